From an optimization exercise on the open Yosys and OpenROAD flow, aimed at small area and a short achievable clock period; shortcuts taken in it are not production practice. RTL that was checked went through simulation tests only; none was proved equivalent to the original. Order is by start time. A run may have started before the one above it ended, and the first run may already hold edits. Not every run is shown, and edits may drop behaviour that the tests do not exercise. The RTL of runs 2 to 5 and 7 was laid out without a check of its function. No activity file was given, so power comes from the tool's default toggle rates.

$ cat flow/design.v
package ldpc_dec_pkg;
  localparam int ZC              = 32;
  localparam int DEC_OUT_LIFTING = 16;
  localparam int BLK_NUM         = 8;
  localparam int WORDS_23        = 4;
  localparam int WORDS_78        = 2;
  localparam logic [2:0] ILS_23 = 3'd1;
  localparam logic [2:0] ILS_78 = 3'd2;
  typedef logic [0:0] ser_state_t;
  localparam ser_state_t ST_IDLE = 1'b0;
  localparam ser_state_t ST_SEND = 1'b1;
endpackage
module ldpc_word_fifo #(
  parameter int WIDTH = 8,
  parameter int DEPTH = 4
) (
  input  logic                     clk,
  input  logic                     rst,
  input  logic                     push,
  input  logic                     pop,
  input  logic [WIDTH-1:0]         din,
  output logic [WIDTH-1:0]         dout,
  output logic                     full,
  output logic                     empty,
  output logic [$clog2(DEPTH):0]   count
);
  localparam int AW = $clog2(DEPTH);
  logic [WIDTH-1:0] mem [DEPTH];
  logic [AW-1:0]    wr_ptr;
  logic [AW-1:0]    rd_ptr;
  logic             do_push;
  logic             do_pop;
  assign full    = (count == (AW+1)'(DEPTH));
  assign empty   = (count == '0);
  assign do_pop  = pop && !empty;
  assign do_push = push && (!full || do_pop);
  assign dout    = mem[rd_ptr];
  always_ff @(posedge clk) begin
    if (rst) begin
      wr_ptr <= '0;
      rd_ptr <= '0;
      count  <= '0;
    end else begin
      if (do_push) wr_ptr <= wr_ptr + 1'b1;
      if (do_pop)  rd_ptr <= rd_ptr + 1'b1;
      if (do_push && !do_pop)      count <= count + 1'b1;
      else if (do_pop && !do_push) count <= count - 1'b1;
    end
  end
  always_ff @(posedge clk) begin
    if (do_push) mem[wr_ptr] <= din;
  end
endmodule
module ldpc_dec_out_serializer #(
  parameter int ZC              = ldpc_dec_pkg::ZC,
  parameter int DEC_OUT_LIFTING = ldpc_dec_pkg::DEC_OUT_LIFTING,
  parameter int OUT_W           = 64,
  parameter int FIFO_DEPTH      = 4,
  parameter int WORDS_23        = ldpc_dec_pkg::WORDS_23,
  parameter int WORDS_78        = ldpc_dec_pkg::WORDS_78,
  parameter int BLK_NUM         = ldpc_dec_pkg::BLK_NUM
) (
  input  logic                        clk,
  input  logic                        rst,
  input  logic [2:0]                  iLs,
  input  logic                        dec_valid,
  input  logic [2:0]                  dec_valid_cnt,
  input  logic [ZC*DEC_OUT_LIFTING-1:0] dec_data,
  output logic [OUT_W-1:0]            m_tdata,
  output logic                        m_tvalid,
  input  logic                        m_tready,
  output logic                        m_tlast,
  output logic [2:0]                  m_tuser,
  output logic                        ovf,
  output logic                        mode_err,
  output logic                        blk_done,
  output logic                        done_all
);
  localparam int IN_W  = ZC * DEC_OUT_LIFTING;
  localparam int BEATS = IN_W / OUT_W;
  localparam int BCW   = (BEATS > 1) ? $clog2(BEATS) : 1;
  localparam int MAXW  = (WORDS_23 > WORDS_78) ? WORDS_23 : WORDS_78;
  localparam int WCW   = $clog2(MAXW + 1);
  localparam int EW    = IN_W + 4;
  localparam int CW    = $clog2(FIFO_DEPTH) + 1;
  localparam int BKW   = $clog2(BLK_NUM + 1);
  logic [WCW-1:0]               wcnt;
  logic [WCW-1:0]               words_q;
  logic [WCW-1:0]               words_cur;
  logic                         mode_ok;
  logic                         word_in;
  logic                         word_last;
  logic                         fifo_push;
  logic                         fifo_pop;
  logic                         fifo_full;
  logic                         fifo_empty;
  logic [CW-1:0]                fifo_count;
  logic [EW-1:0]                fifo_dout;
  ldpc_dec_pkg::ser_state_t     state;
  logic [BEATS-1:0][OUT_W-1:0]  sreg;
  logic [BCW-1:0]               bcnt;
  logic                         cur_last;
  logic [2:0]                   cur_user;
  logic                         hs;
  logic                         end_of_word;
  logic [BKW-1:0]               blk_cnt;
  always_comb begin
    words_cur = words_q;
    mode_ok   = 1'b1;
    if (wcnt == '0) begin
      mode_ok = 1'b0;
      if (iLs == ldpc_dec_pkg::ILS_23) begin
        words_cur = WCW'(WORDS_23);
        mode_ok   = 1'b1;
      end else if (iLs == ldpc_dec_pkg::ILS_78) begin
        words_cur = WCW'(WORDS_78);
        mode_ok   = 1'b1;
      end
    end
  end
  assign word_in     = dec_valid && !done_all && mode_ok;
  assign word_last   = (wcnt == words_cur - 1'b1);
  assign hs          = m_tvalid && m_tready;
  assign end_of_word = hs && (bcnt == BCW'(BEATS - 1));
  assign fifo_pop    = ((state == ldpc_dec_pkg::ST_IDLE) && !fifo_empty) ||
                       (end_of_word && (fifo_count != '0));
  assign fifo_push   = word_in && (!fifo_full || fifo_pop);
  ldpc_word_fifo #(
    .WIDTH (EW),
    .DEPTH (FIFO_DEPTH)
  ) u_fifo (
    .clk   (clk),
    .rst   (rst),
    .push  (fifo_push),
    .pop   (fifo_pop),
    .din   ({dec_data, dec_valid_cnt, word_last}),
    .dout  (fifo_dout),
    .full  (fifo_full),
    .empty (fifo_empty),
    .count (fifo_count)
  );
  always_ff @(posedge clk) begin
    if (rst) begin
      wcnt     <= '0;
      words_q  <= '0;
      ovf      <= 1'b0;
      mode_err <= 1'b0;
    end else if (dec_valid && !done_all) begin
      if (!mode_ok) begin
        mode_err <= 1'b1;
      end else begin
        if (wcnt == '0) words_q <= words_cur;
        wcnt <= word_last ? '0 : wcnt + 1'b1;
        if (!fifo_push) ovf <= 1'b1;
      end
    end
  end
  always_ff @(posedge clk) begin
    if (rst) begin
      state    <= ldpc_dec_pkg::ST_IDLE;
      sreg     <= '0;
      bcnt     <= '0;
      cur_last <= 1'b0;
      cur_user <= '0;
    end else if (fifo_pop) begin
      state    <= ldpc_dec_pkg::ST_SEND;
      sreg     <= fifo_dout[EW-1:4];
      cur_user <= fifo_dout[3:1];
      cur_last <= fifo_dout[0];
      bcnt     <= '0;
    end else if (end_of_word) begin
      state <= ldpc_dec_pkg::ST_IDLE;
      bcnt  <= '0;
    end else if (hs) begin
      bcnt <= bcnt + 1'b1;
    end
  end
  always_ff @(posedge clk) begin
    if (rst) begin
      blk_done <= 1'b0;
      done_all <= 1'b0;
      blk_cnt  <= '0;
    end else begin
      blk_done <= hs && m_tlast;
      if (hs && m_tlast) begin
        blk_cnt <= blk_cnt + 1'b1;
        if (blk_cnt == BKW'(BLK_NUM - 1)) done_all <= 1'b1;
      end
    end
  end
  assign m_tvalid = (state == ldpc_dec_pkg::ST_SEND);
  assign m_tdata  = sreg[bcnt];
  assign m_tuser  = cur_user;
  assign m_tlast  = m_tvalid && cur_last && (bcnt == BCW'(BEATS - 1));
endmodule
$ cat flow/run.sh
#!/bin/bash
# synth_recipe.tcl (not shown) runs the flow's synth.tcl, then flattens the netlist and writes it again
# the make line also repeats each setting of config.mk as NAME=value (left out here)
make -C /OpenROAD-flow-scripts/flow DESIGN_CONFIG=/design/flow/config.mk WORK_HOME=/design/flow/orfs CLKGATE_MAP_FILE= SYNTH_SCRIPT=/design/flow/synth_recipe.tcl finish
$ cat flow/config.mk
export PLATFORM = sky130hd
export DESIGN_NAME = ldpc_dec_out_serializer
export DESIGN_NICKNAME = ldpc_dec_out_serializer
export VERILOG_FILES = /design/flow/design.v
export SDC_FILE = /design/flow/constraint.sdc
export NUM_CORES = 4
export LEC_CHECK = 0
export CAP_MARGIN = 20
export CORE_MARGIN = 2
export CORE_UTILIZATION = 40
export SLEW_MARGIN = 20
$ cat flow/constraint.sdc
create_clock -name core_clock -period 5.0 [get_ports {clk}]
set_input_delay 1.0000 -clock core_clock [delete_from_list [all_inputs] [get_ports {clk}]]
set_output_delay 1.0000 -clock core_clock [all_outputs]
set_load 0.01 [all_outputs]
==> impl_metrics.env, run 1 <==
export IMPL_finalWeightedCongestion=0.7707
export IMPL_layout_cells_most_common="sky130_fd_sc_hd__edfxtp_1"
export IMPL_synthDominantCellAreaShare=0.6409
export IMPL_timing_critical_path_buf_inv=2
export IMPL_synth_to_final_area_change_pct=20.31
export IMPL_vias=50206
export IMPL_synth_area_um2=96700
export IMPL_ctsRootBufferMaster="sky130_fd_sc_hd__clkbuf_16"
export IMPL_netlist_instances=5308
export IMPL_synth_largest_area_cell="sky130_fd_sc_hd__edfxtp_1"
export IMPL_timing_critical_path_cells="buf_12 > mux4_2 > mux2_2 > clkdlybuf4s50_1"
export IMPL_viasPerCell=5.332
export IMPL_synth_lib_cells_used_distinct=48
export IMPL_worstSetupStartpointType="flop"
export IMPL_grt_use_met1=0.2506
export IMPL_gr_total_overflow=0
export IMPL_fmax_mhz=218.0
export IMPL_synthTopCellsByArea="sky130_fd_sc_hd__edfxtp_1 (64%), sky130_fd_sc_hd__mux4_2 (15%), sky130_fd_sc_hd__dfxtp_1 (11%)"
export IMPL_criticalPathCategory="reg -> out"
export IMPL_cts_path_max_buffers=4
export IMPL_finalNetCount=6524
export IMPL_clk_pin_slew_ns=0.06
export IMPL_finalHoldViolations=0
export IMPL_postRouteAntennaNets=0
export IMPL_drtPass1Iterations=5
export IMPL_max_vdd_ir_drop_uv=501.5
export IMPL_fin_skew_ns=0.07305
export IMPL_fin_crit_ns=4.587
export IMPL_p_seq_frac=0.450
export IMPL_synth_fp_nets=5842
export IMPL_worst_slew_pin_slew_ns=1.008
export IMPL_final_cells=9416
export IMPL_period_share=0.9174
export IMPL_max_cap_violations=0
export IMPL_chipHeight_um=495.7
export IMPL_floorplan_initialDensity=0.4020
export IMPL_place_inst=8884
export IMPL_tritoncts_num_buffers=289
export IMPL_outcome="no timing/DRC/antenna violations"
export IMPL_die_width_um=495.7
export IMPL_timing_max_transition_violations_final=0
export IMPL_postCtsSetupBuffers=0
export IMPL_final_cell_mix="sky130_fd_sc_hd__edfxtp_1 (2064), sky130_fd_sc_hd__nand2_1 (1044), sky130_fd_sc_hd__mux4_2 (644)"
export IMPL_power_internal_mw=43.47
export IMPL_syn_avg_cell_area_um2=18.22
export IMPL_synth_seq_cells=2605
export IMPL_grt_start_max_net_pins=171
export IMPL_p_comb_frac=0.210
export IMPL_groute_usage_overall=0.1977
export IMPL_timing_critical_path_to_type="output port"
export IMPL_grt_met2_usage=0.3360
export IMPL_clkPwrFrac=0.340
export IMPL_synth_yosys_warnings=2
export IMPL_fin_tns_setup_ns=0
export IMPL_rsz0062_at_grt="false"
export IMPL_critPathRequiredTime_ns=4.00
export IMPL_per_cell_routed_wire_length_um=26.05
export IMPL_detailed_place_hpwl_mm=152.6
export IMPL_grt_busiest_layer="met2"
export IMPL_drt_first_iter_violations=4039
export IMPL_async_reset_ff_frac=0
export IMPL_core_um2=240500
export IMPL_critical_path_slowest_cell="sky130_fd_sc_hd__mux4_2"
export IMPL_critical_path_arrival_ns=3.59
export IMPL_slew_headroom=0.3281
export IMPL_io_pins=595
export IMPL_htreeDepth=5
export IMPL_postCtsHoldBufs=0
export IMPL_yosys_most_used_dff="sky130_fd_sc_hd__edfxtp_1"
export IMPL_dieArea_um2=245700
export IMPL_timing_critical_path_max_delay_family="buffers and inverters"
export IMPL_holdCritPathClass="reg -> reg"
export IMPL_synth_yosys_seq_area_share=0.7529
export IMPL_cts_tree="built"
export IMPL_antenna_found_initial=95
export IMPL_placementRows=180
export IMPL_clk_latency_ns=0.95
export IMPL_grt_pass1_vias=51288
export IMPL_power_density_nw_per_um2=516.4
export IMPL_drt_drc_violations_left=0
export IMPL_detail_route_wirelength_mm=245.3
export IMPL_groute_layer_met3_usage=0.05056
export IMPL_clock_sink_count=2605
export IMPL_grt_first_pass_wirelength_mm=353.3
export IMPL_switching_power_as_a_share_of_total_power=0.2764
export IMPL_netSwitchingPower_mw=16.60
export IMPL_fraction_of_layout_instances_using_a_drive_strength_above_1=0.2017
export IMPL_number_of_flops_mapped_to_enable_cells_by_yosys=2064
export IMPL_cts_repair_resized=0
export IMPL_worst_path_max_fanout=42
export IMPL_placement_io_buffers=594
export IMPL_setup_violations_final=0
export IMPL_critPathMaxStageDelay_ns=0.68
export IMPL_total_leakage_power_nw=36.77
==> cell families after synthesis <==
group                      share of synthesized area
buffers and inverters                        0.01462
AOI/OAI and AO/OA                            0.02871
DFF                                           0.7529
and+or+nand+nor                              0.04328
xor gates and xnor gates                    0.001177
adders and majority gates                   0.001630
muxes                                         0.1576
==> worst register-to-register path: stages (launching register included) <==
cell	delay (ns)
sky130_fd_sc_hd__dfxtp_4	0.58
sky130_fd_sc_hd__buf_12	0.31
sky130_fd_sc_hd__ha_1	0.22
sky130_fd_sc_hd__ha_1	0.17
sky130_fd_sc_hd__a21boi_1	0.15
sky130_fd_sc_hd__and3_1	0.27
sky130_fd_sc_hd__nor3b_4	0.47
sky130_fd_sc_hd__and2_4	0.48
sky130_fd_sc_hd__buf_12	0.32
sky130_fd_sc_hd__buf_4	0.38
==> path summary, 6_finish.rpt <==
check	start	end	slack, ns	cells after the start
max	bcnt[0]	m_tdata[28]	0.41	4
min	sreg[142]	sreg[142]	0.45	2
max reg2reg	bcnt[0]	u_fifo.mem[1][264]	1.31	9
min reg2reg	sreg[142]	sreg[142]	0.45	2
==> state kept, by name, summed over array words and instances (netlist names) <==
register       flops
u_fifo.mem      2064
sreg             512
blk_cnt            4
bcnt               3
cur_user           3
u_fifo.count       3
wcnt               3
words_q            3
u_fifo.rd_ptr      2
u_fifo.wr_ptr      2
blk_done           1
cur_last           1
done_all           1
mode_err           1
ovf                1
state              1
==> through the flow <==
step	cell area [um2]	util	worst slack [ns]	power [mW]	hold WS, ns
global placement	107200	0.4456	0.9608	40.29	0.4385
global route	116300	0.4835	0.1952	62.74	0.4660
detailed placement	107200	0.4456	0.9268	40.48	0.4436
finish	116300	0.4837	0.4131	60.07	0.4500
CTS	116300	0.4834	0.2663	60.98	0.4514
floorplan	96740	-	-0.7304	35.44	0.4321
==> cell usage after synthesis, types with 2 or more instances <==
master	count
sky130_fd_sc_hd__a21oi_1	526
sky130_fd_sc_hd__and2_1	5
sky130_fd_sc_hd__and3_1	2
sky130_fd_sc_hd__buf_1	53
sky130_fd_sc_hd__buf_2	113
sky130_fd_sc_hd__buf_4	5
sky130_fd_sc_hd__clkbuf_1	155
sky130_fd_sc_hd__dfxtp_1	541
sky130_fd_sc_hd__edfxtp_1	2064
sky130_fd_sc_hd__ha_1	11
sky130_fd_sc_hd__inv_1	7
sky130_fd_sc_hd__mux2_2	64
sky130_fd_sc_hd__mux2i_1	2
sky130_fd_sc_hd__mux4_2	644
sky130_fd_sc_hd__nand2_1	1044
sky130_fd_sc_hd__nand2b_1	2
sky130_fd_sc_hd__nand3_1	4
sky130_fd_sc_hd__nor2_1	20
sky130_fd_sc_hd__nor2b_1	2
sky130_fd_sc_hd__nor3b_2	2
sky130_fd_sc_hd__o21ai_0	4
sky130_fd_sc_hd__xnor2_1	8
sky130_fd_sc_hd__xor2_1	5
==> area by class of cell <==
cell class,instances,area (um2)
Antenna cell,28,70.07
Clock inverter,90,833.3
Inverter,8,37.54
Multi-Input combinational cell,2369,22520
Fill cell,20095,124200
Timing Repair Buffer,717,7800
Tap cell,3185,3985
Sequential cell,2605,72830
Clock buffer,414,8260
==> layer usage <==
layer  wire length, um  up-vias
li1                  -    22016
met1             97390    26180
met2            123900     1422
met3             16740      492
met4              6586       96
met5               621        -
==> power groups by stage <==
stage	Clock, mW	Sequential (mW)	Combinational, mW
global route	21.7	27.3	13.8
detailed placement	0	27.5	13.0
global placement	0	27.4	12.9
finish	20.4	27.0	12.6
CTS	20.9	27.1	13.0
floorplan	0	27.0	8.47
==> inputs of run 2 (changes only) <==
==> flow/design.v (replaced) <==
package ldpc_dec_pkg;
  localparam int ZC              = 32;
  localparam int DEC_OUT_LIFTING = 16;
  localparam int BLK_NUM         = 8;
  localparam int WORDS_23        = 4;
  localparam int WORDS_78        = 2;
  localparam logic [2:0] ILS_23 = 3'd1;
  localparam logic [2:0] ILS_78 = 3'd2;
  typedef logic [0:0] ser_state_t;
  localparam ser_state_t ST_IDLE = 1'b0;
  localparam ser_state_t ST_SEND = 1'b1;
endpackage
module ldpc_word_fifo #(
  parameter int WIDTH = 8,
  parameter int DEPTH = 5
) (
  input  logic                    clk,
  input  logic [DEPTH-1:0]        wen,
  input  logic [WIDTH-1:0]        din,
  output logic [DEPTH-1:0][WIDTH-1:0] q
);
  for (genvar i = 0; i < DEPTH; i++) begin : g_slot
    always_ff @(posedge clk) begin
      if (wen[i]) q[i] <= din;
    end
  end
endmodule
module ldpc_dec_out_serializer #(
  parameter int ZC              = ldpc_dec_pkg::ZC,
  parameter int DEC_OUT_LIFTING = ldpc_dec_pkg::DEC_OUT_LIFTING,
  parameter int OUT_W           = 64,
  parameter int FIFO_DEPTH      = 4,
  parameter int WORDS_23        = ldpc_dec_pkg::WORDS_23,
  parameter int WORDS_78        = ldpc_dec_pkg::WORDS_78,
  parameter int BLK_NUM         = ldpc_dec_pkg::BLK_NUM
) (
  input  logic                        clk,
  input  logic                        rst,
  input  logic [2:0]                  iLs,
  input  logic                        dec_valid,
  input  logic [2:0]                  dec_valid_cnt,
  input  logic [ZC*DEC_OUT_LIFTING-1:0] dec_data,
  output logic [OUT_W-1:0]            m_tdata,
  output logic                        m_tvalid,
  input  logic                        m_tready,
  output logic                        m_tlast,
  output logic [2:0]                  m_tuser,
  output logic                        ovf,
  output logic                        mode_err,
  output logic                        blk_done,
  output logic                        done_all
);
  localparam int IN_W  = ZC * DEC_OUT_LIFTING;
  localparam int BEATS = IN_W / OUT_W;
  localparam int BCW   = (BEATS > 1) ? $clog2(BEATS) : 1;
  localparam int MAXW  = (WORDS_23 > WORDS_78) ? WORDS_23 : WORDS_78;
  localparam int WCW   = $clog2(MAXW + 1);
  localparam int EW    = IN_W + 4;
  localparam int NS    = FIFO_DEPTH + 1;
  localparam int CW    = $clog2(FIFO_DEPTH + 1);
  localparam int BKW   = $clog2(BLK_NUM + 1);
  logic [WCW-1:0]               wcnt;
  logic [WCW-1:0]               words_q;
  logic [WCW-1:0]               words_cur;
  logic                         mode_ok;
  logic                         word_in;
  logic                         word_last;
  logic                         snd;       
  logic [BCW-1:0]               bcnt;      
  logic [CW-1:0]                qcnt;      
  logic [NS-1:0]                hd;        
  logic [NS-1:0]                wp;        
  logic [NS-1:0]                wen;       
  logic [NS-1:0][EW-1:0]        slot;
  logic                         tlast_q;
  logic [BKW-1:0]               blk_cnt;
  logic                         hs, eow, pop, push, full, load, last_beat;
  logic                         snd_n;
  logic [BCW-1:0]               bcnt_n;
  logic [CW-1:0]                qcnt_n;
  logic [NS-1:0]                hd_n, wp_n, rsel, rsel_n;
  logic [BEATS-1:0]             csel, csel_n;
  logic                         lastb;     
  logic                         lastb_n;
  logic [OUT_W-1:0]             nxt_data;
  logic [2:0]                   nxt_user;
  logic                         nxt_last;
  always_comb begin
    words_cur = words_q;
    mode_ok   = 1'b1;
    if (wcnt == '0) begin
      mode_ok = 1'b0;
      if (iLs == ldpc_dec_pkg::ILS_23) begin
        words_cur = WCW'(WORDS_23);
        mode_ok   = 1'b1;
      end else if (iLs == ldpc_dec_pkg::ILS_78) begin
        words_cur = WCW'(WORDS_78);
        mode_ok   = 1'b1;
      end
    end
  end
  assign word_in   = dec_valid && !done_all && mode_ok;
  assign word_last = (wcnt == words_cur - 1'b1);
  assign last_beat = lastb;
  assign hs        = snd && m_tready;
  assign eow       = hs && last_beat;
  assign pop       = (qcnt != '0) && (!snd || eow);
  assign full      = (qcnt == CW'(FIFO_DEPTH));
  assign push      = word_in && (!full || pop);
  assign load      = !snd || hs;
  always_ff @(posedge clk) begin
    if (rst) begin
      wcnt     <= '0;
      words_q  <= '0;
      ovf      <= 1'b0;
      mode_err <= 1'b0;
    end else if (dec_valid && !done_all) begin
      if (!mode_ok) begin
        mode_err <= 1'b1;
      end else begin
        if (wcnt == '0) words_q <= words_cur;
        wcnt <= word_last ? '0 : wcnt + 1'b1;
        if (!push) ovf <= 1'b1;
      end
    end
  end
  always_comb begin
    snd_n  = snd;
    bcnt_n = bcnt;
    hd_n   = hd;
    if (pop) begin
      snd_n  = 1'b1;
      bcnt_n = '0;
    end else if (eow) begin
      snd_n  = 1'b0;
      bcnt_n = '0;
    end else if (hs) begin
      bcnt_n = bcnt + 1'b1;
    end
    if (eow) hd_n = {hd[NS-2:0], hd[NS-1]};
    lastb_n = snd_n && (bcnt_n == BCW'(BEATS - 1));
    rsel_n = lastb_n ? {hd_n[NS-2:0], hd_n[NS-1]} : hd_n;
    csel_n = '0;
    if (!snd_n || lastb_n) csel_n[0] = 1'b1;
    else                   csel_n[bcnt_n + 1'b1] = 1'b1;
    qcnt_n = qcnt + CW'(push) - CW'(pop);
    wp_n   = push ? {wp[NS-2:0], wp[NS-1]} : wp;
  end
  always_ff @(posedge clk) begin
    if (rst) begin
      snd  <= 1'b0;
      bcnt <= '0;
      qcnt <= '0;
      hd   <= NS'(1);
      wp   <= NS'(1);
      wen  <= NS'(1);
      rsel <= NS'(1);
      csel <= BEATS'(1);
      lastb <= 1'b0;
    end else begin
      rsel <= rsel_n;
      csel <= csel_n;
      lastb <= lastb_n;
      snd  <= snd_n;
      bcnt <= bcnt_n;
      qcnt <= qcnt_n;
      hd   <= hd_n;
      wp   <= wp_n;
      wen  <= ((qcnt_n != CW'(FIFO_DEPTH)) || !snd_n || (bcnt_n == BCW'(BEATS - 1))) ? wp_n : '0;
    end
  end
  ldpc_word_fifo #(
    .WIDTH (EW),
    .DEPTH (NS)
  ) u_fifo (
    .clk  (clk),
    .wen  (wen),
    .din  ({dec_data, dec_valid_cnt, word_last}),
    .q    (slot)
  );
  always_comb begin
    nxt_data = '0;
    nxt_user = '0;
    for (int i = 0; i < NS; i++) begin
      for (int c = 0; c < BEATS; c++) begin
        nxt_data = nxt_data | ({OUT_W{rsel[i] & csel[c]}} & slot[i][4 + c*OUT_W +: OUT_W]);
      end
      nxt_user = nxt_user | ({3{rsel[i]}} & slot[i][3:1]);
    end
    nxt_last = 1'b0;
    for (int i = 0; i < NS; i++) nxt_last = nxt_last | (hd[i] & slot[i][0]);
    nxt_last = nxt_last && csel[BEATS-1];
  end
  always_ff @(posedge clk) begin
    if (load) begin
      m_tdata <= nxt_data;
      if (csel[0]) m_tuser <= nxt_user;
    end
  end
  always_ff @(posedge clk) begin
    if (rst)       tlast_q <= 1'b0;
    else if (load) tlast_q <= nxt_last;
  end
  always_ff @(posedge clk) begin
    if (rst) begin
      blk_done <= 1'b0;
      done_all <= 1'b0;
      blk_cnt  <= '0;
    end else begin
      blk_done <= hs && tlast_q;
      if (hs && tlast_q) begin
        blk_cnt <= blk_cnt + 1'b1;
        if (blk_cnt == BKW'(BLK_NUM - 1)) done_all <= 1'b1;
      end
    end
  end
  assign m_tvalid = snd;
  assign m_tlast  = tlast_q;
endmodule
--- a/flow/config.mk
+++ b/flow/config.mk
@@ -7,5 +7,7 @@
 export LEC_CHECK = 0
 export CAP_MARGIN = 20
 export CORE_MARGIN = 2
-export CORE_UTILIZATION = 40
+export CORE_UTILIZATION = 55
+export PLACE_DENSITY = 0.65
+export SETUP_SLACK_MARGIN = 2.5
 export SLEW_MARGIN = 20
==> impl_metrics.env, run 2 <==
export IMPL_yosys_most_used_dff="sky130_fd_sc_hd__edfxtp_1"
export IMPL_synthTopCellsByArea="sky130_fd_sc_hd__edfxtp_1 (81%), sky130_fd_sc_hd__a22oi_1 (6.3%), sky130_fd_sc_hd__a22o_1 (2.2%)"
export IMPL_floorplan_initialDensity=0.5521
export IMPL_drtPass1Iterations=9
export IMPL_synthDominantCellAreaShare=0.8095
export IMPL_seq_area_um2=80590
export IMPL_timing_critical_path_max_delay_family="simple AND/OR/NAND/NOR gates"
export IMPL_synth_yosys_seq_area_share=0.8199
export IMPL_finalWeightedCongestion=0.8140
export IMPL_synth_largest_area_cell="sky130_fd_sc_hd__edfxtp_1"
export IMPL_critical_path_slowest_cell="sky130_fd_sc_hd__clkdlybuf4s50_1"
export IMPL_library_cell_with_the_highest_instance_count_after_synthesis="sky130_fd_sc_hd__edfxtp_1"
export IMPL_synth_commonest_cells="sky130_fd_sc_hd__edfxtp_1 (2647), sky130_fd_sc_hd__a22oi_1 (827), sky130_fd_sc_hd__a22o_1 (245)"
export IMPL_layout_cells_most_common="sky130_fd_sc_hd__edfxtp_1"
export IMPL_clock_sink_count=2698
export IMPL_grt_start_max_net_pins=136
export IMPL_final_cell_mix="sky130_fd_sc_hd__edfxtp_1 (2647), sky130_fd_sc_hd__a22oi_1 (827), sky130_fd_sc_hd__clkdlybuf4s50_1 (517)"
export IMPL_max_vdd_ir_drop_uv=368.0
export IMPL_fmax_mhz=381.8
export IMPL_worst_path_max_fanout=6
export IMPL_io_pins=595
export IMPL_timing_critical_path_buf_inv=2
export IMPL_fin_skew_ns=0.05133
export IMPL_synth_fp_nets=5860
export IMPL_die_width_um=426.5
export IMPL_fillCellCount=12066
export IMPL_number_of_flops_mapped_to_enable_cells_by_yosys=2647
export IMPL_core_um2=177800
export IMPL_clk_latency_ns=0.93
export IMPL_antenna_found_initial=105
export IMPL_timing_critical_path_to_type="flop"
export IMPL_cts_tree="built"
export IMPL_finalHoldViolations=0
export IMPL_rsz0062_at_grt="true"
export IMPL_synth_area_um2=98190
export IMPL_timing_critical_path_cells="clkdlybuf4s50_1 > nor2b_2 > and2_4 > nor3_4 > a21o_1 > ha_2 > inv_2 > fa_2 > xor2_2 > xnor2_2 > nor4_4 > or2_4 > nor2_1"
export IMPL_timing_max_transition_violations_final=0
export IMPL_fin_crit_ns=2.619
export IMPL_total_leakage_power_nw=36.99
export IMPL_critPathMaxStageDelay_ns=0.39
export IMPL_placementRows=155
export IMPL_netlist_instances=5326
export IMPL_gr_total_overflow=0
export IMPL_groute_usage_overall=0.3131
export IMPL_dieArea_um2=181900
export IMPL_critical_path_arrival_ns=3.44
export IMPL_grt_first_pass_wirelength_mm=408.7
export IMPL_ctsRootBufferMaster="sky130_fd_sc_hd__clkbuf_16"
export IMPL_detailed_place_hpwl_mm=164.0
export IMPL_slew_headroom=0.2317
export IMPL_holdCritPathClass="reg -> reg"
export IMPL_power_density_nw_per_um2=472.7
export IMPL_detail_route_wirelength_mm=293.6
export IMPL_synth_to_final_area_change_pct=18.35
export IMPL_placement_io_buffers=594
export IMPL_syn_avg_cell_area_um2=18.44
export IMPL_drt_drc_violations_left=0
export IMPL_drt_first_iter_violations=7966
export IMPL_synth_seq_cells=2698
export IMPL_finalNetCount=6523
export IMPL_criticalPathCategory="in -> reg"
export IMPL_viasPerCell=6.750
export IMPL_hold_slack_ns=0.4830
export IMPL_largest_register="u_fifo.q"
export IMPL_async_reset_ff_frac=0
export IMPL_per_cell_routed_wire_length_um=34.16
export IMPL_fraction_of_layout_instances_using_a_drive_strength_above_1=0.1131
export IMPL_multi_input_comb_area_um2=16150
export IMPL_fin_tns_setup_ns=0
export IMPL_synth_lib_cells_used_distinct=71
export IMPL_worst_slew_pin_slew_ns=1.153
export IMPL_reg_largest_list="u_fifo.q x2580, m_tdata x64, csel x8"
export IMPL_setup_violations_final=0
export IMPL_postRouteAntennaNets=0
export IMPL_outcome="no timing/DRC/antenna violations"
export IMPL_cts_path_max_buffers=4
export IMPL_grt_pass1_vias=57870
export IMPL_clk_pin_slew_ns=0.06
export IMPL_vias=58015
export IMPL_critPathRequiredTime_ns=5.82
export IMPL_tritoncts_num_buffers=285
export IMPL_period_share=0.5238
export IMPL_chipHeight_um=426.5
export IMPL_htreeDepth=5
export IMPL_max_cap_violations=0
export IMPL_worstSetupStartpointType="primary input"
export IMPL_max_reg_flops=2580
export IMPL_synth_yosys_warnings=2
-- run 2: per-layer routing --
layer / up-vias / track usage / wire, um
li1: 23952 / - / -
met1: 29853 / 0.4165 / 109900
met2: 3527 / 0.5074 / 144200
met3: 631 / 0.05477 / 27300
met4: 52 / 0.1461 / 11800
met5: - / 0 / 341
-- run 2: through the flow --
step	setup WS (ns)	cells	power (mW)	instance area (um2)	utilization
global route	2.254	8587	56.52	116200	0.6534
finish	2.381	8595	54.93	116200	0.6535
CTS	2.331	8515	54.77	115700	0.6503
detailed placement	0.6735	8014	35.51	107000	0.6018
global placement	0.6519	8014	35.37	107000	0.6017
floorplan	0.7722	5326	32.36	98210	-
-- run 2: kinds of logic (layout without fill, tap and decap cells) --
kind of cell	after synthesis	count (layout)	synth area share
buffers and inverters	408	1256	0.01795
XOR/XNOR	13	13	0.001160
other	0	66	0
adder cells (fa/ha/maj)	12	12	0.001606
AND/OR/NAND/NOR	452	452	0.02221
AO/OA/AOI/OAI	1736	1736	0.1365
flip-flops	2698	2698	0.8199
multiplexers	7	7	0.0007136
-- run 2: final cells by class --
type | instances | share of cell area
antenna | 66 | 0.001421
clock buffer | 352 | 0.06463
clock inverter | 120 | 0.008107
inverter | 28 | 0.001335
multi-input combinational | 2220 | 0.1389
sequential | 2698 | 0.6934
tap | 2355 | 0.02535
timing repair buffer | 756 | 0.06677
-- run 2: what timing repair did --
action | 4_1_cts | 5_1_grt
resized for setup | 389 | 51
endpoints found under the setup margin | 163 | 89
setup buffers | 29 | 10
gates cloned | 0 | 4
pin swaps | 11 | 5
hold buffers | 0 | 0
-- run 2: worst reg2reg max path, cell delays in order, from the launching register on --
cell and delay [ns]:
sky130_fd_sc_hd__dfxtp_2 0.32, sky130_fd_sc_hd__inv_2 0.07, sky130_fd_sc_hd__ha_4 0.14, sky130_fd_sc_hd__nor2b_4 0.13, sky130_fd_sc_hd__o21ai_2 0.06, sky130_fd_sc_hd__and2_4 0.16, sky130_fd_sc_hd__nor3_4 0.19, sky130_fd_sc_hd__a21o_1 0.11
sky130_fd_sc_hd__ha_2 0.16, sky130_fd_sc_hd__inv_2 0.04, sky130_fd_sc_hd__fa_2 0.35, sky130_fd_sc_hd__xor2_2 0.17, sky130_fd_sc_hd__xnor2_2 0.22, sky130_fd_sc_hd__nor4_4 0.06, sky130_fd_sc_hd__or2_4 0.28, sky130_fd_sc_hd__nor2_1 0.09
-- run 2: path summary, 6_finish.rpt --
check	from	endpoint	cells after the start	slack [ns]
setup / recovery	dec_valid	wen[3]	13	2.38
hold / removal	words_q[0]	words_q[0]	1	0.48
setup reg to reg	wcnt[0]	wen[3]	15	2.39
hold reg to reg	words_q[0]	words_q[0]	1	0.48
-- run 2: where the power goes --
| part | switching, mW | total [mW] | internal, mW |
|---|---|---|---|
| Combinational | 4.22 | 6.59 | 2.37 |
| Clock | 8.25 | 19.6 | 11.4 |
| Sequential | 0.977 | 28.7 | 27.7 |
==> inputs of run 3 (changes only) <==
--- a/flow/config.mk
+++ b/flow/config.mk
@@ -9,5 +9,5 @@
 export CORE_MARGIN = 2
 export CORE_UTILIZATION = 55
 export PLACE_DENSITY = 0.65
-export SETUP_SLACK_MARGIN = 2.5
+export SETUP_SLACK_MARGIN = 2.0
 export SLEW_MARGIN = 20
==> impl_metrics.env, run 3 <==
export IMPL_finalNetCount=6487
export IMPL_tritoncts_num_buffers=285
export IMPL_clock_sink_count=2698
export IMPL_synth_to_final_area_change_pct=17.85
export IMPL_viasPerCell=6.718
export IMPL_placement_setup_worst_slack_ns=0.6735
export IMPL_worst_path_max_fanout=34
export IMPL_setup_violations_final=0
export IMPL_grt_pass1_vias=57747
export IMPL_gr_total_overflow=0
export IMPL_finalWeightedCongestion=0.8140
export IMPL_holdCritPathClass="reg -> reg"
export IMPL_power_density_nw_per_um2=472.9
export IMPL_dieArea_um2=181900
export IMPL_rsz0062_at_grt="true"
export IMPL_largest_register="u_fifo.q"
export IMPL_synthTopCellsByArea="sky130_fd_sc_hd__edfxtp_1 (81%), sky130_fd_sc_hd__a22oi_1 (6.3%), sky130_fd_sc_hd__a22o_1 (2.2%)"
export IMPL_synth_largest_area_cell="sky130_fd_sc_hd__edfxtp_1"
export IMPL_clk_pin_slew_ns=0.06
export IMPL_outcome="no timing/DRC/antenna violations"
export IMPL_slew_headroom=0.1672
export IMPL_postRouteAntennaNets=0
export IMPL_detailed_place_hpwl_mm=164.0
export IMPL_critical_path_arrival_ns=3.68
export IMPL_netlist_instances=5326
export IMPL_total_leakage_power_nw=36.63
export IMPL_critPathRequiredTime_ns=5.64
export IMPL_library_cell_with_the_highest_instance_count_after_synthesis="sky130_fd_sc_hd__edfxtp_1"
export IMPL_max_vdd_ir_drop_uv=367.3
export IMPL_finalHoldViolations=0
export IMPL_ctsRootBufferMaster="sky130_fd_sc_hd__clkbuf_16"
export IMPL_groute_usage_overall=0.3112
export IMPL_vias=57475
export IMPL_die_width_um=426.5
export IMPL_antenna_found_initial=105
export IMPL_synth_fp_nets=5860
export IMPL_detail_route_wirelength_mm=286.6
export IMPL_drtPass1Iterations=8
export IMPL_clk_latency_ns=0.93
export IMPL_drt_first_iter_violations=7948
export IMPL_synthDominantCellAreaShare=0.8095
export IMPL_placementRows=155
export IMPL_placement_io_buffers=594
export IMPL_number_of_flops_mapped_to_enable_cells_by_yosys=2647
export IMPL_yosys_most_used_dff="sky130_fd_sc_hd__edfxtp_1"
export IMPL_grt_first_pass_wirelength_mm=406.5
export IMPL_max_cap_violations=0
export IMPL_drt_drc_violations_left=0
export IMPL_io_pins=595
export IMPL_worst_slew_pin_slew_ns=1.249
export IMPL_worstSetupStartpointType="flop"
export IMPL_final_cell_mix="sky130_fd_sc_hd__edfxtp_1 (2647), sky130_fd_sc_hd__a22oi_1 (827), sky130_fd_sc_hd__clkdlybuf4s50_1 (584)"
export IMPL_synth_seq_cells=2698
export IMPL_hold_slack_ns=0.4827
export IMPL_layout_cells_most_common="sky130_fd_sc_hd__edfxtp_1"
export IMPL_fin_skew_ns=0.04410
export IMPL_synth_yosys_seq_area_share=0.8199
export IMPL_period_share=0.6078
export IMPL_chipHeight_um=426.5
export IMPL_cts_path_max_buffers=4
export IMPL_fin_crit_ns=3.039
export IMPL_syn_avg_cell_area_um2=18.44
export IMPL_synth_yosys_warnings=2
export IMPL_async_reset_ff_frac=0
export IMPL_fmax_mhz=329.1
export IMPL_synth_lib_cells_used_distinct=71
export IMPL_timing_critical_path_to_type="flop"
export IMPL_synth_area_um2=98190
export IMPL_reg_largest_list="u_fifo.q x2580, m_tdata x64, csel x8"
export IMPL_synth_commonest_cells="sky130_fd_sc_hd__edfxtp_1 (2647), sky130_fd_sc_hd__a22oi_1 (827), sky130_fd_sc_hd__a22o_1 (245)"
export IMPL_fraction_of_layout_instances_using_a_drive_strength_above_1=0.08977
export IMPL_finalWorstSetupSlack_ns=1.961
export IMPL_criticalPathCategory="reg -> reg"
export IMPL_htreeDepth=5
export IMPL_core_um2=177800
export IMPL_max_reg_flops=2580
export IMPL_per_cell_routed_wire_length_um=33.49
export IMPL_floorplan_initialDensity=0.5521
export IMPL_grt_start_max_net_pins=136
export IMPL_fin_tns_setup_ns=0
export IMPL_timing_max_transition_violations_final=0
export IMPL_cts_tree="built"
==> run 3: cell counts after synthesis <==
Identical to the previous run, type by type.
==> run 3: what timing repair did <==
item,in CTS,in global routing
gates resized for setup,18,4
setup buffers,5,2
hold buffers,0,0
endpoints found under the setup margin,24,15
pin swaps,3,3
==> run 3: critical path: stages, from the launching register on <==
cell,delay (ns)
sky130_fd_sc_hd__dfxtp_4,0.53
sky130_fd_sc_hd__inv_2,0.56
sky130_fd_sc_hd__buf_4,0.57
sky130_fd_sc_hd__o22a_1,0.23
sky130_fd_sc_hd__nand4_1,0.09
sky130_fd_sc_hd__a2111oi_0,0.61
sky130_fd_sc_hd__nand2_1,0.12
==> run 3: area by class of cell <==
class	instances	area [um2]
Antenna cell	63	157.7
Clock buffer	352	7511
Clock inverter	120	942.2
Fill cell	12095	62120
Inverter	28	118.9
Multi-Input combinational cell	2220	15990
Sequential cell	2698	80580
Tap cell	2355	2947
Timing Repair Buffer	720	7483
==> run 3: path summary, 6_finish.rpt <==
path	depth (start not counted)	endpoint	slack, ns	from
setup / recovery	6	m_tdata[24]	1.96	csel[1]
hold reg to reg	1	words_q[0]	0.48	words_q[0]
hold / removal	1	words_q[0]	0.48	words_q[0]
setup reg to reg	6	m_tdata[24]	1.96	csel[1]
==> run 3: metrics by stage <==
step,util,power (mW),cell area (um2),cells
6_report,0.6507,54.72,115700,8556
5_1_grt,0.6506,56.35,115700,8552
4_1_cts,0.6497,54.88,115500,8491
3_5_place_dp,0.6018,35.51,107000,8014
3_3_place_gp,0.6017,35.37,107000,8014
2_1_floorplan,-,32.36,98210,5326
==> run 3: cell families after synthesis <==
group	count (synthesis)	share of synthesized area
flip-flops	2698	0.8199
AO/OA/AOI/OAI	1736	0.1365
AND/OR/NAND/NOR	452	0.02221
buffers and inverters	408	0.01795
XOR/XNOR	13	0.001160
adder cells (fa/ha/maj)	12	0.001606
multiplexers	7	0.0007136
==> run 3: power by group <==
group          internal [mW]  switching, mW
sequential              27.7          0.975
clock                   11.4           8.22
combinational           2.38           4.04
total                   41.5           13.2
==> run 3: metal layers <==
layer  GRT usage  up-vias  wire length, um
met1      0.4124    29575           108200
met3     0.05648      635            25240
met4      0.1491       52            12190
li1            -    23879                -
met2      0.5025     3334           140600
met5           0        -              331
==> inputs of run 4 (changes only) <==
--- a/flow/design.v
+++ b/flow/design.v
@@ -57,31 +57,35 @@
   localparam int WCW   = $clog2(MAXW + 1);
   localparam int EW    = IN_W + 4;
   localparam int NS    = FIFO_DEPTH + 1;
-  localparam int CW    = $clog2(FIFO_DEPTH + 1);
   localparam int BKW   = $clog2(BLK_NUM + 1);
   logic [WCW-1:0]               wcnt;
   logic [WCW-1:0]               words_q;
   logic [WCW-1:0]               words_cur;
   logic                         mode_ok;
+  logic                         offer;
   logic                         word_in;
   logic                         word_last;
   logic                         snd;       
   logic [BCW-1:0]               bcnt;      
-  logic [CW-1:0]                qcnt;      
+  logic                         lastb;     
+  logic [FIFO_DEPTH-1:0]        qth;       
   logic [NS-1:0]                hd;        
   logic [NS-1:0]                wp;        
   logic [NS-1:0]                wen;       
+  logic [NS-1:0]                rsel;      
+  logic [BEATS-1:0]             csel;      
   logic [NS-1:0][EW-1:0]        slot;
-  logic                         tlast_q;
   logic [BKW-1:0]               blk_cnt;
-  logic                         hs, eow, pop, push, full, load, last_beat;
-  logic                         snd_n;
+  logic [OUT_W-1:0]             tdata_h;
+  logic [2:0]                   tuser_h;
+  logic                         tlast_h;
+  logic                         ovf_h, merr_h, done_h;
+  logic                         hs, eow, pop, push, full, qne, load;
+  logic                         snd_n, lastb_n, done_set;
   logic [BCW-1:0]               bcnt_n;
-  logic [CW-1:0]                qcnt_n;
-  logic [NS-1:0]                hd_n, wp_n, rsel, rsel_n;
-  logic [BEATS-1:0]             csel, csel_n;
-  logic                         lastb;     
-  logic                         lastb_n;
+  logic [FIFO_DEPTH-1:0]        qth_n;
+  logic [NS-1:0]                hd_n, wp_n, rsel_n;
+  logic [BEATS-1:0]             csel_n;
   logic [OUT_W-1:0]             nxt_data;
   logic [2:0]                   nxt_user;
   logic                         nxt_last;
@@ -99,29 +103,36 @@
       end
     end
   end
-  assign word_in   = dec_valid && !done_all && mode_ok;
+  assign offer     = dec_valid && !done_h;
+  assign word_in   = offer && mode_ok;
   assign word_last = (wcnt == words_cur - 1'b1);
-  assign last_beat = lastb;
   assign hs        = snd && m_tready;
-  assign eow       = hs && last_beat;
-  assign pop       = (qcnt != '0) && (!snd || eow);
-  assign full      = (qcnt == CW'(FIFO_DEPTH));
+  assign eow       = hs && lastb;
+  assign qne       = qth[0];
+  assign full      = qth[FIFO_DEPTH-1];
+  assign pop       = qne && (!snd || eow);
   assign push      = word_in && (!full || pop);
   assign load      = !snd || hs;
   always_ff @(posedge clk) begin
     if (rst) begin
       wcnt     <= '0;
       words_q  <= '0;
+    end else if (word_in) begin
+      if (wcnt == '0) words_q <= words_cur;
+      wcnt <= word_last ? '0 : wcnt + 1'b1;
+    end
+  end
+  always_ff @(posedge clk) begin
+    if (rst) begin
+      ovf_h    <= 1'b0;
+      merr_h   <= 1'b0;
       ovf      <= 1'b0;
       mode_err <= 1'b0;
-    end else if (dec_valid && !done_all) begin
-      if (!mode_ok) begin
-        mode_err <= 1'b1;
-      end else begin
-        if (wcnt == '0) words_q <= words_cur;
-        wcnt <= word_last ? '0 : wcnt + 1'b1;
-        if (!push) ovf <= 1'b1;
-      end
+    end else begin
+      if (word_in && !push) ovf_h <= 1'b1;
+      if (offer && !mode_ok) merr_h <= 1'b1;
+      ovf      <= ovf_h || (word_in && !push);
+      mode_err <= merr_h || (offer && !mode_ok);
     end
   end
   always_comb begin
@@ -139,34 +150,36 @@
     end
     if (eow) hd_n = {hd[NS-2:0], hd[NS-1]};
     lastb_n = snd_n && (bcnt_n == BCW'(BEATS - 1));
+    qth_n = qth;
+    if (push && !pop)      qth_n = {qth[FIFO_DEPTH-2:0], 1'b1};
+    else if (pop && !push) qth_n = {1'b0, qth[FIFO_DEPTH-1:1]};
+    wp_n = push ? {wp[NS-2:0], wp[NS-1]} : wp;
     rsel_n = lastb_n ? {hd_n[NS-2:0], hd_n[NS-1]} : hd_n;
     csel_n = '0;
     if (!snd_n || lastb_n) csel_n[0] = 1'b1;
     else                   csel_n[bcnt_n + 1'b1] = 1'b1;
-    qcnt_n = qcnt + CW'(push) - CW'(pop);
-    wp_n   = push ? {wp[NS-2:0], wp[NS-1]} : wp;
-  end
-  always_ff @(posedge clk) begin
-    if (rst) begin
-      snd  <= 1'b0;
-      bcnt <= '0;
-      qcnt <= '0;
-      hd   <= NS'(1);
-      wp   <= NS'(1);
-      wen  <= NS'(1);
-      rsel <= NS'(1);
-      csel <= BEATS'(1);
+  end
+  always_ff @(posedge clk) begin
+    if (rst) begin
+      snd   <= 1'b0;
+      bcnt  <= '0;
       lastb <= 1'b0;
-    end else begin
-      rsel <= rsel_n;
-      csel <= csel_n;
+      qth   <= '0;
+      hd    <= NS'(1);
+      wp    <= NS'(1);
+      wen   <= NS'(1);
+      rsel  <= NS'(1);
+      csel  <= BEATS'(1);
+    end else begin
+      snd   <= snd_n;
+      bcnt  <= bcnt_n;
       lastb <= lastb_n;
-      snd  <= snd_n;
-      bcnt <= bcnt_n;
-      qcnt <= qcnt_n;
-      hd   <= hd_n;
-      wp   <= wp_n;
-      wen  <= ((qcnt_n != CW'(FIFO_DEPTH)) || !snd_n || (bcnt_n == BCW'(BEATS - 1))) ? wp_n : '0;
+      qth   <= qth_n;
+      hd    <= hd_n;
+      wp    <= wp_n;
+      rsel  <= rsel_n;
+      csel  <= csel_n;
+      wen   <= (qth_n[FIFO_DEPTH-1] && snd_n && !lastb_n) ? '0 : wp_n;
     end
   end
   ldpc_word_fifo #(
@@ -181,39 +194,47 @@
   always_comb begin
     nxt_data = '0;
     nxt_user = '0;
+    nxt_last = 1'b0;
     for (int i = 0; i < NS; i++) begin
       for (int c = 0; c < BEATS; c++) begin
         nxt_data = nxt_data | ({OUT_W{rsel[i] & csel[c]}} & slot[i][4 + c*OUT_W +: OUT_W]);
       end
       nxt_user = nxt_user | ({3{rsel[i]}} & slot[i][3:1]);
-    end
-    nxt_last = 1'b0;
-    for (int i = 0; i < NS; i++) nxt_last = nxt_last | (hd[i] & slot[i][0]);
+      nxt_last = nxt_last | (rsel[i] & slot[i][0]);
+    end
     nxt_last = nxt_last && csel[BEATS-1];
   end
   always_ff @(posedge clk) begin
     if (load) begin
-      m_tdata <= nxt_data;
-      if (csel[0]) m_tuser <= nxt_user;
-    end
-  end
-  always_ff @(posedge clk) begin
-    if (rst)       tlast_q <= 1'b0;
-    else if (load) tlast_q <= nxt_last;
-  end
+      tdata_h <= nxt_data;
+      tlast_h <= nxt_last;
+      if (csel[0]) tuser_h <= nxt_user;
+    end
+  end
+  always_ff @(posedge clk) begin
+    if (rst) begin
+      m_tdata <= '0;
+      m_tuser <= '0;
+      m_tlast <= 1'b0;
+    end else begin
+      m_tdata <= load ? nxt_data : tdata_h;
+      m_tuser <= (load && csel[0]) ? nxt_user : tuser_h;
+      m_tlast <= load ? nxt_last : tlast_h;
+    end
+  end
+  assign done_set = hs && tlast_h && (blk_cnt == BKW'(BLK_NUM - 1));
   always_ff @(posedge clk) begin
     if (rst) begin
       blk_done <= 1'b0;
+      done_h   <= 1'b0;
       done_all <= 1'b0;
       blk_cnt  <= '0;
     end else begin
-      blk_done <= hs && tlast_q;
-      if (hs && tlast_q) begin
-        blk_cnt <= blk_cnt + 1'b1;
-        if (blk_cnt == BKW'(BLK_NUM - 1)) done_all <= 1'b1;
-      end
+      blk_done <= hs && tlast_h;
+      if (hs && tlast_h) blk_cnt <= blk_cnt + 1'b1;
+      if (done_set) done_h <= 1'b1;
+      done_all <= done_h || done_set;
     end
   end
   assign m_tvalid = snd;
-  assign m_tlast  = tlast_q;
 endmodule
--- a/flow/config.mk
+++ b/flow/config.mk
@@ -8,6 +8,8 @@
 export CAP_MARGIN = 20
 export CORE_MARGIN = 2
 export CORE_UTILIZATION = 55
+export CTS_CLUSTER_DIAMETER = 80
+export CTS_CLUSTER_SIZE = 25
 export PLACE_DENSITY = 0.65
-export SETUP_SLACK_MARGIN = 2.0
+export SETUP_SLACK_MARGIN = 2.7
 export SLEW_MARGIN = 20
==> impl_metrics.env, run 4 <==
export IMPL_reg_largest_list="u_fifo.q x2580, m_tdata x64, tdata_h x64"
export IMPL_wl_met2_mm=160.5
export IMPL_max_reg_flops=2580
export IMPL_placement_setup_worst_slack_ns=0.7991
export IMPL_io_pins=595
export IMPL_fin_tns_setup_ns=0
export IMPL_grt_pass1_vias=59497
export IMPL_period_share=0.4779
export IMPL_grt_first_pass_wirelength_mm=460.1
export IMPL_htreeDepth=4
export IMPL_synth_yosys_warnings=2
export IMPL_switching_power_as_a_share_of_total_power=0.2139
export IMPL_critPathMaxStageDelay_ns=0.44
export IMPL_synth_area_um2=100300
export IMPL_finalNetCount=6854
export IMPL_critical_path_slowest_cell="sky130_fd_sc_hd__dfxtp_4"
export IMPL_synth_largest_area_cell="sky130_fd_sc_hd__edfxtp_1"
export IMPL_core_um2=180900
export IMPL_drt_first_iter_violations=10815
export IMPL_grt_start_max_net_pins=152
export IMPL_yosys_most_used_dff="sky130_fd_sc_hd__edfxtp_1"
export IMPL_ctsRootBufferMaster="sky130_fd_sc_hd__clkbuf_16"
export IMPL_fraction_of_layout_instances_using_a_drive_strength_above_1=0.1159
export IMPL_synthTopCellsByArea="sky130_fd_sc_hd__edfxtp_1 (77%), sky130_fd_sc_hd__a22oi_1 (6.7%), sky130_fd_sc_hd__dfxtp_1 (3.7%)"
export IMPL_cts_tree="built"
export IMPL_antenna_found_initial=120
export IMPL_worst_slew_pin_slew_ns=1.333
export IMPL_setup_slack_on_the_worst_flop_to_flop_path_ns=2.62
export IMPL_timing_critical_path_max_delay_family="flip-flops"
export IMPL_dieArea_um2=185800
export IMPL_fin_skew_ns=0.03297
export IMPL_max_cap_violations=0
export IMPL_die_width_um=431.0
export IMPL_worstSetupStartpointType="flop"
export IMPL_syn_avg_cell_area_um2=17.54
export IMPL_placement_io_buffers=594
export IMPL_timing_critical_path_cells="buf_6"
export IMPL_number_of_flops_mapped_to_enable_cells_by_yosys=2583
export IMPL_rsz0062_at_grt="true"
export IMPL_worst_path_max_fanout=1
export IMPL_layout_cells_most_common="sky130_fd_sc_hd__edfxtp_1"
export IMPL_dr_max_layer_used="met5"
export IMPL_finalWeightedCongestion=0.8495
export IMPL_critical_path_arrival_ns=1.39
export IMPL_clkPwrFrac=0.308
export IMPL_floorplan_initialDensity=0.5542
export IMPL_hold_slack_ns=0.4711
export IMPL_critPathRequiredTime_ns=4.00
export IMPL_timing_max_transition_violations_final=0
export IMPL_finalPower_mw=41.74
export IMPL_clock_sink_count=2770
export IMPL_place_inst=8388
export IMPL_criticalPathCategory="reg -> out"
export IMPL_power_density_nw_per_um2=357.3
export IMPL_p_seq_frac=0.640
export IMPL_wl_met3_mm=41.18
export IMPL_detailed_place_hpwl_mm=175.0
export IMPL_fin_crit_ns=2.390
export IMPL_final_cells=8864
export IMPL_p_comb_frac=0.052
export IMPL_max_vdd_ir_drop_uv=366.0
export IMPL_fmax_mhz=418.5
export IMPL_viasPerCell=7.104
export IMPL_library_cell_with_the_highest_instance_count_after_synthesis="sky130_fd_sc_hd__edfxtp_1"
export IMPL_gr_total_overflow=0
export IMPL_synth_fp_nets=6252
export IMPL_slew_headroom=0.1113
export IMPL_finalWorstSetupSlack_ns=2.610
export IMPL_synth_lib_cells_used_distinct=74
export IMPL_holdCritPathClass="reg -> reg"
export IMPL_async_reset_ff_frac=0
export IMPL_final_cell_mix="sky130_fd_sc_hd__edfxtp_1 (2583), sky130_fd_sc_hd__a22oi_1 (888), sky130_fd_sc_hd__clkdlybuf4s50_1 (516)"
export IMPL_clk_pin_slew_ns=0.10
export IMPL_vias=62970
export IMPL_synth_yosys_seq_area_share=0.8108
export IMPL_synth_seq_cells=2770
export IMPL_tritoncts_num_buffers=136
export IMPL_groute_usage_overall=0.3537
export IMPL_outcome="no timing/DRC/antenna violations"
export IMPL_drt_drc_violations_left=0
export IMPL_per_cell_routed_wire_length_um=38.79
export IMPL_postRouteAntennaNets=0
export IMPL_total_leakage_power_nw=36.46
export IMPL_drtPass1Iterations=9
export IMPL_synthDominantCellAreaShare=0.7734
export IMPL_timing_critical_path_to_type="output port"
export IMPL_cts_path_max_buffers=3
export IMPL_clk_latency_ns=0.83
export IMPL_netlist_instances=5718
export IMPL_setup_violations_final=0
export IMPL_netSwitchingPower_mw=8.927
export IMPL_finalHoldViolations=0
export IMPL_placementRows=156
export IMPL_chipHeight_um=431.0
export IMPL_detail_route_wirelength_mm=343.8
export IMPL_power_internal_mw=32.81
export IMPL_largest_register="u_fifo.q"
export IMPL_wirelength_met1_mm=124.1
export IMPL_synth_commonest_cells="sky130_fd_sc_hd__edfxtp_1 (2583), sky130_fd_sc_hd__a22oi_1 (892), sky130_fd_sc_hd__a21oi_1 (288)"
export IMPL_postCtsHoldBufs=0
export IMPL_synth_to_final_area_change_pct=16.49
export IMPL_timing_critical_path_buf_inv=1
==> run 4: cell types whose count changed after synthesis, moves of 45 or more <==
cell	before	now
sky130_fd_sc_hd__o22ai_1	50	142
sky130_fd_sc_hd__nor2_1	56	219
sky130_fd_sc_hd__dfxtp_1	51	187
sky130_fd_sc_hd__edfxtp_1	2647	2583
sky130_fd_sc_hd__a21oi_1	180	288
sky130_fd_sc_hd__nor4_1	10	55
sky130_fd_sc_hd__a22o_1	245	99
sky130_fd_sc_hd__a22oi_1	827	892
sky130_fd_sc_hd__buf_2	124	188
sky130_fd_sc_hd__a221oi_1	84	28
sky130_fd_sc_hd__nor3_1	20	92
sky130_fd_sc_hd__nand2_1	169	32
sky130_fd_sc_hd__buf_1	148	92
==> run 4: what timing repair did <==
item | in CTS | in global routing
pin swaps | 15 | 44
setup endpoints to repair | 245 | 149
setup buffers | 73 | 55
gates resized for setup | 635 | 89
gates cloned | 21 | 15
==> run 4: logic make-up (layout without fill, tap and decap cells) <==
kind of cell / count (synthesis) / in the layout / synth area share
other: 0 / 76 / 0
XOR/XNOR: 8 / 8 / 0.0006987
AND/OR/NAND/NOR: 700 / 701 / 0.03644
adder cells (fa/ha/maj): 12 / 12 / 0.001497
flip-flops: 2770 / 2770 / 0.8108
buffers and inverters: 440 / 1139 / 0.01943
AO/OA/AOI/OAI: 1778 / 1778 / 0.1301
multiplexers: 10 / 10 / 0.001023
==> run 4: layout make-up <==
class	count	area, um2
flip-flops and latches	2770	81560
clock buffers	210	3892
fillers	12467	64120
repair inverters	2	17.52
multi-input cells	2509	17620
diodes	76	190.2
clock inverters	26	261.5
inverters	28	247.7
well taps	2370	2965
repair buffers	873	10070
==> run 4: routing by layer <==
metal  vias up  GRT usage
li1      25002          -
met1     32183     0.4853
met2      4950     0.5454
met3       785    0.06679
met4        50     0.1826
met5         -          0
==> run 4: final timing paths <==
check	start	end	cells past startpoint
hold reg to reg	tdata_h[25]	tdata_h[25]	2
setup reg to reg	wcnt[0]	wen[4]	12
hold / removal	tdata_h[25]	tdata_h[25]	2
setup / recovery	m_tdata[42]	m_tdata[42]	1
==> run 4: stage by stage <==
stage	area, um2	utilization
after floorplan	100300	-
after global placement	109000	0.6022
after detailed placement	109000	0.6022
after CTS	115300	0.6371
after global routing	116800	0.6455
final	116800	0.6457
==> run 4: power groups by stage <==
stage                     Clock (mW)  Combinational [mW]  Sequential [mW]
after floorplan                    0               0.507             27.5
after global placement             0                1.99             27.2
after detailed placement           0                2.03             27.2
after CTS                       12.8                2.09             26.7
after global routing            13.6                2.28             26.8
final                           12.8                2.17             26.7
==> inputs of run 5 (changes only) <==
--- a/flow/config.mk
+++ b/flow/config.mk
@@ -8,8 +8,8 @@
 export CAP_MARGIN = 20
 export CORE_MARGIN = 2
 export CORE_UTILIZATION = 55
-export CTS_CLUSTER_DIAMETER = 80
-export CTS_CLUSTER_SIZE = 25
+export CTS_CLUSTER_DIAMETER = 100
+export CTS_CLUSTER_SIZE = 30
 export PLACE_DENSITY = 0.65
 export SETUP_SLACK_MARGIN = 2.7
 export SLEW_MARGIN = 20
==> impl_metrics.env, run 5 <==
export IMPL_outcome="no timing/DRC/antenna violations"
export IMPL_drt_first_iter_violations=11439
export IMPL_detail_route_wirelength_mm=341.2
export IMPL_worst_path_max_fanout=4
export IMPL_die_width_um=431.0
export IMPL_critPathLaunch="iLs[2]"
export IMPL_largest_register="u_fifo.q"
export IMPL_groute_layer_met3_usage=0.06126
export IMPL_floorplan_initialDensity=0.5542
export IMPL_power_density_nw_per_um2=344.1
export IMPL_critPathMaxStageDelay_ns=0.35
export IMPL_synth_yosys_seq_area_share=0.8108
export IMPL_drtPass1Iterations=7
export IMPL_grt_busiest_layer="met2"
export IMPL_drt_drc_violations_left=0
export IMPL_placement_io_buffers=594
export IMPL_critical_path_most_common_cell="sky130_fd_sc_hd__nor2_1"
export IMPL_postCtsHoldBufs=0
export IMPL_crit_reg2reg_capture="m_tdata[39]"
export IMPL_grt_start_max_net_pins=152
export IMPL_synth_seq_cells=2770
export IMPL_viasPerCell=7.090
export IMPL_critical_path_reg2reg_startpoint="csel[4]"
export IMPL_groute_usage_overall=0.3531
export IMPL_grt_use_met1=0.4906
export IMPL_antenna_found_initial=121
export IMPL_fin_skew_ns=0.02855
export IMPL_fraction_of_layout_instances_using_a_drive_strength_above_1=0.1128
export IMPL_netlist_instances=5718
export IMPL_max_cap_violations=0
export IMPL_rsz0062_at_grt="true"
export IMPL_number_of_flops_mapped_to_enable_cells_by_yosys=2583
export IMPL_postRouteAntennaNets=0
export IMPL_synth_largest_area_cell="sky130_fd_sc_hd__edfxtp_1"
export IMPL_slew_headroom=0.2011
export IMPL_timing_critical_path_to_type="flop"
export IMPL_syn_avg_cell_area_um2=17.54
export IMPL_clock_sink_count=2770
export IMPL_finish_utilization=0.6414
export IMPL_clk_latency_ns=0.81
export IMPL_critical_path_slowest_cell="sky130_fd_sc_hd__a211oi_4"
export IMPL_placementRows=156
export IMPL_core_um2=180900
export IMPL_timing_max_transition_violations_final=0
export IMPL_critical_path_arrival_ns=3.15
export IMPL_grt_first_pass_wirelength_mm=459.9
export IMPL_worstSetupStartpointType="primary input"
export IMPL_synth_yosys_warnings=2
export IMPL_final_cell_mix="sky130_fd_sc_hd__edfxtp_1 (2583), sky130_fd_sc_hd__a22oi_1 (881), sky130_fd_sc_hd__clkdlybuf4s50_1 (516)"
export IMPL_io_pins=595
export IMPL_clk_pin_slew_ns=0.12
export IMPL_cts_path_max_buffers=3
export IMPL_timing_critical_path_to="wcnt[0]"
export IMPL_async_reset_ff_frac=0
export IMPL_detailed_place_hpwl_mm=175.0
export IMPL_tritoncts_num_buffers=104
export IMPL_setup_slack_on_the_worst_flop_to_flop_path_ns=2.58
export IMPL_synth_area_um2=100300
export IMPL_per_cell_routed_wire_length_um=38.60
export IMPL_max_vdd_ir_drop_uv=340.2
export IMPL_synthTopCellsByArea="sky130_fd_sc_hd__edfxtp_1 (77%), sky130_fd_sc_hd__a22oi_1 (6.7%), sky130_fd_sc_hd__dfxtp_1 (3.7%)"
export IMPL_synth_to_final_area_change_pct=15.73
export IMPL_layout_cells_most_common="sky130_fd_sc_hd__edfxtp_1"
export IMPL_finalPower_mw=39.93
export IMPL_dieArea_um2=185800
export IMPL_fin_tns_setup_ns=0
export IMPL_total_leakage_power_nw=36.06
export IMPL_synth_fp_nets=6252
export IMPL_vias=62666
export IMPL_cts_tree="built"
export IMPL_synthDominantCellAreaShare=0.7734
export IMPL_max_reg_flops=2580
export IMPL_grt_met2_usage=0.5449
export IMPL_timing_critical_path_buf_inv=2
export IMPL_criticalPathCategory="in -> reg"
export IMPL_synth_commonest_cells="sky130_fd_sc_hd__edfxtp_1 (2583), sky130_fd_sc_hd__a22oi_1 (892), sky130_fd_sc_hd__a21oi_1 (288)"
export IMPL_worst_slew_pin_slew_ns=1.198
export IMPL_holdCritPathClass="reg -> reg"
export IMPL_critPathRequiredTime_ns=5.71
export IMPL_yosys_most_used_dff="sky130_fd_sc_hd__edfxtp_1"
export IMPL_finalNetCount=6838
export IMPL_fmax_mhz=410.2
export IMPL_chipHeight_um=431.0
export IMPL_reg_largest_list="u_fifo.q x2580, m_tdata x64, tdata_h x64"
export IMPL_timing_critical_path_cells="dlygate4sd2_1 > nor4b_4 > nor2_1 > nor2_1 > inv_1 > ha_4 > xnor2_4 > and3_4 > a211oi_4 > o211ai_1 > a21oi_1"
export IMPL_timing_critical_path_max_delay_family="simple AND/OR/NAND/NOR gates"
export IMPL_gr_total_overflow=0
export IMPL_period_share=0.4875
export IMPL_ctsRootBufferMaster="sky130_fd_sc_hd__clkbuf_16"
export IMPL_fin_crit_ns=2.438
export IMPL_path_depth=11
export IMPL_finalWeightedCongestion=0.8495
export IMPL_finalHoldViolations=0
export IMPL_synth_lib_cells_used_distinct=74
export IMPL_worst_r2r_path_depth=7
export IMPL_htreeDepth=3
export IMPL_setup_violations_final=0
export IMPL_library_cell_with_the_highest_instance_count_after_synthesis="sky130_fd_sc_hd__edfxtp_1"
export IMPL_grt_pass1_vias=59074
[run 5: cell counts after synthesis]
Identical to the previous run, type by type.
[run 5: worst min-delay path, delay by kind of cell (launching register included)]
family / cells / cell delay (ns)
simple gates: 2 / 0.12
flops: 1 / 0.33
[run 5: power breakdown]
| group | switching (mW) | total [mW] | internal, mW |
|---|---|---|---|
| registers | 0.346 | 26.7 | 26.4 |
| logic | 1.31 | 2.17 | 0.858 |
| clock network | 6.88 | 11.0 | 4.15 |
| total | 8.54 | 39.9 | 31.4 |
[run 5: area by class of cell]
class	count	area (um2)
clock inverters	12	118.9
flip-flops and latches	2770	81560
well taps	2370	2965
repair buffers	890	10300
diodes	76	190.2
clock buffers	183	2973
inverters	28	247.7
fillers	12554	64880
repair inverters	1	8.758
multi-input cells	2509	17690
[run 5: worst min path at each step]
| stage | start | depth (start not counted) | to | slack (ns) |
|---|---|---|---|---|
| detailed placement | tdata_h[59] | 2 | tdata_h[59] | 0.45 |
| CTS | tdata_h[59] | 2 | tdata_h[59] | 0.47 |
| global route | ovf_h | 2 | ovf_h | 0.49 |
| finish | tdata_h[22] | 2 | tdata_h[22] | 0.48 |
| floorplan | merr_h | 2 | merr_h | 0.42 |
| global placement | merr_h | 2 | merr_h | 0.43 |
[run 5: cells by family (layout without fill, tap and decap cells)]
| group | after synthesis | count (layout) | synth area share |
|---|---|---|---|
| flops | 2770 | 2770 | 0.8108 |
| compound gates | 1778 | 1778 | 0.1301 |
| simple gates | 700 | 701 | 0.03644 |
| buf+inv | 440 | 1114 | 0.01943 |
| fa+ha+maj | 12 | 12 | 0.001497 |
| mux | 10 | 10 | 0.001023 |
| xor+xnor | 8 | 8 | 0.0006987 |
| other cells | 0 | 76 | 0 |
[run 5: per-layer routing]
metal	vias up	part of all wire	wire, um
met3	664	0.12	40450
met1	32131	0.36	123600
met2	4867	0.47	160800
met4	52	0.047	15920
met5	-	0.00097	331
li1	24952	-	-
[run 5: repair_timing]
item                       in CTS  in global routing
pin swaps                      22                 56
resized for setup             642                110
setup endpoints to repair     242                141
gates cloned                   24                 10
setup buffers                  81                 65
[run 5: stage by stage]
step / setup slack, ns / area (um2) / hold slack (ns) / std cells
after global placement: 0.8611 / 109000 / 0.4344 / 8388
after CTS: 2.584 / 114500 / 0.4745 / 8688
after global routing: 2.499 / 116000 / 0.4904 / 8830
final: 2.562 / 116100 / 0.4751 / 8839
after floorplan: 0.7722 / 100300 / 0.4239 / 5718
after detailed placement: 0.7991 / 109000 / 0.4487 / 8388
==> inputs of run 6 (changes only) <==
--- a/flow/design.v
+++ b/flow/design.v
@@ -74,6 +74,7 @@
   logic [NS-1:0]                wen;       
   logic [NS-1:0]                rsel;      
   logic [BEATS-1:0]             csel;      
+  logic [NS-1:0][BEATS-1:0]     sel;       
   logic [NS-1:0][EW-1:0]        slot;
   logic [BKW-1:0]               blk_cnt;
   logic [OUT_W-1:0]             tdata_h;
@@ -170,7 +171,9 @@
       wen   <= NS'(1);
       rsel  <= NS'(1);
       csel  <= BEATS'(1);
-    end else begin
+      sel   <= (NS*BEATS)'(1);
+    end else begin
+      for (int i = 0; i < NS; i++) sel[i] <= rsel_n[i] ? csel_n : '0;
       snd   <= snd_n;
       bcnt  <= bcnt_n;
       lastb <= lastb_n;
@@ -197,7 +200,7 @@
     nxt_last = 1'b0;
     for (int i = 0; i < NS; i++) begin
       for (int c = 0; c < BEATS; c++) begin
-        nxt_data = nxt_data | ({OUT_W{rsel[i] & csel[c]}} & slot[i][4 + c*OUT_W +: OUT_W]);
+        nxt_data = nxt_data | ({OUT_W{sel[i][c]}} & slot[i][4 + c*OUT_W +: OUT_W]);
       end
       nxt_user = nxt_user | ({3{rsel[i]}} & slot[i][3:1]);
       nxt_last = nxt_last | (rsel[i] & slot[i][0]);
==> flow/flow/run.sh (new file) <==
#!/bin/bash
set -euo pipefail
cat >> config.mk <<'EOF'
export BUFFER_PORTS_ARGS = -buffer_cell sky130_fd_sc_hd__buf_1
EOF
bash standard.sh finish > standard_flow.log 2>&1
==> flow/standard.sh (new file) <==
#!/bin/bash
# synth_recipe.tcl (not shown) runs the flow's synth.tcl, then flattens the netlist and writes it again
# the make line also repeats each setting of config.mk as NAME=value (left out here)
make -C /OpenROAD-flow-scripts/flow DESIGN_CONFIG=/design/flow/config.mk WORK_HOME=/design/flow/orfs CLKGATE_MAP_FILE= SYNTH_SCRIPT=/design/flow/synth_recipe.tcl "${@:-finish}"
--- a/flow/config.mk
+++ b/flow/config.mk
@@ -13,3 +13,4 @@
 export PLACE_DENSITY = 0.65
 export SETUP_SLACK_MARGIN = 2.7
 export SLEW_MARGIN = 20
+export BUFFER_PORTS_ARGS = -buffer_cell sky130_fd_sc_hd__buf_1
removed: flow/run.sh
==> impl_metrics.env, run 6 <==
export IMPL_synth_commonest_cells="sky130_fd_sc_hd__edfxtp_1 (2583), sky130_fd_sc_hd__a22oi_1 (712), sky130_fd_sc_hd__a22o_1 (223)"
export IMPL_synth_area_um2=98220
export IMPL_per_cell_routed_wire_length_um=41.29
export IMPL_critical_path_arrival_ns=1.35
export IMPL_hold_slack_ns=0.4762
export IMPL_synth_yosys_warnings=2
export IMPL_synth_seq_cells=2804
export IMPL_layout_cells_most_common="sky130_fd_sc_hd__edfxtp_1"
export IMPL_max_vdd_ir_drop_uv=314.8
export IMPL_groute_layer_met3_usage=0.07322
export IMPL_synthDominantCellAreaShare=0.7897
export IMPL_placement_io_buffers=594
export IMPL_timing_critical_path_max_delay_family="flip-flops"
export IMPL_finalWeightedCongestion=0.8478
export IMPL_grt_busiest_layer="met2"
export IMPL_timing_critical_path_to="m_tdata[62]"
export IMPL_finish_utilization=0.6119
export IMPL_io_pins=595
export IMPL_critPathMaxStageDelay_ns=0.43
export IMPL_ctsRootBufferMaster="sky130_fd_sc_hd__clkbuf_16"
export IMPL_placementRows=155
export IMPL_grt_start_max_net_pins=116
export IMPL_worst_r2r_path_depth=6
export IMPL_crit_reg2reg_capture="m_tdata[34]"
export IMPL_critical_path_reg2reg_startpoint="sel[17]"
export IMPL_setup_violations_final=0
export IMPL_grt_first_pass_wirelength_mm=452.8
export IMPL_number_of_flops_mapped_to_enable_cells_by_yosys=2583
export IMPL_criticalPathCategory="reg -> out"
export IMPL_worst_path_max_fanout=1
export IMPL_cts_tree="built"
export IMPL_gr_total_overflow=0
export IMPL_finalHoldViolations=0
export IMPL_dieArea_um2=182000
export IMPL_clock_sink_count=2804
export IMPL_groute_usage_overall=0.3624
export IMPL_timing_max_transition_violations_final=0
export IMPL_library_cell_with_the_highest_instance_count_after_synthesis="sky130_fd_sc_hd__edfxtp_1"
export IMPL_synth_largest_area_cell="sky130_fd_sc_hd__edfxtp_1"
export IMPL_vias=59847
export IMPL_clk_latency_ns=0.80
export IMPL_fin_crit_ns=2.348
export IMPL_synthTopCellsByArea="sky130_fd_sc_hd__edfxtp_1 (79%), sky130_fd_sc_hd__a22oi_1 (5.4%), sky130_fd_sc_hd__dfxtp_1 (4.5%)"
export IMPL_timing_critical_path_buf_inv=1
export IMPL_placement_setup_worst_slack_ns=1.203
export IMPL_timing_critical_path_to_type="output port"
export IMPL_antenna_found_initial=120
export IMPL_holdCritPathClass="reg -> reg"
export IMPL_finalPower_mw=40.41
export IMPL_die_width_um=426.6
export IMPL_total_leakage_power_nw=33.63
export IMPL_tritoncts_num_buffers=105
export IMPL_synth_to_final_area_change_pct=10.92
export IMPL_timing_critical_path_cells="buf_6"
export IMPL_fraction_of_layout_instances_using_a_drive_strength_above_1=0.09337
export IMPL_chipHeight_um=426.6
export IMPL_max_cap_violations=0
export IMPL_critPathRequiredTime_ns=4.00
export IMPL_drt_drc_violations_left=0
export IMPL_fmax_mhz=425.9
export IMPL_async_reset_ff_frac=0
export IMPL_synth_yosys_seq_area_share=0.8347
export IMPL_worst_slew_pin_slew_ns=1.161
export IMPL_grt_use_met1=0.4933
export IMPL_netlist_instances=5198
export IMPL_grt_met2_usage=0.5624
export IMPL_synth_lib_cells_used_distinct=57
export IMPL_detailed_place_hpwl_mm=182.2
export IMPL_viasPerCell=7.208
export IMPL_critPathLaunch="m_tdata[62]"
export IMPL_syn_avg_cell_area_um2=18.90
export IMPL_finalNetCount=6311
export IMPL_final_cell_mix="sky130_fd_sc_hd__edfxtp_1 (2583), sky130_fd_sc_hd__a22oi_1 (712), sky130_fd_sc_hd__buf_1 (520)"
export IMPL_core_um2=178000
export IMPL_postRouteAntennaNets=0
export IMPL_cts_path_max_buffers=3
export IMPL_yosys_most_used_dff="sky130_fd_sc_hd__edfxtp_1"
export IMPL_largest_register="u_fifo.q"
export IMPL_outcome="no timing/DRC/antenna violations"
export IMPL_rsz0062_at_grt="true"
export IMPL_drtPass1Iterations=8
export IMPL_fin_skew_ns=0.03205
export IMPL_path_depth=1
export IMPL_critical_path_slowest_cell="sky130_fd_sc_hd__dfxtp_4"
export IMPL_drt_first_iter_violations=11089
export IMPL_grt_pass1_vias=55498
export IMPL_finalWorstSetupSlack_ns=2.652
export IMPL_period_share=0.4696
export IMPL_detail_route_wirelength_mm=342.8
export IMPL_power_density_nw_per_um2=370.9
export IMPL_slew_headroom=0.2259
export IMPL_htreeDepth=3
export IMPL_max_reg_flops=2580
export IMPL_floorplan_initialDensity=0.5517
export IMPL_worstSetupStartpointType="flop"
export IMPL_clk_pin_slew_ns=0.12
export IMPL_synth_fp_nets=5732
export IMPL_reg_largest_list="u_fifo.q x2580, m_tdata x64, tdata_h x64"
export IMPL_setup_slack_on_the_worst_flop_to_flop_path_ns=2.68
export IMPL_fin_tns_setup_ns=0
## run 6: cell types whose count changed in the layout (fill, tap and decap cells not counted), sizes merged, moves of 166 or more
cell	before	now
a21oi	288	73
a221oi	29	222
a22oi	892	712
buf	344	781
clkdlybuf4s50	516	0
nand4	27	193
## run 6: through the flow
step	cells	instance area, um2
floorplan	5198	98240
global placement	7965	103700
detailed placement	7965	103700
CTS	8194	108100
global route	8286	108900
finish	8303	108900
## run 6: repair_timing
item / in CTS / in global routing
endpoints found under the setup margin: 264 / 146
gates resized for setup: 269 / 54
gates cloned: 0 / 1
setup buffers: 30 / 29
hold buffers: 0 / 0
pin swaps: 7 / 18
## run 6: power breakdown
part           internal, mW  total, mW  switching (mW)  leakage, nW
clock network          4.22       11.1            6.92         1.49
logic                 0.500       1.91            1.41         6.22
registers              26.9       27.4           0.433         25.9
total                  31.6       40.4            8.76         33.6
## run 6: worst reg2reg max path, delay by kind of cell (launching register included)
kind	cells	cell delay (ns)
AO/OA/AOI/OAI	2	0.60
AND/OR/NAND/NOR	3	0.65
flip-flops	1	0.53
buffers and inverters	1	0.38
## run 6: worst min-delay path by stage
stage / start / end / slack, ns / cells after the start
after floorplan: ovf_h / ovf / 0.42 / 2
after global placement: merr_h / merr_h / 0.45 / 2
after detailed placement: ovf_h / ovf_h / 0.45 / 2
after CTS: dec_data[143] / u_fifo.q[2211] / 0.46 / 1
after global routing: tdata_h[4] / tdata_h[4] / 0.50 / 2
final: ovf_h / ovf_h / 0.48 / 2
## run 6: logic make-up (layout without fill, tap and decap cells)
kind of cell,after synthesis,in the layout,synth area share
AND/OR/NAND/NOR,697,697,0.03841
XOR/XNOR,10,10,0.0008917
other,0,79,0
buffers and inverters,327,998,0.01521
AO/OA/AOI/OAI,1334,1334,0.1078
multiplexers,14,14,0.001439
adder cells (fa/ha/maj),12,12,0.001529
flip-flops,2804,2804,0.8347
## run 6: area by class of cell
type | count | area [um2]
Sequential cell | 2804 | 82280
Fill cell | 12856 | 69090
Multi-Input combinational cell | 2067 | 15090
Timing Repair Buffer | 784 | 5238
Clock buffer | 190 | 3032
Tap cell | 2355 | 2947
Antenna cell | 79 | 197.7
Clock inverter | 9 | 103.9
Inverter | 15 | 58.81
## run 6: metal layers
metal  vias up  wire length [um]
li1      23006                 -
met1     30878            119000
met2      5063            159100
met3       820             45300
met4        80             18880
met5         -               506
==> inputs of run 7 (changes only) <==
--- a/flow/design.v
+++ b/flow/design.v
@@ -52,11 +52,12 @@
 );
   localparam int IN_W  = ZC * DEC_OUT_LIFTING;
   localparam int BEATS = IN_W / OUT_W;
-  localparam int BCW   = (BEATS > 1) ? $clog2(BEATS) : 1;
   localparam int MAXW  = (WORDS_23 > WORDS_78) ? WORDS_23 : WORDS_78;
   localparam int WCW   = $clog2(MAXW + 1);
-  localparam int EW    = IN_W + 4;
+  localparam int BW    = IN_W - OUT_W;      
+  localparam int HW    = OUT_W + 4;         
   localparam int NS    = FIFO_DEPTH + 1;
+  localparam int NH    = FIFO_DEPTH;
   localparam int BKW   = $clog2(BLK_NUM + 1);
   logic [WCW-1:0]               wcnt;
   logic [WCW-1:0]               words_q;
@@ -66,30 +67,37 @@
   logic                         word_in;
   logic                         word_last;
   logic                         snd;       
-  logic [BCW-1:0]               bcnt;      
+  logic [BEATS-1:0]             bsel;      
   logic                         lastb;     
   logic [FIFO_DEPTH-1:0]        qth;       
   logic [NS-1:0]                hd;        
   logic [NS-1:0]                wp;        
   logic [NS-1:0]                wen;       
-  logic [NS-1:0]                rsel;      
+  logic [NH-1:0]                hh;        
+  logic [NH-1:0]                hw;        
+  logic                         hw_free;   
+  logic                         hw_end;    
+  logic [NH-1:0]                hen;
   logic [BEATS-1:0]             csel;      
-  logic [NS-1:0][BEATS-1:0]     sel;       
-  logic [NS-1:0][EW-1:0]        slot;
+  logic [NS-1:0][BEATS-1:1]     sel;       
+  logic [NH-1:0]                sel0;      
+  logic [NS-1:0][BW-1:0]        slot;
+  logic [NH-1:0][HW-1:0]        head;
+  logic                         cur_last;  
   logic [BKW-1:0]               blk_cnt;
   logic [OUT_W-1:0]             tdata_h;
   logic [2:0]                   tuser_h;
   logic                         tlast_h;
   logic                         ovf_h, merr_h, done_h;
-  logic                         hs, eow, pop, push, full, qne, load;
-  logic                         snd_n, lastb_n, done_set;
-  logic [BCW-1:0]               bcnt_n;
+  logic                         hs, eow, pop, push, full, qne, load, done_set;
+  logic                         snd_n, lastb_n;
+  logic [BEATS-1:0]             bsel_n, csel_n;
   logic [FIFO_DEPTH-1:0]        qth_n;
-  logic [NS-1:0]                hd_n, wp_n, rsel_n;
-  logic [BEATS-1:0]             csel_n;
+  logic [NS-1:0]                hd_n, wp_n;
+  logic [NH-1:0]                hh_n, hw_n;
   logic [OUT_W-1:0]             nxt_data;
   logic [2:0]                   nxt_user;
-  logic                         nxt_last;
+  logic                         nxt_last, head_last;
   always_comb begin
     words_cur = words_q;
     mode_ok   = 1'b1;
@@ -138,80 +146,103 @@
   end
   always_comb begin
     snd_n  = snd;
-    bcnt_n = bcnt;
+    bsel_n = bsel;
     hd_n   = hd;
     if (pop) begin
       snd_n  = 1'b1;
-      bcnt_n = '0;
+      bsel_n = BEATS'(1);
     end else if (eow) begin
       snd_n  = 1'b0;
-      bcnt_n = '0;
+      bsel_n = BEATS'(1);
     end else if (hs) begin
-      bcnt_n = bcnt + 1'b1;
+      bsel_n = {bsel[BEATS-2:0], bsel[BEATS-1]};
     end
     if (eow) hd_n = {hd[NS-2:0], hd[NS-1]};
-    lastb_n = snd_n && (bcnt_n == BCW'(BEATS - 1));
+    lastb_n = snd_n && bsel_n[BEATS-1];
+    hh_n  = pop ? {hh[NH-2:0], hh[NH-1]} : hh;
     qth_n = qth;
     if (push && !pop)      qth_n = {qth[FIFO_DEPTH-2:0], 1'b1};
     else if (pop && !push) qth_n = {1'b0, qth[FIFO_DEPTH-1:1]};
     wp_n = push ? {wp[NS-2:0], wp[NS-1]} : wp;
-    rsel_n = lastb_n ? {hd_n[NS-2:0], hd_n[NS-1]} : hd_n;
-    csel_n = '0;
-    if (!snd_n || lastb_n) csel_n[0] = 1'b1;
-    else                   csel_n[bcnt_n + 1'b1] = 1'b1;
-  end
-  always_ff @(posedge clk) begin
-    if (rst) begin
-      snd   <= 1'b0;
-      bcnt  <= '0;
-      lastb <= 1'b0;
-      qth   <= '0;
-      hd    <= NS'(1);
-      wp    <= NS'(1);
-      wen   <= NS'(1);
-      rsel  <= NS'(1);
-      csel  <= BEATS'(1);
-      sel   <= (NS*BEATS)'(1);
-    end else begin
-      for (int i = 0; i < NS; i++) sel[i] <= rsel_n[i] ? csel_n : '0;
-      snd   <= snd_n;
-      bcnt  <= bcnt_n;
-      lastb <= lastb_n;
-      qth   <= qth_n;
-      hd    <= hd_n;
-      wp    <= wp_n;
-      rsel  <= rsel_n;
-      csel  <= csel_n;
-      wen   <= (qth_n[FIFO_DEPTH-1] && snd_n && !lastb_n) ? '0 : wp_n;
-    end
-  end
+    hw_n = push ? {hw[NH-2:0], hw[NH-1]} : hw;
+    csel_n = (!snd_n || lastb_n) ? BEATS'(1) : {bsel_n[BEATS-2:0], bsel_n[BEATS-1]};
+  end
+  always_ff @(posedge clk) begin
+    if (rst) begin
+      snd     <= 1'b0;
+      bsel    <= BEATS'(1);
+      lastb   <= 1'b0;
+      qth     <= '0;
+      hd      <= NS'(1);
+      wp      <= NS'(1);
+      wen     <= NS'(1);
+      hh      <= NH'(1);
+      hw      <= NH'(1);
+      hw_free <= 1'b1;
+      hw_end  <= 1'b0;
+      csel    <= BEATS'(1);
+      sel     <= '0;
+      sel0    <= NH'(1);
+    end else begin
+      snd     <= snd_n;
+      bsel    <= bsel_n;
+      lastb   <= lastb_n;
+      qth     <= qth_n;
+      hd      <= hd_n;
+      wp      <= wp_n;
+      hh      <= hh_n;
+      hw      <= hw_n;
+      csel    <= csel_n;
+      for (int i = 0; i < NS; i++) sel[i] <= hd_n[i] ? csel_n[BEATS-1:1] : '0;
+      sel0    <= csel_n[0] ? hh_n : '0;
+      wen     <= (qth_n[FIFO_DEPTH-1] && snd_n && !lastb_n) ? '0 : wp_n;
+      hw_free <= !qth_n[FIFO_DEPTH-1] || (qth_n[0] && !snd_n);
+      hw_end  <= qth_n[0] && lastb_n;
+    end
+  end
+  assign hen = (hw_free || (hw_end && m_tready)) ? hw : '0;
   ldpc_word_fifo #(
-    .WIDTH (EW),
+    .WIDTH (BW),
     .DEPTH (NS)
   ) u_fifo (
     .clk  (clk),
     .wen  (wen),
-    .din  ({dec_data, dec_valid_cnt, word_last}),
+    .din  (dec_data[IN_W-1:OUT_W]),
     .q    (slot)
   );
+  ldpc_word_fifo #(
+    .WIDTH (HW),
+    .DEPTH (NH)
+  ) u_head (
+    .clk  (clk),
+    .wen  (hen),
+    .din  ({dec_data[OUT_W-1:0], dec_valid_cnt, word_last}),
+    .q    (head)
+  );
   always_comb begin
-    nxt_data = '0;
-    nxt_user = '0;
-    nxt_last = 1'b0;
+    nxt_data  = '0;
+    nxt_user  = '0;
+    head_last = 1'b0;
     for (int i = 0; i < NS; i++) begin
-      for (int c = 0; c < BEATS; c++) begin
-        nxt_data = nxt_data | ({OUT_W{sel[i][c]}} & slot[i][4 + c*OUT_W +: OUT_W]);
+      for (int c = 1; c < BEATS; c++) begin
+        nxt_data = nxt_data | ({OUT_W{sel[i][c]}} & slot[i][(c-1)*OUT_W +: OUT_W]);
       end
-      nxt_user = nxt_user | ({3{rsel[i]}} & slot[i][3:1]);
-      nxt_last = nxt_last | (rsel[i] & slot[i][0]);
-    end
-    nxt_last = nxt_last && csel[BEATS-1];
+    end
+    for (int j = 0; j < NH; j++) begin
+      nxt_data  = nxt_data | ({OUT_W{sel0[j]}} & head[j][HW-1:4]);
+      nxt_user  = nxt_user | ({3{sel0[j]}} & head[j][3:1]);
+      head_last = head_last | (sel0[j] & head[j][0]);
+    end
+    nxt_last = cur_last && csel[BEATS-1];
   end
   always_ff @(posedge clk) begin
     if (load) begin
       tdata_h <= nxt_data;
       tlast_h <= nxt_last;
-      if (csel[0]) tuser_h <= nxt_user;
+      if (csel[0]) begin
+        tuser_h  <= nxt_user;
+        cur_last <= head_last;
+      end
     end
   end
   always_ff @(posedge clk) begin
--- a/flow/config.mk
+++ b/flow/config.mk
@@ -8,8 +8,8 @@
 export CAP_MARGIN = 20
 export CORE_MARGIN = 2
 export CORE_UTILIZATION = 55
-export CTS_CLUSTER_DIAMETER = 100
-export CTS_CLUSTER_SIZE = 30
+export CTS_CLUSTER_DIAMETER = 80
+export CTS_CLUSTER_SIZE = 25
 export PLACE_DENSITY = 0.65
 export SETUP_SLACK_MARGIN = 2.7
 export SLEW_MARGIN = 20
==> impl_metrics.env, run 7 <==
export IMPL_synthDominantCellAreaShare=0.7795
export IMPL_synth_compound_area_share=0.1276
export IMPL_timing_critical_path_buf_inv=1
export IMPL_viasPerCell=7.327
export IMPL_reg_largest_list="u_fifo.q x2240, u_head.q x272"
export IMPL_p_seq_frac=0.637
export IMPL_vias=59496
export IMPL_criticalPathCategory="reg -> out"
export IMPL_timing_critical_path_cells="buf_6"
export IMPL_clk_pin_slew_ns=0.10
export IMPL_detail_route_wirelength_mm=350.2
export IMPL_setup_violations_final=0
export IMPL_max_vdd_ir_drop_uv=361.2
export IMPL_power_internal_mw=32.86
export IMPL_layout_cells_most_common="sky130_fd_sc_hd__edfxtp_1"
export IMPL_post_synth_mux_area_share=0.001614
export IMPL_htreeDepth=4
export IMPL_slew_headroom=0.3082
export IMPL_total_leakage_power_nw=33.40
export IMPL_critPathMaxStageDelay_ns=0.43
export IMPL_per_cell_routed_wire_length_um=43.13
export IMPL_netSwitchingPower_mw=9.853
export IMPL_critical_path_arrival_ns=1.39
export IMPL_synthTopCellsByArea="sky130_fd_sc_hd__edfxtp_1 (78%), sky130_fd_sc_hd__dfxtp_1 (4.8%), sky130_fd_sc_hd__a22o_1 (4.6%)"
export IMPL_period_share=0.4785
export IMPL_grt_pass1_vias=55887
export IMPL_finalHoldViolations=0
export IMPL_floorplan_initialDensity=0.5522
export IMPL_synth_area_um2=96920
export IMPL_clkPwrFrac=0.299
export IMPL_antenna_found_initial=125
export IMPL_synth_to_final_area_change_pct=12.07
export IMPL_rsz0062_at_grt="true"
export IMPL_timing_critical_path_max_delay_family="flip-flops"
export IMPL_synth_yosys_seq_area_share=0.8270
export IMPL_switching_power_as_a_share_of_total_power=0.2307
export IMPL_max_reg_flops=2240
export IMPL_synth_commonest_cells="sky130_fd_sc_hd__edfxtp_1 (2516), sky130_fd_sc_hd__a22o_1 (513), sky130_fd_sc_hd__a221oi_1 (448)"
export IMPL_finalWeightedCongestion=0.8546
export IMPL_fin_tns_setup_ns=0
export IMPL_finalPower_mw=42.71
export IMPL_final_cell_mix="sky130_fd_sc_hd__edfxtp_1 (2516), sky130_fd_sc_hd__buf_1 (519), sky130_fd_sc_hd__a22o_1 (513)"
export IMPL_netlist_instances=4994
export IMPL_synth_largest_area_cell="sky130_fd_sc_hd__edfxtp_1"
export IMPL_hold_slack_ns=0.4171
export IMPL_synth_yosys_warnings=3
export IMPL_largest_register="u_fifo.q"
export IMPL_drt_drc_violations_left=0
export IMPL_cts_tree="built"
export IMPL_timing_critical_path_to_type="output port"
export IMPL_tritoncts_num_buffers=135
export IMPL_dominant_combinational_cell_family_by_area_after_synthesis="compound AO/OA/AOI/OAI gates"
export IMPL_io_pins=595
export IMPL_groute_usage_overall=0.3824
export IMPL_timing_max_transition_violations_final=0
export IMPL_fmax_mhz=418.0
export IMPL_die_width_um=423.8
export IMPL_cts_path_max_buffers=3
export IMPL_core_um2=175500
export IMPL_synth_seq_cells=2746
export IMPL_critical_path_slowest_cell="sky130_fd_sc_hd__dfxtp_4"
export IMPL_max_cap_violations=0
export IMPL_clk_latency_ns=0.85
export IMPL_synthAdderAreaFrac=0.0007746
export IMPL_worst_slew_pin_slew_ns=1.038
export IMPL_grt_first_pass_wirelength_mm=467.1
export IMPL_postRouteAntennaNets=0
export IMPL_critPathRequiredTime_ns=4.00
export IMPL_placement_io_buffers=594
export IMPL_syn_avg_cell_area_um2=19.41
export IMPL_ctsRootBufferMaster="sky130_fd_sc_hd__clkbuf_16"
export IMPL_drtPass1Iterations=8
export IMPL_fin_skew_ns=0.05416
export IMPL_chipHeight_um=423.8
export IMPL_drt_first_iter_violations=9900
export IMPL_gr_total_overflow=0
export IMPL_dieArea_um2=179600
export IMPL_power_density_nw_per_um2=393.2
export IMPL_outcome="no timing/DRC/antenna violations"
export IMPL_fin_crit_ns=2.392
export IMPL_clock_sink_count=2746
export IMPL_library_cell_with_the_highest_instance_count_after_synthesis="sky130_fd_sc_hd__edfxtp_1"
export IMPL_fraction_of_layout_instances_using_a_drive_strength_above_1=0.1025
export IMPL_worstSetupStartpointType="flop"
export IMPL_finish_utilization=0.6188
export IMPL_synth_lib_cells_used_distinct=58
export IMPL_postLayoutCellArea_um2=108600
export IMPL_placementRows=154
export IMPL_dpl_cell_area_um2=102200
export IMPL_holdCritPathClass="in -> reg"
export IMPL_grt_start_max_net_pins=111
export IMPL_async_reset_ff_frac=0
export IMPL_finalNetCount=6118
export IMPL_detailed_place_hpwl_mm=178.5
export IMPL_worst_path_max_fanout=1
export IMPL_number_of_flops_mapped_to_enable_cells_by_yosys=2516
export IMPL_yosys_most_used_dff="sky130_fd_sc_hd__edfxtp_1"
export IMPL_synth_xor_area_frac=0.0007229
export IMPL_synth_simple_gate_area_share=0.02685
export IMPL_p_comb_frac=0.064
export IMPL_synth_fp_nets=5522
==> run 7: cell types whose count changed after synthesis, moves of 64 or more <==
cell	previous run	this run
sky130_fd_sc_hd__a22oi_1	712	265
sky130_fd_sc_hd__a22o_1	223	513
sky130_fd_sc_hd__a221oi_1	222	448
sky130_fd_sc_hd__nand4_1	193	1
sky130_fd_sc_hd__and4_1	62	192
sky130_fd_sc_hd__nor3_1	100	2
sky130_fd_sc_hd__nor2_1	207	122
sky130_fd_sc_hd__a211oi_1	2	78
sky130_fd_sc_hd__a222oi_1	68	0
sky130_fd_sc_hd__edfxtp_1	2583	2516
sky130_fd_sc_hd__a311oi_1	3	68
sky130_fd_sc_hd__a31oi_1	1	65
==> run 7: stage by stage <==
step	instances	setup slack, ns
floorplan	4994	1.242
global placement	7726	1.473
detailed placement	7726	1.457
CTS	8019	2.554
global route	8101	2.487
finish	8120	2.608
==> run 7: worst paths after layout <==
kind / from / endpoint / slack (ns) / cells past startpoint
max: m_tdata[2] / m_tdata[2] / 2.61 / 1
max reg2reg: wcnt[0] / wcnt[2] / 2.61 / 11
min: dec_data[47] / u_head.q[255] / 0.42 / 1
min reg2reg: merr_h / merr_h / 0.47 / 2
==> run 7: final cells by class <==
| cell class | instances | area, um2 |
|---|---|---|
| fillers | 12500 | 66920 |
| flip-flops and latches | 2746 | 80470 |
| clock buffers | 200 | 3699 |
| diodes | 92 | 230.2 |
| well taps | 2340 | 2928 |
| repair buffers | 771 | 5343 |
| multi-input cells | 1922 | 15400 |
| clock inverters | 35 | 491.7 |
| inverters | 14 | 57.56 |
==> run 7: routing by layer <==
metal	global-route usage	wire length (um)	vias up
met2	0.5754	160300	5194
met4	0.2323	22180	62
li1	-	-	22657
met1	0.5105	120800	30634
met5	0	406	-
met3	0.09011	46490	949
==> run 7: kinds of logic (layout without fill, tap and decap cells) <==
group,after synthesis,after routing
DFF,2746,2746
muxes,15,15
xor gates and xnor gates,8,8
and+or+nand+nor,398,398
adders and majority gates,6,6
other,0,92
AOI/OAI and AO/OA,1495,1495
buffers and inverters,326,1020
==> run 7: repair_timing <==
item	4_1_cts	5_1_grt
pin swaps	4	1
resized for setup	262	16
setup buffers	58	9
endpoints found under the setup margin	380	105
hold buffers	0	0
cloned	0	0
hold endpoints to repair	0	0
==> run 7: power by group through the flow <==
| stage | logic [mW] | registers [mW] | clock network (mW) |
|---|---|---|---|
| after floorplan | 0.850 | 27.9 | 0 |
| after global placement | 2.37 | 27.6 | 0 |
| after detailed placement | 2.42 | 27.7 | 0 |
| after CTS | 2.63 | 27.2 | 12.8 |
| after global routing | 2.85 | 27.3 | 13.5 |
| final | 2.73 | 27.2 | 12.8 |
==> inputs of run 8 (changes only) <==
--- a/flow/design.v
+++ b/flow/design.v
@@ -24,6 +24,13 @@
       if (wen[i]) q[i] <= din;
     end
   end
+endmodule
+module ldpc_sel_aoi3 (
+  input  logic [2:0] s,
+  input  logic [2:0] d,
+  output logic       y
+);
+  assign y = ~|(s & d);
 endmodule
 module ldpc_dec_out_serializer #(
   parameter int ZC              = ldpc_dec_pkg::ZC,
@@ -85,7 +92,7 @@
   logic [NH-1:0][HW-1:0]        head;
   logic                         cur_last;  
   logic [BKW-1:0]               blk_cnt;
-  logic [OUT_W-1:0]             tdata_h;
+  logic [OUT_W-1:0]             tdata_hn;
   logic [2:0]                   tuser_h;
   logic                         tlast_h;
   logic                         ovf_h, merr_h, done_h;
@@ -114,7 +121,7 @@
   end
   assign offer     = dec_valid && !done_h;
   assign word_in   = offer && mode_ok;
-  assign word_last = (wcnt == words_cur - 1'b1);
+  assign word_last = (wcnt == '0) ? (words_cur == WCW'(1)) : (wcnt == words_q - 1'b1);
   assign hs        = snd && m_tready;
   assign eow       = hs && lastb;
   assign qne       = qth[0];
@@ -219,17 +226,39 @@
     .din  ({dec_data[OUT_W-1:0], dec_valid_cnt, word_last}),
     .q    (head)
   );
+  localparam int NSRC = NS * (BEATS - 1) + NH;
+  localparam int NGRP = (NSRC + 2) / 3;
+  logic [3*NGRP-1:0]            src_sel;
+  logic [OUT_W-1:0][3*NGRP-1:0] src_dat;
+  logic [OUT_W-1:0][NGRP-1:0]   grp_n;
   always_comb begin
-    nxt_data  = '0;
+    src_sel = '0;
+    src_dat = '0;
+    for (int i = 0; i < NS; i++) begin
+      for (int c = 1; c < BEATS; c++) begin
+        src_sel[i*(BEATS-1) + c - 1] = sel[i][c];
+        for (int b = 0; b < OUT_W; b++) src_dat[b][i*(BEATS-1) + c - 1] = slot[i][(c-1)*OUT_W + b];
+      end
+    end
+    for (int j = 0; j < NH; j++) begin
+      src_sel[NS*(BEATS-1) + j] = sel0[j];
+      for (int b = 0; b < OUT_W; b++) src_dat[b][NS*(BEATS-1) + j] = head[j][4 + b];
+    end
+  end
+  for (genvar b = 0; b < OUT_W; b++) begin : g_bit
+    for (genvar g = 0; g < NGRP; g++) begin : g_grp
+      ldpc_sel_aoi3 u_aoi (
+        .s (src_sel[3*g +: 3]),
+        .d (src_dat[b][3*g +: 3]),
+        .y (grp_n[b][g])
+      );
+    end
+    assign nxt_data[b] = ~&grp_n[b];
+  end
+  always_comb begin
     nxt_user  = '0;
     head_last = 1'b0;
-    for (int i = 0; i < NS; i++) begin
-      for (int c = 1; c < BEATS; c++) begin
-        nxt_data = nxt_data | ({OUT_W{sel[i][c]}} & slot[i][(c-1)*OUT_W +: OUT_W]);
-      end
-    end
     for (int j = 0; j < NH; j++) begin
-      nxt_data  = nxt_data | ({OUT_W{sel0[j]}} & head[j][HW-1:4]);
       nxt_user  = nxt_user | ({3{sel0[j]}} & head[j][3:1]);
       head_last = head_last | (sel0[j] & head[j][0]);
     end
@@ -237,7 +266,7 @@
   end
   always_ff @(posedge clk) begin
     if (load) begin
-      tdata_h <= nxt_data;
+      tdata_hn <= ~nxt_data;
       tlast_h <= nxt_last;
       if (csel[0]) begin
         tuser_h  <= nxt_user;
@@ -247,14 +276,15 @@
   end
   always_ff @(posedge clk) begin
     if (rst) begin
-      m_tdata <= '0;
       m_tuser <= '0;
       m_tlast <= 1'b0;
     end else begin
-      m_tdata <= load ? nxt_data : tdata_h;
       m_tuser <= (load && csel[0]) ? nxt_user : tuser_h;
       m_tlast <= load ? nxt_last : tlast_h;
     end
+  end
+  always_ff @(posedge clk) begin
+    m_tdata <= load ? nxt_data : ~tdata_hn;
   end
   assign done_set = hs && tlast_h && (blk_cnt == BKW'(BLK_NUM - 1));
   always_ff @(posedge clk) begin
--- a/flow/config.mk
+++ b/flow/config.mk
@@ -13,4 +13,6 @@
 export PLACE_DENSITY = 0.65
 export SETUP_SLACK_MARGIN = 2.7
 export SLEW_MARGIN = 20
+export SYNTH_HIERARCHICAL = 1
+export SYNTH_MINIMUM_KEEP_SIZE = 0
 export BUFFER_PORTS_ARGS = -buffer_cell sky130_fd_sc_hd__buf_1
==> impl_metrics.env, run 8 <==
export IMPL_cts_path_max_buffers=3
export IMPL_fin_skew_ns=0.03952
export IMPL_async_reset_ff_frac=0
export IMPL_detailed_place_hpwl_mm=172.7
export IMPL_criticalPathCategory="reg -> out"
export IMPL_critPathRequiredTime_ns=4.00
export IMPL_slew_headroom=0.2091
export IMPL_dieArea_um2=172800
export IMPL_timing_critical_path_buf_inv=1
export IMPL_vias=55393
export IMPL_postRouteAntennaNets=0
export IMPL_grt_pass1_vias=51868
export IMPL_critical_path_slowest_cell="sky130_fd_sc_hd__dfxtp_4"
export IMPL_synth_largest_area_cell="sky130_fd_sc_hd__edfxtp_1"
export IMPL_fin_crit_ns=2.353
export IMPL_yosys_most_used_dff="sky130_fd_sc_hd__edfxtp_1"
export IMPL_synth_fp_nets=4780
export IMPL_fillCellCount=11757
export IMPL_finalHoldViolations=0
export IMPL_largest_register="u_fifo.q"
export IMPL_max_reg_flops=2240
export IMPL_cts_tree="built"
export IMPL_grt_first_pass_wirelength_mm=420.9
export IMPL_layout_cells_most_common="sky130_fd_sc_hd__edfxtp_1"
export IMPL_library_cell_with_the_highest_instance_count_after_synthesis="sky130_fd_sc_hd__edfxtp_1"
export IMPL_fmax_mhz=424.9
export IMPL_timing_critical_path_to_type="output port"
export IMPL_critPathMaxStageDelay_ns=0.41
export IMPL_min_delay_path_depth=1
export IMPL_max_vdd_ir_drop_uv=416.8
export IMPL_fin_tns_setup_ns=0
export IMPL_timing_max_transition_violations_final=0
export IMPL_synth_commonest_cells="sky130_fd_sc_hd__edfxtp_1 (2580), sky130_fd_sc_hd__a222oi_1 (832), sky130_fd_sc_hd__dfxtp_1 (166)"
export IMPL_period_share=0.4707
export IMPL_multi_input_comb_area_um2=12890
export IMPL_grt_start_max_net_pins=172
export IMPL_antenna_found_initial=118
export IMPL_finalPower_mw=42.05
export IMPL_finish_utilization=0.6272
export IMPL_critical_path_arrival_ns=1.35
export IMPL_worst_slew_pin_slew_ns=1.186
export IMPL_max_cap_violations=0
export IMPL_placement_io_buffers=594
export IMPL_groute_usage_overall=0.3548
export IMPL_synth_to_final_area_change_pct=13.62
export IMPL_power_density_nw_per_um2=397.0
export IMPL_synthTopCellsByArea="sky130_fd_sc_hd__edfxtp_1 (83%), sky130_fd_sc_hd__a222oi_1 (8.9%), sky130_fd_sc_hd__dfxtp_1 (3.6%)"
export IMPL_timing_critical_path_max_delay_family="flip-flops"
export IMPL_synthDominantCellAreaShare=0.8309
export IMPL_floorplan_initialDensity=0.5520
export IMPL_setup_violations_final=0
export IMPL_ctsRootBufferMaster="sky130_fd_sc_hd__clkbuf_16"
export IMPL_placementRows=151
export IMPL_clock_sink_count=2746
export IMPL_die_width_um=415.7
export IMPL_drt_first_iter_violations=13793
export IMPL_synth_area_um2=93240
export IMPL_reg_largest_list="u_fifo.q x2240, u_head.q x272"
export IMPL_seq_area_um2=81050
export IMPL_postCtsHoldBufs=0
export IMPL_finalWeightedCongestion=0.8531
export IMPL_synth_seq_cells=2746
export IMPL_syn_avg_cell_area_um2=21.92
export IMPL_synth_lib_cells_used_distinct=51
export IMPL_core_um2=168900
export IMPL_per_cell_routed_wire_length_um=42.39
export IMPL_path_depth=1
export IMPL_clk_latency_ns=0.83
export IMPL_total_leakage_power_nw=33.67
export IMPL_outcome="no timing/DRC/antenna violations"
export IMPL_fraction_of_layout_instances_using_a_drive_strength_above_1=0.1125
export IMPL_number_of_flops_mapped_to_enable_cells_by_yosys=2580
export IMPL_clk_pin_slew_ns=0.10
export IMPL_viasPerCell=7.369
export IMPL_final_cell_mix="sky130_fd_sc_hd__edfxtp_1 (2580), sky130_fd_sc_hd__a222oi_1 (832), sky130_fd_sc_hd__buf_1 (519)"
export IMPL_chipHeight_um=415.7
export IMPL_timing_critical_path_cells="buf_6"
export IMPL_worstSetupStartpointType="flop"
export IMPL_htreeDepth=4
export IMPL_holdCritPathClass="reg -> reg"
export IMPL_netlist_instances=4254
export IMPL_rsz0062_at_grt="true"
export IMPL_gr_total_overflow=0
export IMPL_tritoncts_num_buffers=134
export IMPL_synth_yosys_warnings=9
export IMPL_worst_path_max_fanout=1
export IMPL_drtPass1Iterations=10
export IMPL_io_pins=595
export IMPL_drt_drc_violations_left=0
export IMPL_worst_r2r_path_depth=5
export IMPL_dpl_cell_area_um2=99330
export IMPL_finalNetCount=5650
export IMPL_detail_route_wirelength_mm=318.7
export IMPL_synth_yosys_seq_area_share=0.8665
export IMPL_postLayoutCellArea_um2=105900
run 8: cell count changes after synthesis, sizes merged, moves of 64 or more:
cell / previous run / this run
a222oi: 0 / 832
a22o: 513 / 4
a221oi: 448 / 1
a22oi: 266 / 10
buf: 233 / 14
and4: 192 / 0
nand4: 1 / 129
a211oi: 79 / 0
mux2i: 10 / 82
a311oi: 68 / 3
clkbuf: 79 / 14
nor4: 0 / 65
dfxtp: 230 / 166
edfxtp: 2516 / 2580
run 8: cells by family after synthesis:
kind of cell             after synthesis  share of synthesized area
buffers and inverters                 43                   0.002066
AND/OR/NAND/NOR                      481                    0.02735
AO/OA/AOI/OAI                        890                    0.09380
flip-flops                          2746                     0.8665
XOR/XNOR                               8                  0.0009125
adder cells (fa/ha/maj)                4                  0.0005368
multiplexers                          82                   0.008803
run 8: modules after synthesis, one instance, submodules excluded, a selection:
module,cells inside,times used,cell area [um2],flip-flops and latches
ldpc_sel_aoi3,1,832,10.01,0
ldpc_dec_out_serializer,910,1,9482,234
run 8: what timing repair did:
item | in CTS | in global routing
endpoints found under the hold margin | 0 | 0
setup buffers | 41 | 16
gates resized for setup | 263 | 42
cloned | 2 | 0
pin swaps | 16 | 7
endpoints found under the setup margin | 510 | 278
run 8: metrics by stage:
step                std cells  worst slack, ns  hold WS (ns)
CTS                      7429            2.613        0.3910
detailed placement       7147            1.182        0.4088
global placement         7147            1.281        0.4075
global route             7504            2.613        0.4237
finish                   7517            2.647        0.4195
floorplan                4254            1.242        0.4035
run 8: per-layer routing:
metal	global-route usage	routed length (um)
met1	0.4774	106900
met2	0.5596	151700
met3	0.07208	43850
met4	0.1726	15900
met5	0	310
run 8: power by group:
group          switching, mW  total [mW]  internal [mW]
logic                   1.75        2.53          0.782
registers              0.497        27.1           26.6
clock network           7.12        12.5           5.35
total                   9.37        42.1           32.7
run 8: worst paths after layout:
path	from	slack, ns	to
worst min-delay path	tdata_hn[34]	0.42	m_tdata[34]
worst max-delay path	m_tdata[37]	2.65	m_tdata[37]
worst min register to register	tdata_hn[34]	0.42	m_tdata[34]
worst max register to register	sel[32]	2.65	m_tdata[27]
run 8: area by class of cell:
cell class | instances | share of cell area
Tap cell | 2218 | 0.02619
Multi-Input combinational cell | 1466 | 0.1217
Antenna cell | 72 | 0.001701
Sequential cell | 2746 | 0.7650
Clock inverter | 33 | 0.003071
Timing Repair inverter | 1 | 0.00008267
Inverter | 15 | 0.0007795
Clock buffer | 206 | 0.03541
Timing Repair Buffer | 760 | 0.04606
==> inputs of run 9 (changes only) <==
--- a/flow/design.v
+++ b/flow/design.v
@@ -92,7 +92,7 @@
   logic [NH-1:0][HW-1:0]        head;
   logic                         cur_last;  
   logic [BKW-1:0]               blk_cnt;
-  logic [OUT_W-1:0]             tdata_hn;
+  logic [OUT_W-1:0]             tdata_h;
   logic [2:0]                   tuser_h;
   logic                         tlast_h;
   logic                         ovf_h, merr_h, done_h;
@@ -121,7 +121,7 @@
   end
   assign offer     = dec_valid && !done_h;
   assign word_in   = offer && mode_ok;
-  assign word_last = (wcnt == '0) ? (words_cur == WCW'(1)) : (wcnt == words_q - 1'b1);
+  assign word_last = (wcnt == words_cur - 1'b1);
   assign hs        = snd && m_tready;
   assign eow       = hs && lastb;
   assign qne       = qth[0];
@@ -266,7 +266,7 @@
   end
   always_ff @(posedge clk) begin
     if (load) begin
-      tdata_hn <= ~nxt_data;
+      tdata_h <= nxt_data;
       tlast_h <= nxt_last;
       if (csel[0]) begin
         tuser_h  <= nxt_user;
@@ -276,16 +276,15 @@
   end
   always_ff @(posedge clk) begin
     if (rst) begin
+      m_tdata <= '0;
       m_tuser <= '0;
       m_tlast <= 1'b0;
     end else begin
+      m_tdata <= load ? nxt_data : tdata_h;
       m_tuser <= (load && csel[0]) ? nxt_user : tuser_h;
       m_tlast <= load ? nxt_last : tlast_h;
     end
   end
-  always_ff @(posedge clk) begin
-    m_tdata <= load ? nxt_data : ~tdata_hn;
-  end
   assign done_set = hs && tlast_h && (blk_cnt == BKW'(BLK_NUM - 1));
   always_ff @(posedge clk) begin
     if (rst) begin
==> impl_metrics.env, run 9 <==
export IMPL_placement_setup_worst_slack_ns=1.728
export IMPL_viasPerCell=7.268
export IMPL_critPathMaxStageDelay_ns=0.42
export IMPL_fin_skew_ns=0.02582
export IMPL_finalWeightedCongestion=0.8387
export IMPL_grt_first_pass_wirelength_mm=420.4
export IMPL_floorplan_initialDensity=0.5552
export IMPL_cts_tree="built"
export IMPL_max_vdd_ir_drop_uv=387.7
export IMPL_grt_met2_usage=0.5415
export IMPL_synthTopCellsByArea="sky130_fd_sc_hd__edfxtp_1 (81%), sky130_fd_sc_hd__a222oi_1 (9.0%), sky130_fd_sc_hd__dfxtp_1 (4.9%)"
export IMPL_final_cell_mix="sky130_fd_sc_hd__edfxtp_1 (2516), sky130_fd_sc_hd__a222oi_1 (832), sky130_fd_sc_hd__buf_1 (519)"
export IMPL_timing_max_transition_violations_final=0
export IMPL_timing_critical_path_cells="buf_6"
export IMPL_synth_commonest_cells="sky130_fd_sc_hd__edfxtp_1 (2516), sky130_fd_sc_hd__a222oi_1 (832), sky130_fd_sc_hd__dfxtp_1 (230)"
export IMPL_rsz0062_at_grt="true"
export IMPL_worst_slew_pin_slew_ns=1.094
export IMPL_yosys_most_used_dff="sky130_fd_sc_hd__edfxtp_1"
export IMPL_synth_seq_cells=2746
export IMPL_drtPass1Iterations=9
export IMPL_vias=55860
export IMPL_timing_critical_path_to_type="output port"
export IMPL_finalNetCount=5835
export IMPL_library_cell_with_the_highest_instance_count_after_synthesis="sky130_fd_sc_hd__edfxtp_1"
export IMPL_core_um2=167600
export IMPL_synthDominantCellAreaShare=0.8120
export IMPL_criticalPathCategory="reg -> out"
export IMPL_setup_violations_final=0
export IMPL_max_reg_flops=2240
export IMPL_fmax_mhz=424.4
export IMPL_synth_yosys_warnings=9
export IMPL_max_cap_violations=0
export IMPL_placementRows=150
export IMPL_drt_first_iter_violations=13506
export IMPL_die_width_um=415.3
export IMPL_timing_critical_path_buf_inv=1
export IMPL_fin_crit_ns=2.357
export IMPL_tritoncts_num_buffers=132
export IMPL_synth_lib_cells_used_distinct=60
export IMPL_postRouteAntennaNets=0
export IMPL_synth_to_final_area_change_pct=14.08
export IMPL_grt_busiest_layer="met2"
export IMPL_grt_use_met1=0.4853
export IMPL_clk_pin_slew_ns=0.10
export IMPL_fillCellCount=11634
export IMPL_cts_path_max_buffers=3
export IMPL_holdCritPathClass="in -> reg"
export IMPL_grt_start_max_net_pins=158
export IMPL_synth_yosys_seq_area_share=0.8615
export IMPL_dieArea_um2=172500
export IMPL_reg_largest_list="u_fifo.q x2240, u_head.q x272"
export IMPL_finalHoldViolations=0
export IMPL_htreeDepth=4
export IMPL_groute_usage_overall=0.3556
export IMPL_fraction_of_layout_instances_using_a_drive_strength_above_1=0.1163
export IMPL_synth_fp_nets=4932
export IMPL_chipHeight_um=415.3
export IMPL_detail_route_wirelength_mm=316.1
export IMPL_largest_register="u_fifo.q"
export IMPL_syn_avg_cell_area_um2=21.12
export IMPL_io_pins=595
export IMPL_ctsRootBufferMaster="sky130_fd_sc_hd__clkbuf_16"
export IMPL_total_leakage_power_nw=33.69
export IMPL_slew_headroom=0.2705
export IMPL_multi_input_comb_area_um2=12950
export IMPL_drt_drc_violations_left=0
export IMPL_groute_layer_met3_usage=0.09271
export IMPL_layout_cells_most_common="sky130_fd_sc_hd__edfxtp_1"
export IMPL_postCtsHoldBufs=0
export IMPL_gr_total_overflow=0
export IMPL_placement_io_buffers=594
export IMPL_synth_largest_area_cell="sky130_fd_sc_hd__edfxtp_1"
export IMPL_critPathRequiredTime_ns=4.00
export IMPL_synth_area_um2=93040
export IMPL_finalWorstSetupSlack_ns=2.644
export IMPL_antenna_found_initial=112
export IMPL_outcome="no timing/DRC/antenna violations"
export IMPL_detailed_place_hpwl_mm=170.7
export IMPL_clock_sink_count=2746
export IMPL_critical_path_slowest_cell="sky130_fd_sc_hd__dfxtp_4"
export IMPL_seq_area_um2=80450
export IMPL_number_of_flops_mapped_to_enable_cells_by_yosys=2516
export IMPL_worstSetupStartpointType="flop"
export IMPL_power_density_nw_per_um2=394.0
export IMPL_grt_pass1_vias=52227
export IMPL_async_reset_ff_frac=0
export IMPL_period_share=0.4713
export IMPL_critical_path_arrival_ns=1.36
export IMPL_netlist_instances=4406
export IMPL_timing_critical_path_max_delay_family="flip-flops"
export IMPL_fin_tns_setup_ns=0
export IMPL_worst_path_max_fanout=1
export IMPL_per_cell_routed_wire_length_um=41.13
export IMPL_clk_latency_ns=0.83
run 9: changes by cell type after synthesis, moves of 5 or more:
cell                       previous run  this run
sky130_fd_sc_hd__clkbuf_1            14        23
sky130_fd_sc_hd__nor2b_1             14        80
sky130_fd_sc_hd__a22o_1               4        10
sky130_fd_sc_hd__buf_2               12        18
sky130_fd_sc_hd__a21oi_1             15        81
sky130_fd_sc_hd__nand3_1             66        72
sky130_fd_sc_hd__edfxtp_1          2580      2516
sky130_fd_sc_hd__mux2i_1             82        14
sky130_fd_sc_hd__dfxtp_1            166       230
sky130_fd_sc_hd__nand2_1             86        91
sky130_fd_sc_hd__nor2_1              72       128
run 9: path summary, 6_finish.rpt:
check	from	end	slack [ns]	cells past startpoint
max	m_tdata[19]	m_tdata[19]	2.64	1
min	dec_data[44]	u_head.q[48]	0.45	1
max reg2reg	sel[18]	m_tdata[13]	2.67	6
min reg2reg	merr_h	merr_h	0.46	2
run 9: metal layers:
| layer | wire, um | vias to the layer above | part of all wire |
|---|---|---|---|
| li1 | - | 21819 | - |
| met1 | 106900 | 28457 | 0.34 |
| met2 | 145800 | 4852 | 0.46 |
| met3 | 47460 | 678 | 0.15 |
| met4 | 15400 | 54 | 0.049 |
| met5 | 473 | - | 0.0015 |
run 9: worst reg2reg max path: cells and delay by family (launching register included):
family | cells | cell delay, ns
buffers and inverters | 1 | 0.34
AO/OA/AOI/OAI | 2 | 0.59
AND/OR/NAND/NOR | 3 | 0.77
flip-flops | 1 | 0.52
run 9: what timing repair did:
action	in CTS	in global routing
setup buffers	76	25
gates resized for setup	246	66
gates cloned	2	0
endpoints found under the setup margin	329	190
pin swaps	17	32
run 9: report_power, final:
| group | total [mW] | switching, mW | internal (mW) |
|---|---|---|---|
| registers | 26.8 | 0.467 | 26.4 |
| clock network | 12.6 | 6.99 | 5.61 |
| logic | 2.39 | 1.63 | 0.760 |
run 9: layout make-up:
cell class,instances,share of cell area
Antenna cell,74,0.001745
Clock buffer,211,0.03588
Clock inverter,22,0.002770
Inverter,12,0.0004479
Multi-Input combinational cell,1602,0.1220
Sequential cell,2746,0.7579
Tap cell,2204,0.02598
Timing Repair Buffer,815,0.05328
run 9: logic make-up (layout without fill, tap and decap cells):
family,after synthesis,count (layout),synth area share
compound gates,967,967,0.09854
fa+ha+maj,4,4,0.0005379
buf+inv,58,1060,0.002676
simple gates,608,608,0.03426
mux,16,16,0.001748
other cells,0,74,0
flops,2746,2746,0.8615
xor+xnor,7,7,0.0007396
run 9: per-stage QoR:
step / hold WS [ns] / power [mW] / instances / util / instance area (um2)
after floorplan: 0.4239 / 28.21 / 4406 / - / 93070
after global placement: 0.4422 / 29.32 / 7276 / 0.5923 / 99270
after detailed placement: 0.4486 / 29.40 / 7276 / 0.5923 / 99270
after CTS: 0.3985 / 41.76 / 7587 / 0.6287 / 105400
after global routing: 0.4336 / 42.84 / 7674 / 0.6331 / 106100
final: 0.4476 / 41.82 / 7686 / 0.6333 / 106100
run 9: Yosys stat by module (local to each module, per instance), excerpt:
module | times used | cell area [um2] | cells | flops+latches
ldpc_dec_out_serializer | 1 | 9284 | 1062 | 234
ldpc_sel_aoi3 | 832 | 10.01 | 1 | 0
==> inputs of run 10 (changes only) <==
--- a/flow/design.v
+++ b/flow/design.v
@@ -92,7 +92,7 @@
   logic [NH-1:0][HW-1:0]        head;
   logic                         cur_last;  
   logic [BKW-1:0]               blk_cnt;
-  logic [OUT_W-1:0]             tdata_h;
+  logic [OUT_W-1:0]             tdata_hn;
   logic [2:0]                   tuser_h;
   logic                         tlast_h;
   logic                         ovf_h, merr_h, done_h;
@@ -121,7 +121,7 @@
   end
   assign offer     = dec_valid && !done_h;
   assign word_in   = offer && mode_ok;
-  assign word_last = (wcnt == words_cur - 1'b1);
+  assign word_last = (wcnt == '0) ? (words_cur == WCW'(1)) : (wcnt == words_q - 1'b1);
   assign hs        = snd && m_tready;
   assign eow       = hs && lastb;
   assign qne       = qth[0];
@@ -266,7 +266,7 @@
   end
   always_ff @(posedge clk) begin
     if (load) begin
-      tdata_h <= nxt_data;
+      tdata_hn <= ~nxt_data;
       tlast_h <= nxt_last;
       if (csel[0]) begin
         tuser_h  <= nxt_user;
@@ -276,15 +276,16 @@
   end
   always_ff @(posedge clk) begin
     if (rst) begin
-      m_tdata <= '0;
       m_tuser <= '0;
       m_tlast <= 1'b0;
     end else begin
-      m_tdata <= load ? nxt_data : tdata_h;
       m_tuser <= (load && csel[0]) ? nxt_user : tuser_h;
       m_tlast <= load ? nxt_last : tlast_h;
     end
   end
+  always_ff @(posedge clk) begin
+    m_tdata <= load ? nxt_data : ~tdata_hn;
+  end
   assign done_set = hs && tlast_h && (blk_cnt == BKW'(BLK_NUM - 1));
   always_ff @(posedge clk) begin
     if (rst) begin
--- a/flow/config.mk
+++ b/flow/config.mk
@@ -8,10 +8,10 @@
 export CAP_MARGIN = 20
 export CORE_MARGIN = 2
 export CORE_UTILIZATION = 55
-export CTS_CLUSTER_DIAMETER = 80
+export CTS_CLUSTER_DIAMETER = 100
 export CTS_CLUSTER_SIZE = 25
 export PLACE_DENSITY = 0.65
-export SETUP_SLACK_MARGIN = 2.7
+export SETUP_SLACK_MARGIN = 2.6
 export SLEW_MARGIN = 20
 export SYNTH_HIERARCHICAL = 1
 export SYNTH_MINIMUM_KEEP_SIZE = 0
==> impl_metrics.env, run 10 <==
export IMPL_fillCellCount=11949
export IMPL_antenna_found_initial=109
export IMPL_synth_area_um2=93240
export IMPL_slew_headroom=0.1692
export IMPL_timing_max_transition_violations_final=0
export IMPL_synth_simple_gate_area_share=0.02735
export IMPL_library_cell_with_the_highest_instance_count_after_synthesis="sky130_fd_sc_hd__edfxtp_1"
export IMPL_reg_largest_list="u_fifo.q x2240, u_head.q x272"
export IMPL_worst_slew_pin_slew_ns=1.246
export IMPL_synthAdderAreaFrac=0.0005368
export IMPL_detail_route_wirelength_mm=310.4
export IMPL_synth_commonest_cells="sky130_fd_sc_hd__edfxtp_1 (2580), sky130_fd_sc_hd__a222oi_1 (832), sky130_fd_sc_hd__dfxtp_1 (166)"
export IMPL_worst_path_max_fanout=19
export IMPL_groute_usage_overall=0.3437
export IMPL_synth_lib_cells_used_distinct=51
export IMPL_core_um2=168900
export IMPL_chipHeight_um=415.7
export IMPL_seq_area_um2=80990
export IMPL_finalNetCount=5620
export IMPL_placement_io_buffers=594
export IMPL_layout_cells_most_common="sky130_fd_sc_hd__edfxtp_1"
export IMPL_synth_largest_area_cell="sky130_fd_sc_hd__edfxtp_1"
export IMPL_min_delay_path_depth=1
export IMPL_clkPwrFrac=0.281
export IMPL_netSwitchingPower_mw=9.044
export IMPL_per_cell_routed_wire_length_um=41.43
export IMPL_synth_compound_area_share=0.09380
export IMPL_tritoncts_num_buffers=119
export IMPL_timing_critical_path_to_type="flop"
export IMPL_period_share=0.4879
export IMPL_io_pins=595
export IMPL_netlist_instances=4254
export IMPL_die_width_um=415.7
export IMPL_rsz0062_at_grt="false"
export IMPL_total_leakage_power_nw=32.92
export IMPL_postLayoutCellArea_um2=104400
export IMPL_cts_path_max_buffers=3
export IMPL_synth_seq_cells=2746
export IMPL_outcome="no timing/DRC/antenna violations"
export IMPL_final_cell_mix="sky130_fd_sc_hd__edfxtp_1 (2580), sky130_fd_sc_hd__a222oi_1 (832), sky130_fd_sc_hd__buf_1 (577)"
export IMPL_cts_tree="built"
export IMPL_dpl_cell_area_um2=99330
export IMPL_hold_slack_ns=0.4201
export IMPL_floorplan_initialDensity=0.5520
export IMPL_yosys_most_used_dff="sky130_fd_sc_hd__edfxtp_1"
export IMPL_grt_start_max_net_pins=172
export IMPL_drt_first_iter_violations=12941
export IMPL_fmax_mhz=409.9
export IMPL_synth_yosys_seq_area_share=0.8665
export IMPL_syn_avg_cell_area_um2=21.92
export IMPL_async_reset_ff_frac=0
export IMPL_drtPass1Iterations=10
export IMPL_max_cap_violations=0
export IMPL_ctsRootBufferMaster="sky130_fd_sc_hd__clkbuf_16"
export IMPL_max_reg_flops=2240
export IMPL_synth_yosys_warnings=9
export IMPL_number_of_flops_mapped_to_enable_cells_by_yosys=2580
export IMPL_clk_pin_slew_ns=0.10
export IMPL_finalHoldViolations=0
export IMPL_grt_pass1_vias=51691
export IMPL_clk_latency_ns=0.83
export IMPL_post_synth_mux_area_share=0.008803
export IMPL_p_seq_frac=0.661
export IMPL_power_internal_mw=31.80
export IMPL_switching_power_as_a_share_of_total_power=0.2214
export IMPL_synthTopCellsByArea="sky130_fd_sc_hd__edfxtp_1 (83%), sky130_fd_sc_hd__a222oi_1 (8.9%), sky130_fd_sc_hd__dfxtp_1 (3.6%)"
export IMPL_fin_tns_setup_ns=0
export IMPL_multi_input_comb_area_um2=12780
export IMPL_gr_total_overflow=0
export IMPL_clock_sink_count=2746
export IMPL_htreeDepth=3
export IMPL_max_vdd_ir_drop_uv=335.1
export IMPL_fin_crit_ns=2.440
export IMPL_dominant_combinational_cell_family_by_area_after_synthesis="compound AO/OA/AOI/OAI gates"
export IMPL_setup_violations_final=0
export IMPL_worst_r2r_path_depth=5
export IMPL_holdCritPathClass="reg -> reg"
export IMPL_synth_xor_area_frac=0.0009125
export IMPL_detailed_place_hpwl_mm=172.7
export IMPL_postRouteAntennaNets=0
export IMPL_critPathRequiredTime_ns=5.66
export IMPL_power_density_nw_per_um2=391.1
export IMPL_viasPerCell=7.314
export IMPL_synth_to_final_area_change_pct=12.00
export IMPL_largest_register="u_fifo.q"
export IMPL_critical_path_arrival_ns=3.10
export IMPL_synth_fp_nets=4780
export IMPL_synthDominantCellAreaShare=0.8309
export IMPL_drt_drc_violations_left=0
export IMPL_dieArea_um2=172800
export IMPL_postCtsHoldBufs=0
export IMPL_fin_skew_ns=0.04370
export IMPL_placementRows=151
export IMPL_fraction_of_layout_instances_using_a_drive_strength_above_1=0.08288
export IMPL_vias=54796
export IMPL_criticalPathCategory="reg -> reg"
export IMPL_p_comb_frac=0.058
export IMPL_grt_first_pass_wirelength_mm=411.3
export IMPL_worstSetupStartpointType="flop"
export IMPL_finalWeightedCongestion=0.8531
-- run 10: final cells by class --
class,instances,share of cell area
Antenna cell,74,0.001773
Clock buffer,221,0.03258
Clock inverter,6,0.0007907
Inverter,15,0.0007907
Multi-Input combinational cell,1466,0.1224
Sequential cell,2746,0.7755
Tap cell,2218,0.02657
Timing Repair Buffer,745,0.03958
Timing Repair inverter,1,0.00008386
-- run 10: cell families (layout without fill, tap and decap cells) --
| logic type | Yosys count | count (layout) |
|---|---|---|
| multiplexers | 82 | 82 |
| adder cells (fa/ha/maj) | 4 | 4 |
| AO/OA/AOI/OAI | 890 | 890 |
| other | 0 | 74 |
| AND/OR/NAND/NOR | 481 | 482 |
| XOR/XNOR | 8 | 8 |
| flip-flops | 2746 | 2746 |
| buffers and inverters | 43 | 988 |
-- run 10: per-layer routing --
layer / GRT usage / wire length (um) / vias up
li1: - / - / 21290
met1: 0.4641 / 105700 / 28237
met2: 0.5416 / 148800 / 4577
met3: 0.06528 / 41010 / 664
met4: 0.1724 / 14710 / 28
met5: 0 / 158 / -
-- run 10: worst paths after layout --
check	end	slack, ns	startpoint
max	m_tdata[41]	2.56	sel[20]
min	m_tdata[45]	0.42	tdata_hn[45]
max reg2reg	m_tdata[41]	2.56	sel[20]
min reg2reg	m_tdata[45]	0.42	tdata_hn[45]
-- run 10: what timing repair did --
item,in CTS,in global routing
pin swaps,13,3
setup buffers,30,12
gates cloned,1,1
gates resized for setup,97,26
setup endpoints to repair,428,95
-- run 10: through the flow --
stage	power [mW]	utilization	worst slack, ns	std cells
floorplan	28.36	-	1.242	4254
global placement	29.58	0.5881	1.281	7147
detailed placement	29.66	0.5881	1.182	7147
CTS	40.77	0.6145	2.600	7405
global route	41.83	0.6181	2.576	7477
finish	40.84	0.6183	2.560	7492
-- run 10: power groups by stage --
stage               logic [mW]  clock network (mW)  registers, mW
floorplan                0.591                   0           27.8
global placement          2.05                   0           27.5
detailed placement        2.10                   0           27.6
CTS                       2.27                11.5           27.0
global route              2.47                12.3           27.1
finish                    2.35                11.5           27.0
-- run 10: modules after synthesis, one instance, submodules excluded, excerpt --
module | flops+latches | cells | cell area (um2)
ldpc_dec_out_serializer | 234 | 910 | 9482
ldpc_sel_aoi3 | 0 | 1 | 10.01
-- run 10: worst max-delay path, cell delays in order (launching register included) --
cell,delay (ns)
sky130_fd_sc_hd__dfxtp_4,0.54
sky130_fd_sc_hd__buf_4,0.34
sky130_fd_sc_hd__a222oi_1,0.44
sky130_fd_sc_hd__nand4_1,0.33
sky130_fd_sc_hd__nor4_2,0.45
sky130_fd_sc_hd__mux2i_1,0.14
==> inputs of run 11 (changes only) <==
--- a/flow/config.mk
+++ b/flow/config.mk
@@ -8,10 +8,10 @@
 export CAP_MARGIN = 20
 export CORE_MARGIN = 2
 export CORE_UTILIZATION = 55
-export CTS_CLUSTER_DIAMETER = 100
-export CTS_CLUSTER_SIZE = 25
+export CTS_CLUSTER_DIAMETER = 90
+export CTS_CLUSTER_SIZE = 28
 export PLACE_DENSITY = 0.65
-export SETUP_SLACK_MARGIN = 2.6
+export SETUP_SLACK_MARGIN = 2.7
 export SLEW_MARGIN = 20
 export SYNTH_HIERARCHICAL = 1
 export SYNTH_MINIMUM_KEEP_SIZE = 0
==> impl_metrics.env, run 11 <==
export IMPL_worstSetupStartpointType="flop"
export IMPL_die_width_um=415.7
export IMPL_async_reset_ff_frac=0
export IMPL_library_cell_with_the_highest_instance_count_after_synthesis="sky130_fd_sc_hd__edfxtp_1"
export IMPL_reg_largest_list="u_fifo.q x2240, u_head.q x272"
export IMPL_drtPass1Iterations=10
export IMPL_tritoncts_num_buffers=111
export IMPL_slew_headroom=0.2103
export IMPL_floorplan_initialDensity=0.5520
export IMPL_worst_r2r_path_depth=5
export IMPL_syn_avg_cell_area_um2=21.92
export IMPL_postLayoutCellArea_um2=105100
export IMPL_hold_slack_ns=0.4204
export IMPL_max_vdd_ir_drop_uv=349.1
export IMPL_finalHoldViolations=0
export IMPL_yosys_most_used_dff="sky130_fd_sc_hd__edfxtp_1"
export IMPL_fraction_of_layout_instances_using_a_drive_strength_above_1=0.1025
export IMPL_finalPower_mw=40.92
export IMPL_crit_reg2reg_capture="m_tdata[14]"
export IMPL_timing_critical_path_to_type="flop"
export IMPL_postRouteAntennaNets=0
export IMPL_htreeDepth=3
export IMPL_worst_path_max_fanout=17
export IMPL_per_cell_routed_wire_length_um=42.44
export IMPL_layout_cells_most_common="sky130_fd_sc_hd__edfxtp_1"
export IMPL_dieArea_um2=172800
export IMPL_postCtsHoldBufs=0
export IMPL_clock_sink_count=2746
export IMPL_drt_first_iter_violations=13152
export IMPL_clk_latency_ns=0.80
export IMPL_fin_tns_setup_ns=0
export IMPL_final_cell_mix="sky130_fd_sc_hd__edfxtp_1 (2580), sky130_fd_sc_hd__a222oi_1 (832), sky130_fd_sc_hd__buf_1 (535)"
export IMPL_grt_first_pass_wirelength_mm=420.1
export IMPL_dpl_cell_area_um2=99330
export IMPL_synthDominantCellAreaShare=0.8309
export IMPL_critical_path_reg2reg_startpoint="sel[33]"
export IMPL_outcome="no timing/DRC/antenna violations"
export IMPL_core_um2=168900
export IMPL_placementRows=151
export IMPL_critPathRequiredTime_ns=5.67
export IMPL_synthTopCellsByArea="sky130_fd_sc_hd__edfxtp_1 (83%), sky130_fd_sc_hd__a222oi_1 (8.9%), sky130_fd_sc_hd__dfxtp_1 (3.6%)"
export IMPL_total_leakage_power_nw=33.30
export IMPL_number_of_flops_mapped_to_enable_cells_by_yosys=2580
export IMPL_fin_skew_ns=0.04436
export IMPL_chipHeight_um=415.7
export IMPL_synth_commonest_cells="sky130_fd_sc_hd__edfxtp_1 (2580), sky130_fd_sc_hd__a222oi_1 (832), sky130_fd_sc_hd__dfxtp_1 (166)"
export IMPL_viasPerCell=7.365
export IMPL_clk_pin_slew_ns=0.11
export IMPL_groute_usage_overall=0.3536
export IMPL_criticalPathCategory="reg -> reg"
export IMPL_vias=55285
export IMPL_synth_yosys_seq_area_share=0.8665
export IMPL_synth_to_final_area_change_pct=12.75
export IMPL_holdCritPathClass="reg -> reg"
export IMPL_timing_critical_path_to="m_tdata[14]"
export IMPL_antenna_found_initial=114
export IMPL_placement_io_buffers=594
export IMPL_max_cap_violations=0
export IMPL_power_density_nw_per_um2=389.3
export IMPL_critical_path_arrival_ns=3.01
export IMPL_fin_crit_ns=2.339
export IMPL_gr_total_overflow=0
export IMPL_fmax_mhz=427.6
export IMPL_finalWorstSetupSlack_ns=2.661
export IMPL_synth_yosys_warnings=9
export IMPL_grt_start_max_net_pins=172
export IMPL_synth_fp_nets=4780
export IMPL_ctsRootBufferMaster="sky130_fd_sc_hd__clkbuf_16"
export IMPL_drt_drc_violations_left=0
export IMPL_setup_slack_on_the_worst_flop_to_flop_path_ns=2.66
export IMPL_cts_tree="built"
export IMPL_cts_path_max_buffers=3
export IMPL_detail_route_wirelength_mm=318.6
export IMPL_place_inst=7147
export IMPL_critPathLaunch="sel[33]"
export IMPL_final_cells=7506
export IMPL_largest_register="u_fifo.q"
export IMPL_worst_slew_pin_slew_ns=1.184
export IMPL_netlist_instances=4254
export IMPL_synth_seq_cells=2746
export IMPL_finish_utilization=0.6224
export IMPL_timing_max_transition_violations_final=0
export IMPL_setup_violations_final=0
export IMPL_finalWeightedCongestion=0.8531
export IMPL_max_reg_flops=2240
export IMPL_synth_area_um2=93240
export IMPL_finalNetCount=5639
export IMPL_grt_pass1_vias=51788
export IMPL_io_pins=595
export IMPL_period_share=0.4677
export IMPL_placement_setup_worst_slack_ns=1.182
export IMPL_synth_largest_area_cell="sky130_fd_sc_hd__edfxtp_1"
export IMPL_detailed_place_hpwl_mm=172.7
export IMPL_synth_lib_cells_used_distinct=51
export IMPL_rsz0062_at_grt="true"
run 11: per-module statistics from Yosys (local to each module, per instance), a selection:
module	cell area (um2)	copies in the design
ldpc_sel_aoi3	10.01	832
ldpc_dec_out_serializer	9482	1
run 11: critical path, stage by stage, from the launching register on:
cell                       delay [ns]
sky130_fd_sc_hd__dfxtp_4         0.53
sky130_fd_sc_hd__buf_6           0.26
sky130_fd_sc_hd__a222oi_1        0.72
sky130_fd_sc_hd__nand3_1         0.26
sky130_fd_sc_hd__nor4_4          0.26
sky130_fd_sc_hd__mux2i_1         0.13
run 11: cell type report:
type	instances	area, um2
Clock inverter	18	244.0
Sequential cell	2746	81030
Clock buffer	192	3166
Timing Repair inverter	1	8.758
Inverter	15	82.58
Tap cell	2218	2775
Timing Repair Buffer	772	4748
Antenna cell	78	195.2
Multi-Input combinational cell	1466	12880
Fill cell	11832	63770
run 11: routing by layer:
metal  vias to the layer above  routed length (um)  global-route usage  share of wire
li1                      21315                   -                   -              -
met2                      4777              150500              0.5514           0.47
met1                     28438              106800              0.4728           0.34
met4                        36               17540              0.1921          0.055
met5                         -                 217                   0        0.00068
met3                       719               43510             0.07234           0.14
run 11: report_power, final:
part	switching, mW	leakage (nW)	internal (mW)
logic	1.76	6.16	0.715
clock network	6.85	1.63	4.57
registers	0.484	25.5	26.5
run 11: kinds of logic after synthesis:
group	share of synthesized area
AOI/OAI and AO/OA	0.09380
and+or+nand+nor	0.02735
DFF	0.8665
buffers and inverters	0.002066
adders and majority gates	0.0005368
muxes	0.008803
xor gates and xnor gates	0.0009125
run 11: worst min-delay path by stage:
stage,end,startpoint,slack [ns],cells after the start
6_report,m_tdata[23],tdata_hn[23],0.42,1
5_1_grt,m_tdata[23],tdata_hn[23],0.44,1
4_1_cts,m_tdata[37],tdata_hn[37],0.42,1
3_5_place_dp,m_tdata[45],tdata_hn[45],0.41,1
3_3_place_gp,m_tdata[42],tdata_hn[42],0.41,1
2_1_floorplan,m_tdata[0],tdata_hn[0],0.40,1
run 11: what timing repair did:
| item | in CTS | in global routing |
|---|---|---|
| hold endpoints to repair | 0 | 0 |
| setup buffers | 43 | 26 |
| resized for setup | 215 | 27 |
| endpoints found under the setup margin | 558 | 293 |
| pin swaps | 18 | 6 |
| cloned | 2 | 0 |

port drivers added, routing unchanged:
How much do the figures lean on ideal ports? The routed layouts below were timed once more, with nothing changed but the port constraints.
Step 1 assumes that a clkbuf_16 drives the clock port and a buf_2 every other input.
Step 2 also shifts input and output timing later by t, the mid clock arrival at the registers, as if the neighbouring blocks saw the same clock.
Slacks: ideal ports / drivers / drivers and shift; pairs: ideal ports / drivers.
run | t, ns | setup slack, ns | worst setup path after step 2 | clock arrival spread, ns | slew at the worst register clock pin (ns)
run 1 | 0.994 | 0.413 / 0.328 / 0.803 | input to register | 0.091 / 0.091 | 0.06 / 0.06
run 2 | 0.990 | 2.381 / 2.306 / 1.456 | input to register | 0.061 / 0.061 | 0.07 / 0.07
run 3 | 0.987 | 1.961 / 1.961 / 1.158 | input to register | 0.052 / 0.052 | 0.07 / 0.07
run 4 | 0.907 | 2.610 / 2.522 / 1.786 | input to register | 0.051 / 0.051 | 0.10 / 0.10
run 5 | 0.876 | 2.562 / 2.528 / 1.755 | input to register | 0.048 / 0.048 | 0.12 / 0.12
run 6 | 0.871 | 2.652 / 2.562 / 1.868 | input to register | 0.033 / 0.033 | 0.12 / 0.12
run 7 | 0.926 | 2.608 / 2.511 / 1.826 | input to register | 0.058 / 0.058 | 0.10 / 0.10
run 8 | 0.908 | 2.647 / 2.553 / 1.892 | input to register | 0.043 / 0.042 | 0.10 / 0.10
run 9 | 0.897 | 2.644 / 2.553 / 1.943 | input to register | 0.041 / 0.041 | 0.10 / 0.10
run 10 | 0.897 | 2.560 / 2.545 / 1.839 | input to register | 0.049 / 0.048 | 0.11 / 0.11
run 11 | 0.871 | 2.661 / 2.585 / 1.948 | input to register | 0.049 / 0.049 | 0.11 / 0.11
After both steps every run listed still meets setup and hold. The setup slack of run 2, which loses most, moves by -0.075 ns with the drivers and by -0.925 ns with both steps.
